From an optimization exercise on the open Yosys and OpenROAD flow, aimed at small area; shortcuts taken in it are not production practice. The RTL was checked by simulation tests, not by an equivalence proof against the original design. Order is by start time. A run may have started before the one above it ended, and the first run may already hold edits. Not every run is shown, and edits may drop behaviour that the tests do not exercise. Power is estimated from default activity; no workload was simulated.

==> design.v <==
`default_nettype none
package isaPkg;
	typedef logic [31:0] wordT;
	typedef logic [31:0] instrT;
	typedef logic [4:0] regAddrT;
	typedef logic [15:0] immT;
	typedef logic [5:0] opcodeT;
	typedef logic [5:0] functT;
	localparam opcodeT SPECIAL = 6'b000000;   
	localparam opcodeT ADDI = 6'b001000;
	localparam opcodeT ADDIU = 6'b001001;
	localparam opcodeT ANDI = 6'b001100;
	localparam opcodeT ORI = 6'b001101;
	localparam functT ADD = 6'b100000;
	localparam functT ADDU = 6'b100001;
	localparam functT SUB = 6'b100010;
	localparam functT SUBU = 6'b100011;
	localparam functT AND = 6'b100100;
	localparam functT OR = 6'b100101;
	localparam functT SLT = 6'b101010;
	localparam int OPCODE_LSB = 26;
	localparam int RS_LSB = 21;
	localparam int RT_LSB = 16;
	localparam int RD_LSB = 11;
	localparam int FUNCT_LSB = 0;
	localparam int IMM_LSB = 0;
endpackage
`default_nettype wire
`default_nettype none
package execPkg;
	typedef enum logic [2:0] {
		ALU_ADD,
		ALU_SUB,
		ALU_AND,
		ALU_OR,
		ALU_SLT
	} aluOpT;
	typedef enum logic [1:0] {
		ST_IDLE,
		ST_READ,
		ST_EXEC,
		ST_WRITE
	} execStateT;
	typedef logic [34:0] uopT;
endpackage
`default_nettype wire
`timescale 1ns/100ps
`default_nettype none
module coreTop
(
	input logic clk,
	input logic rst,
	input logic instrStrobe,
	input logic [31:0] instr,
	output logic busy,
	output logic halted,
	output logic wbStrobe,
	output logic [4:0] wbAddr,
	output logic [31:0] wbData
);
	logic [4:0] cnt;
	logic clearing;
	logic active;
	logic lap2;
	logic cy;
	logic [30:0] wbs;
	logic [31:0] ring [1:31];
	logic [31:0] heads;
	logic [5:0] opcode;
	logic [5:0] funct;
	logic [4:0] rs;
	logic [4:0] rt;
	logic [4:0] rd;
	logic rtype;
	logic legal;
	logic opAdd;
	logic opSub;
	logic opAnd;
	logic opOr;
	logic opSlt;
	logic useImm;
	logic [4:0] dest;
	assign opcode = instr[31:26];
	assign funct = instr[5:0];
	assign rs = instr[25:21];
	assign rt = instr[20:16];
	assign rd = instr[15:11];
	assign rtype = (opcode == 6'b000000);
	always_comb
	begin
		opAdd = 1'b0;
		opSub = 1'b0;
		opAnd = 1'b0;
		opOr = 1'b0;
		opSlt = 1'b0;
		case (opcode)
			6'b000000:
				case (funct)
					6'b100000, 6'b100001: opAdd = 1'b1;
					6'b100010, 6'b100011: opSub = 1'b1;
					6'b100100: opAnd = 1'b1;
					6'b100101: opOr = 1'b1;
					6'b101010: opSlt = 1'b1;
					default: ;
				endcase
			6'b001000, 6'b001001: opAdd = 1'b1;
			6'b001100: opAnd = 1'b1;
			6'b001101: opOr = 1'b1;
			default: ;
		endcase
	end
	assign legal = opAdd | opSub | opAnd | opOr | opSlt;
	assign useImm = !rtype;
	assign dest = rtype ? rd : rt;
	logic go;
	logic run;
	logic last;
	logic write;
	logic finish;
	assign go = instrStrobe && legal && !halted && !clearing;
	assign run = go && ((cnt == 5'd0) || active);
	assign last = !opSlt || lap2;
	assign write = run && last;
	assign finish = write && (cnt == 5'd31);
	assign busy = legal && !finish;
	assign wbStrobe = finish;
	assign wbAddr = dest;
	always_ff @(posedge clk or negedge rst)
	begin
		if (!rst)
		begin
			cnt <= '0;
			clearing <= 1'b1;
			active <= 1'b0;
			lap2 <= 1'b0;
			halted <= 1'b0;
		end
		else
		begin
			cnt <= cnt + 5'd1;
			if (cnt == 5'd31)
			begin
				clearing <= 1'b0;
				lap2 <= run && opSlt && !lap2;
			end
			active <= run && (cnt != 5'd31);
			if (instrStrobe && !legal && !halted)
				halted <= 1'b1;
		end
	end
	logic a;
	logic b;
	logic immBit;
	logic bx;
	logic cin;
	logic sum;
	logic cout;
	logic res;
	logic newBit;
	assign heads[0] = 1'b0;
	for (genvar i = 1; i < 32; i++)
	begin : gHead
		assign heads[i] = ring[i][0];
	end
	assign a = heads[rs];
	assign immBit = cnt[4] ? (instr[15] && !opcode[2]) : instr[cnt[3:0]];
	assign b = useImm ? immBit : heads[rt];
	assign bx = b ^ (opSub || opSlt);
	assign cin = (cnt == 5'd0) ? (opSub || opSlt) : cy;
	assign sum = a ^ bx ^ cin;
	assign cout = (a && bx) || (cin && (a ^ bx));
	always_comb
	begin
		if (opAnd)
			res = a && b;
		else if (opOr)
			res = a || b;
		else if (opSlt)
			res = (cnt == 5'd0) && cy;
		else
			res = sum;
	end
	assign newBit = res && !clearing;
	always_ff @(posedge clk)
	begin
		if (opSlt && !lap2 && cnt == 5'd31)
			cy <= (a ^ b) ? a : sum;   
		else
			cy <= cout;
		wbs <= {newBit, wbs[30:1]};
	end
	assign wbData = {res, wbs};
	for (genvar i = 1; i < 32; i++)
	begin : gReg
		logic we;
		assign we = clearing || (write && dest == 5'(i));
		always_ff @(posedge clk)
			ring[i] <= {we ? newBit : ring[i][0], ring[i][31:1]};
	end
endmodule
`default_nettype wire
==> run.sh <==
#!/bin/bash
# synth_recipe.tcl (not shown) runs the flow's synth.tcl, then flattens the netlist and writes it again
# the make line also repeats each setting of config.mk as NAME=value (left out here)
make -C /OpenROAD-flow-scripts/flow DESIGN_CONFIG=/design/flow/config.mk WORK_HOME=/design/flow/orfs CLKGATE_MAP_FILE= SYNTH_SCRIPT=/design/flow/synth_recipe.tcl finish
==> config.mk <==
export PLATFORM = sky130hd
export DESIGN_NAME = coreTop
export DESIGN_NICKNAME = coreTop
export VERILOG_FILES = /design/flow/design.v
export SDC_FILE = /design/flow/constraint.sdc
export NUM_CORES = 4
export LEC_CHECK = 0
export CAP_MARGIN = 20
export CORE_MARGIN = 2
export CORE_UTILIZATION = 40
export SLEW_MARGIN = 20
==> constraint.sdc <==
create_clock -name core_clock -period 10.0 [get_ports {clk}]
set_input_delay 2.0000 -clock core_clock [delete_from_list [all_inputs] [get_ports {clk}]]
set_output_delay 2.0000 -clock core_clock [all_outputs]
set_load 0.01 [all_outputs]
==> results of run 1 <==
## path summary, 6_finish.rpt
check,endpoint,slack [ns]
worst max register to register,ring[30][31]$_DFF_P_,5.43
worst max-delay path,wbData[31],1.61
min in group asynchronous,cnt[3]$_DFF_PN0_,1.71
worst min-delay path,ring[10][19]$_DFF_P_,0.31
worst min register to register,ring[10][19]$_DFF_P_,0.31
max in group asynchronous,clearing$_DFFE_PN1N_,7.93
## power by group
group,switching (mW),internal [mW]
logic,0.0908,0.0932
registers,0.0167,4.15
clock network,1.44,2.20
total,1.55,6.44
## cell families (layout without fill, tap and decap cells)
family | count (synthesis) | after routing | synth area share, %
buffers and inverters | 41 | 264 | 0.772
adders and majority gates | 6 | 6 | 0.356
AOI/OAI and AO/OA | 95 | 95 | 2.85
xor gates and xnor gates | 3 | 3 | 0.113
and+or+nand+nor | 162 | 162 | 3.88
muxes | 52 | 52 | 2.63
DFF | 1033 | 1033 | 89.4
## worst register-to-register path, cell delays in order, from the launching register on
cell                       delay [ns]
sky130_fd_sc_hd__dfxtp_1         0.56
sky130_fd_sc_hd__mux2i_1         0.14
sky130_fd_sc_hd__mux4_2          0.48
sky130_fd_sc_hd__and3b_1         0.17
sky130_fd_sc_hd__a31oi_1         0.17
sky130_fd_sc_hd__nand3_1         0.19
sky130_fd_sc_hd__xor2_1          0.22
sky130_fd_sc_hd__fa_1            0.53
sky130_fd_sc_hd__mux2i_1         0.12
sky130_fd_sc_hd__a311oi_4        0.40
sky130_fd_sc_hd__buf_4           0.32
sky130_fd_sc_hd__nand2b_1        0.44
sky130_fd_sc_hd__o31ai_1         0.63
## flip-flops by register name (all words and copies together), names as in the netlist
register and cells:
ring 992, wbs 31, cnt 5, active 1, clearing 1, cy 1, halted 1, lap2 1
## cells in the final DEF (no fill, tap or decap), types with 6 or more instances in the layout
master | Yosys | layout
sky130_fd_sc_hd__a211oi_1 | 6 | 6
sky130_fd_sc_hd__a21oi_1 | 16 | 16
sky130_fd_sc_hd__a22oi_1 | 6 | 6
sky130_fd_sc_hd__buf_4 | 1 | 6
sky130_fd_sc_hd__bufinv_16 | 0 | 11
sky130_fd_sc_hd__clkbuf_1 | 14 | 17
sky130_fd_sc_hd__clkbuf_16 | 0 | 95
sky130_fd_sc_hd__clkbuf_8 | 0 | 21
sky130_fd_sc_hd__clkdlybuf4s50_1 | 0 | 74
sky130_fd_sc_hd__clkinv_2 | 0 | 11
sky130_fd_sc_hd__dfrtp_1 | 8 | 8
sky130_fd_sc_hd__dfxtp_1 | 1024 | 1024
sky130_fd_sc_hd__inv_1 | 14 | 14
sky130_fd_sc_hd__inv_6 | 0 | 7
sky130_fd_sc_hd__mux2i_1 | 44 | 44
sky130_fd_sc_hd__mux4_2 | 7 | 7
sky130_fd_sc_hd__nand2_1 | 28 | 28
sky130_fd_sc_hd__nand2b_1 | 10 | 10
sky130_fd_sc_hd__nand3_1 | 14 | 14
sky130_fd_sc_hd__nand4_1 | 8 | 8
sky130_fd_sc_hd__nor2_1 | 27 | 27
sky130_fd_sc_hd__nor2b_1 | 21 | 21
sky130_fd_sc_hd__nor3_1 | 13 | 12
sky130_fd_sc_hd__nor4_1 | 7 | 7
sky130_fd_sc_hd__o211ai_1 | 7 | 7
sky130_fd_sc_hd__o21ai_0 | 21 | 20
sky130_fd_sc_hd__o31ai_1 | 16 | 16
## per-layer routing
layer,share of wire [%],routed length [um],GRT usage [%],vias up
li1,-,-,-,4873
met1,51,18200,17.6,4690
met2,40,14300,16.7,236
met3,6.0,2120,3.71,85
met4,2.5,904,4.75,4
met5,0.062,22,0,-
## final cells by class
cell class              instances  share of cell area [%]
clock buffers                 133                    9.72
clock inverters                37                    1.90
inverters                      14                   0.187
multi-input cells             318                    8.16
flip-flops and latches       1033                    73.8
well taps                     765                    3.41
repair buffers                 80                    2.80
==> notes.md, run 1 <==
Hold WS 0.314 ns; TritonCTS Buffers 92; count of antenna-violating nets left after detailed routing 0; setup-violating endpoint count in the final report 0; die outline width 245 um; finished layout cell area 0.0281 mm2; area of the core 0.0575 mm2; number of iterations in the first detailed-routing pass 5; library cell with the highest instance count after synthesis sky130_fd_sc_hd__dfxtp_1; number of H-tree branching levels 3; vias after detailed routing 9,888; post-synthesis instance total 1,392; number of distinct standard cells referenced by the synthesized netlist 59; Placed Cells incl. Taps 2,210; grt total ovfl 0; result of the run timing/DRC/antenna clean; vertical extent of the die 245 um; via count normalized by instance count 4.15; starting density of the core 40.3%; required time of the critical path 8.00 ns; final period demand of the worst path 8.39 ns; post-CTS setup buffer count 0; wire length of the first global-routing pass 55,100 um; clk latency of the worst-skew pair 0.63 ns; number of antenna violations at the first check in global routing 5; clock sink count 1,033; area share of the leading cell type in the synthesized netlist 88.4%; overall power after layout 7.99 mW; Placement Cell Area 0.0248 mm2; R2R depth 12; Synth area leader sky130_fd_sc_hd__dfxtp_1; boundary pin count 75; primary flip-flop cell chosen by synthesis mapping sky130_fd_sc_hd__dfxtp_1; unrepaired setup endpoints after global routing false; least setup slack across all paths after layout 1.61 ns; critical path capture point type output pin; diodes inserted 0; startpoint kind of the worst setup timing path input port; Buffers on Ports 74; worst setup slack after placement 1.63 ns; sequential element share of the synthesized area 89.4%; die footprint 0.0599 mm2; HPWL after DPL 21,700 um; register area 0.0207 mm2; CTS tree done; final standard cell count with taps included and fillers excluded 2,380; maximum number of pins on one net before global-route repair 34; final hold vios 0; CTS root buf sky130_fd_sc_hd__clkbuf_16; family with the most delay on the worst path buffers and inverters; Max Slew Vio Count 0; endpoint arrival time on the critical path 6.39 ns; Syn-to-layout area delta 21.1%; average instance area after synthesis 16.7 um2; critical path class input port to output pin; Crit path largest cell delay 1.13 ns; transition time at the pin with the least slew margin 1.01 ns; number of buffers on the longest clock path 3; Hold Path Depth 0; layout cell share with drive strength beyond 1 11.3%; post-cts repair resize count 0; Post-Route Utilization 48.8%; Worst slew margin 32.6%; max-cap violation count 0; Worst path depth 11; type of the worst min-delay path flip-flop to flip-flop; sequence of cells on the critical path clkdlybuf4s50_1 -> mux4_2 -> mux2i_1 -> o21ai_0 -> or4_1 -> nand3_1 -> xor2_1 -> fa_1 -> mux2i_1 -> a311oi_4 -> clkdlybuf4s50_1; P_leak 11.1 nW; highest fanout seen on the critical path 19; Final Wtd Congestion 0.808; number of global-route vias before repair 9,647; Filler cells 4,848; top achievable clock speed 119 MHz; worst path bufs/invs 2; post-CTS clock slew at the launch and capture registers of the worst setup and hold paths 0.06 ns; Post-synth top cells sky130_fd_sc_hd__dfxtp_1, sky130_fd_sc_hd__mux2i_1, sky130_fd_sc_hd__nand2_1; Detailed Route Iter0 Violations 618; floorplan row count 88; post-synth design cell area 0.0232 mm2; DRC violation count after routing 0; peak supply drop 0.181 mV; post-route fraction of the period consumed by the critical path 83.9%; post-synthesis net count 1,433; launching point of the worst reg2reg path ring[3][0]$_DFF_P_; count of yosys warnings during synthesis 2; routed wirelength normalized by instance count 14.9 um; total routing resource utilization after global routing 12.1%; setup_tns 0 ns; area occupied by multi-input gates 0.00229 mm2; number of enable flip-flop cells after synthesis 0; Hold Path Origin ring[10][20]$_DFF_P_; Post-synth ARST share 0.871%; synth top area cells sky130_fd_sc_hd__dfxtp_1, sky130_fd_sc_hd__mux2i_1, sky130_fd_sc_hd__dfrtp_1, sky130_fd_sc_hd__mux4_2, sky130_fd_sc_hd__nor2b_1; total power per unit cell area 285 mW/mm2; Final #Nets 1,580; worst clock skew 0.0214 ns; post-synthesis register bit count 1,033; Critical-path top delay cell sky130_fd_sc_hd__clkdlybuf4s50_1; beginning of the critical path instr[16]; # hold bufs at CTS 0; total routed wirelength 35,500 um
==> inputs of run 2 (changes only) <==
--- a/config.mk
+++ b/config.mk
@@ -5,7 +5,9 @@
 export SDC_FILE = /design/flow/constraint.sdc
 export NUM_CORES = 4
 export LEC_CHECK = 0
+export ABC_AREA = 1
 export CAP_MARGIN = 20
 export CORE_MARGIN = 2
-export CORE_UTILIZATION = 40
+export CORE_UTILIZATION = 60
+export PLACE_DENSITY = 0.7
 export SLEW_MARGIN = 20
==> run 2 against run 1 <==
Net effect:
- largest cell class unchanged
- clock power decreased by 6.9%
- still clean
- highest routed layer is now met4
- register-to-register slack improved by 1.1 ns
- critical endpoint unchanged
- flip-flop and latch count unchanged
- wire length increased by 9.0%
- area after synthesis increased by 1.8%
- via count increased by 11%
- largest power group unchanged
- critical path type unchanged
- global-route usage increased by 7.7 points
- clock skew increased by 0.0028 ns
- fmax increased by 6.4%
- final cell count increased by 1.1%
- combinational power about the same
- worst hold slack got worse by 0.0074 ns
==> notes.md, run 2 <==
boundary pin count 75 (unchanged); Final #Nets 1,856 (+17%); worst reg-to-reg setup slack 6.49 ns (+1.06 ns); highest fanout seen on the critical path 17 (-2); Most Frequent Cell on Critical Path sky130_fd_sc_hd__nand2_1; Post-synth ARST share 0.871% (unchanged); grt total ovfl 0 (unchanged); primary flip-flop cell chosen by synthesis mapping sky130_fd_sc_hd__dfxtp_1; average instance area after synthesis 14.1 um2 (-16%); number of global-route vias before repair 11,400 (+18%); sequence of cells on the critical path clkdlybuf4s50_1 -> clkinv_1 -> o211ai_1 -> nand3_1 -> nand3_1 -> nand3b_1 -> nand2_1 -> inv_1 -> fa_1 -> nand2_1 -> nand2_1 -> nand2_1 -> a21boi_0 -> clkdlybuf4s50_1; post-synthesis net count 1,719 (+20%); number of antenna violations at the first check in global routing 0 (-5); setup-violating endpoint count in the final report 0 (unchanged); post-synthesis register bit count 1,033 (unchanged); post-cts repair resize count 0 (unchanged); library cell with the highest instance count after synthesis sky130_fd_sc_hd__dfxtp_1; via count normalized by instance count 4.56 (+9.6%); post-synthesis instance total 1,678 (+21%); critical path capture point type output pin; CTS tree done; Filler cells 2,495 (-49%); routed wirelength normalized by instance count 16.1 um (+7.8%); area of the core 0.0387 mm2 (-33%); number of buffers on the longest clock path 3 (unchanged); Hold WS 0.306 ns (-0.00743 ns); vias after detailed routing 11,000 (+11%); Regs by FF count ring x992, wbs x31, cnt x5; worst setup slack after placement 2.11 ns (+0.484 ns); R2R depth 20 (+8); Hold Path Depth 0 (unchanged); worst clock skew 0.0242 ns (+0.00278 ns); number of flip-flops under the largest register name 992 (unchanged); clk latency of the worst-skew pair 0.62 ns (about the same); clock sink count 1,033 (unchanged); post-route fraction of the period consumed by the critical path 78.9% (-5.1 points); Post-synth top cells sky130_fd_sc_hd__dfxtp_1, sky130_fd_sc_hd__nand2_1, sky130_fd_sc_hd__inv_1; vertical extent of the die 202 um (-17%); setup_tns 0 ns (unchanged); layout cell share with drive strength beyond 1 9.22% (-2.1 points); total routing resource utilization after global routing 19.8% (+7.7 points); Hold Path Origin ring[21][19]$_DFF_P_; unrepaired setup endpoints after global routing false; sequential element share of the synthesized area 87.8% (-1.6 points); starting density of the core 60.9% (+21 points); area share of the leading cell type in the synthesized netlist 86.9% (-1.6 points); top achievable clock speed 127 MHz (+6.4%); final period demand of the worst path 7.89 ns (-0.508 ns); synth top area cells sky130_fd_sc_hd__dfxtp_1, sky130_fd_sc_hd__nand2_1, sky130_fd_sc_hd__inv_1, sky130_fd_sc_hd__nor2_1, sky130_fd_sc_hd__nand3_1; number of distinct standard cells referenced by the synthesized netlist 30 (-49%); P_leak 11.6 nW (+4.4%); end of the worst hold path ring[21][18]$_DFF_P_; count of yosys warnings during synthesis 2 (unchanged); number of iterations in the first detailed-routing pass 5 (unchanged); count of antenna-violating nets left after detailed routing 0 (unchanged); total routed wirelength 38,700 um (+9.0%); endpoint arrival time on the critical path 5.89 ns (-0.50 ns); CTS root buf sky130_fd_sc_hd__clkbuf_16; post-synth design cell area 0.0236 mm2 (+1.8%); die footprint 0.0409 mm2 (-32%); launching point of the worst reg2reg path cnt[0]$_DFF_PN0_; floorplan row count 72 (-18%); final hold vios 0 (unchanged); TritonCTS Buffers 89 (-3.3%); Syn-to-layout area delta 17.9%; transition time at the pin with the least slew margin 0.733 ns (-0.274 ns); Detailed Route Iter0 Violations 653 (+5.7%); Final Wtd Congestion 0.847 (+4.7%); family with the most delay on the worst path buffers and inverters; most common library cell in the layout ignoring fill and taps sky130_fd_sc_hd__dfxtp_1; critical path class input port to output pin; worst path bufs/invs 4 (+2); required time of the critical path 8.00 ns (about the same); number of H-tree branching levels 3 (unchanged); total power per unit cell area 279 mW/mm2 (-2.1%); DRC violation count after routing 0 (unchanged); least setup slack across all paths after layout 2.11 ns (+0.508 ns); diodes inserted 0 (unchanged); # hold bufs at CTS 0 (unchanged); register bank with the most flops ring; Crit path largest cell delay 0.80 ns (-0.33 ns); Worst slew margin 51.0% (+18 points); most frequent cells in the layout sky130_fd_sc_hd__dfxtp_1, sky130_fd_sc_hd__nand2_1, sky130_fd_sc_hd__clkbuf_16, sky130_fd_sc_hd__inv_1, sky130_fd_sc_hd__nor2_1; post-CTS setup buffer count 0 (unchanged); maximum number of pins on one net before global-route repair 35 (+2.9%); Max Slew Vio Count 0 (unchanged); post-CTS clock slew at the launch and capture registers of the worst setup and hold paths 0.07 ns (about the same); Synth area leader sky130_fd_sc_hd__dfxtp_1; number of enable flip-flop cells after synthesis 0 (unchanged); die outline width 202 um (-17%); max-cap violation count 0 (unchanged); result of the run timing/DRC/antenna clean; Critical-path top delay cell sky130_fd_sc_hd__clkdlybuf4s50_1; wire length of the first global-routing pass 61,900 um (+12%); peak supply drop 0.240 mV (+32%); startpoint kind of the worst setup timing path input port; type of the worst min-delay path flip-flop to flip-flop; Buffers on Ports 74 (unchanged); HPWL after DPL 20,700 um (-4.6%); end of the worst register-to-register path ring[10][31]$_DFF_P_
run 2: report_power, final:
| part | leakage, nW | internal [mW] | total, mW | switching [mW] |
|---|---|---|---|---|
| Clock | 1.48 | 1.94 | 3.39 | 1.45 |
| Combinational | 1.74 | 0.0922 | 0.187 | 0.0952 |
| Sequential | 8.41 | 4.15 | 4.17 | 0.0171 |
| Total | 11.6 | 6.18 | 7.75 | 1.57 |
run 2: final cells by class:
| type | count | area (um2) | area share [%] |
|---|---|---|---|
| clock inverter | 34 | 323 | 1.16 |
| multi-input combinational | 507 | 2300 | 8.25 |
| inverter | 106 | 398 | 1.43 |
| clock buffer | 129 | 2650 | 9.53 |
| sequential | 1033 | 20700 | 74.5 |
| timing repair buffer | 78 | 778 | 2.80 |
| tap | 518 | 648 | 2.33 |
run 2: cells by family after synthesis:
family / share of synthesized area, %
buffers and inverters: 2.45
AO/OA/AOI/OAI: 0.668
flip-flops: 87.8
adder cells (fa/ha/maj): 0.350
XOR/XNOR: 0.0742
AND/OR/NAND/NOR: 8.62
run 2: metal layers:
metal	global-route usage, %	share of wire (%)
met1	26.8	46
met2	31.2	46
met3	4.72	4.7
met4	7.38	2.5
met5	0	0
run 2: metrics by stage:
stage | power [mW] | instances | area [um2] | util, %
global route | 8.01 | 2405 | 27800 | 71.8
finish | 7.75 | 2405 | 27800 | 71.8
CTS | 7.84 | 2404 | 27800 | 71.8
global placement | 4.45 | 2241 | 24800 | 64.1
floorplan | 4.33 | 1678 | 23600 | -
detailed placement | 4.45 | 2241 | 24800 | 64.1
run 2: worst register-to-register path: cells and delay by family, from the launching register on:
kind	cells	cell delay, ns
AO/OA/AOI/OAI	2	0.36
adder cells (fa/ha/maj)	1	0.46
buffers and inverters	3	0.82
flip-flops	1	0.57
AND/OR/NAND/NOR	14	1.18
run 2: how the worst max path moves through the flow:
stage	startpoint	end	slack, ns	depth (start not counted)
floorplan	instr[16]	wbData[31]	3.98	17
global placement	instr[16]	wbData[31]	2.10	16
detailed placement	instr[21]	wbData[31]	2.11	14
CTS	instr[21]	wbData[31]	2.09	14
global route	instr[21]	wbData[31]	1.81	14
finish	instr[21]	wbData[31]	2.11	14
==> inputs of run 3 (changes only) <==
==> flow/run.sh (new file) <==
#!/bin/bash
# Standard ORFS layout with a leaner clock tree (no dummy loads, clkbuf_8 leaves)
# and the smallest buffer on every port. Each ORFS step logs to orfs/logs/.
set -euo pipefail
export CTS_ARGS="-sink_clustering_enable -repair_clock_nets -dont_use_dummy_load -buf_list sky130_fd_sc_hd__clkbuf_8 -sink_clustering_size 20 -sink_clustering_max_diameter 60"
export BUFFER_PORTS_ARGS="-buffer_cell sky130_fd_sc_hd__buf_1"
bash standard.sh > standard_flow.log 2>&1
==> standard.sh (new file) <==
#!/bin/bash
# synth_recipe.tcl (not shown) runs the flow's synth.tcl, then flattens the netlist and writes it again
# the make line also repeats each setting of config.mk as NAME=value (left out here)
make -C /OpenROAD-flow-scripts/flow DESIGN_CONFIG=/design/flow/config.mk WORK_HOME=/design/flow/orfs CLKGATE_MAP_FILE= SYNTH_SCRIPT=/design/flow/synth_recipe.tcl "${@:-finish}"
==> config.mk (replaced) <==
export PLATFORM = sky130hd
export DESIGN_NAME = coreTop
export DESIGN_NICKNAME = coreTop
export VERILOG_FILES = /design/flow/design.v
export SDC_FILE = /design/flow/constraint.sdc
export NUM_CORES = 4
export LEC_CHECK = 0
export CAP_MARGIN = 20
export CORE_MARGIN = 2
export CORE_UTILIZATION = 40
export SLEW_MARGIN = 20
removed: run.sh
==> run 3 against run 2 <==
Net effect:
- still clean
- worst setup slack improved by 0.19 ns
- sequential power about the same
- core utilization is 28 points lower
- fmax up 2.5%
- register-to-register slack got worse by 0.69 ns
- clock skew is 0.064 ns higher
- non-clock buffer count up 1
- critical path depth is 1 lower
- die area up 46%
- critical endpoint unchanged
- largest power group unchanged
- highest routed layer is now met5
==> notes.md, run 3 <==
multiplexer share of the synthesized area 2.63% (+2.6 points); DRC violation count after routing 0 (unchanged); post-synth design cell area 0.0232 mm2 (-1.8%); startpoint kind of the worst setup timing path input port; total met3 wirelength after detailed routing 2100 um (+15%); maximum number of pins on one net before global-route repair 35 (unchanged); end of the worst hold path ring[19][30]$_DFF_P_; area occupied by multi-input gates 0.00228 mm2 (-0.60%); vertical extent of the die 245 um (+21%); via count normalized by instance count 4.18 (-8.3%); number of antenna violations at the first check in global routing 5 (+5); boundary pin count 75 (unchanged); Filler cells 5,185 (+110%); number of flip-flops under the largest register name 992 (unchanged); TritonCTS Buffers 60 (-33%); diodes inserted 0 (unchanged); final hold vios 0 (unchanged); floorplan row count 88 (+22%); register bank with the most flops ring; family with the most delay on the worst path buffers and inverters; post-CTS clock slew at the launch and capture registers of the worst setup and hold paths 0.11 ns (+0.04 ns); Buffers on Ports 74 (unchanged); number of global-route vias before repair 9,556 (-16%); number of H-tree branching levels 2 (-1); number of enable flip-flop cells after synthesis 0 (unchanged); detailed-routed wire length on met2 13,200 um (-27%); starting density of the core 40.3% (-21 points); post-route fraction of the period consumed by the critical path 76.9% (-1.9 points); post-synthesis adder-cell area fraction 0.356% (+0.0063 points); library cell with the highest instance count after synthesis sky130_fd_sc_hd__dfxtp_1; sequential element share of the synthesized area 89.4% (+1.6 points); required time of the critical path 8.00 ns (about the same); Post-synth top cells sky130_fd_sc_hd__dfxtp_1, sky130_fd_sc_hd__mux2i_1, sky130_fd_sc_hd__nand2_1; final period demand of the worst path 7.69 ns (-0.194 ns); post-synthesis register bit count 1,033 (unchanged); Top Metal Used met5; wire length on met1 17,100 um (-4.9%); worst clock skew 0.0878 ns (+0.0636 ns); clock sink count 1,033 (unchanged); top achievable clock speed 130 MHz (+2.5%); type of the worst min-delay path flip-flop to flip-flop; post-cts repair resize count 0 (unchanged); switching fraction of total power 19.9% (-0.33 points); peak supply drop 0.138 mV (-43%); post-synthesis net count 1,433 (-17%); number of buffers on the longest clock path 3 (unchanged); Worst slew margin 34.3% (-17 points); number of iterations in the first detailed-routing pass 4 (-1); endpoint arrival time on the critical path 5.69 ns (-0.20 ns); Post-synth ARST share 0.871% (unchanged); Synth area leader sky130_fd_sc_hd__dfxtp_1; Detailed Route Iter0 Violations 472 (-28%); number of distinct standard cells referenced by the synthesized netlist 59 (+97%); Hold WS 0.272 ns (-0.0347 ns); HPWL after DPL 21,100 um (+2.2%); power spent charging and discharging nets 1.17 mW (-25%); CTS tree done; clk latency of the worst-skew pair 0.67 ns (+0.05 ns); area of the core 0.0575 mm2 (+48%); R2R depth 12 (-40%); CTS root buf sky130_fd_sc_hd__clkbuf_8; result of the run timing/DRC/antenna clean; parity-gate share of the synthesized area counting xor and xnor cells 0.113% (+0.039 points); synth top area cells sky130_fd_sc_hd__dfxtp_1, sky130_fd_sc_hd__mux2i_1, sky130_fd_sc_hd__dfrtp_1, sky130_fd_sc_hd__mux4_2, sky130_fd_sc_hd__nor2b_1; critical path class input port to output pin; count of antenna-violating nets left after detailed routing 0 (unchanged); grt total ovfl 0 (unchanged); post-synthesis instance total 1,392 (-17%); end of the worst register-to-register path ring[31][31]$_DFF_P_; count of yosys warnings during synthesis 2 (unchanged); register area 0.0207 mm2 (unchanged); Hold Path Origin ring[19][31]$_DFF_P_; total routed wirelength 33,200 um (-14%); setup_tns 0 ns (unchanged); total routing resource utilization after global routing 11.3% (-8.5 points); Final #Nets 1,547 (-17%); Post-Route Utilization 43.8% (-28 points); die footprint 0.0599 mm2 (+46%); wire length of the first global-routing pass 52,700 um (-15%); Syn-to-layout area delta 8.53%; post-CTS setup buffer count 0 (unchanged); Final Wtd Congestion 0.785 (-7.3%); die outline width 245 um (+21%); Crit path largest cell delay 0.54 ns (-0.26 ns); largest family of logic cells by synthesized area simple AND/OR/NAND/NOR gates; critical path capture point type output pin; average instance area after synthesis 16.7 um2 (+18%); clock group share of total power 27.2% (-17 points); P_leak 9.76 nW (-16%); worst reg-to-reg setup slack 5.80 ns (-0.69 ns); area share of the leading cell type in the synthesized netlist 88.4% (+1.6 points); worst path bufs/invs 4 (unchanged); most common library cell in the layout ignoring fill and taps sky130_fd_sc_hd__dfxtp_1; launching point of the worst reg2reg path ring[2][0]$_DFF_P_; highest fanout seen on the critical path 17 (unchanged); Compound-Gate Fraction of Synth Area 2.85% (+2.2 points); layout cell share with drive strength beyond 1 5.78% (-3.4 points); Simple-Gate Fraction of Synth Area 3.88% (-4.7 points); combinational fraction of design power 2.2% (-0.2 points); routed wirelength normalized by instance count 14.6 um (-8.9%); sequence of cells on the critical path buf_1 -> buf_4 -> mux4_2 -> mux2i_1 -> o21ai_0 -> or4_1 -> nand3_1 -> xor2_1 -> fa_1 -> mux2i_1 -> a311oi_4 -> buf_4 -> buf_1; total power per unit cell area 234 mW/mm2 (-16%); Critical-path top delay cell sky130_fd_sc_hd__fa_1; Max Slew Vio Count 0 (unchanged); Hold Path Depth 0 (unchanged); setup-violating endpoint count in the final report 0 (unchanged); # hold bufs at CTS 0 (unchanged); Regs by FF count ring x992, wbs x31, cnt x5; unrepaired setup endpoints after global routing false; sequential cell fraction of total power 70.6% (+17 points); primary flip-flop cell chosen by synthesis mapping sky130_fd_sc_hd__dfxtp_1; Power Internal 4.73 mW (-24%); transition time at the pin with the least slew margin 0.978 ns (+0.245 ns); vias after detailed routing 9,479 (-13%); overall power after layout 5.90 mW (-24%); most frequent cells in the layout sky130_fd_sc_hd__dfxtp_1, sky130_fd_sc_hd__buf_1, sky130_fd_sc_hd__clkbuf_8, sky130_fd_sc_hd__mux2i_1, sky130_fd_sc_hd__nand2_1; max-cap violation count 0 (unchanged)
-- run 3: worst reg2reg max path, stage by stage (launching register included) --
cell	delay, ns
sky130_fd_sc_hd__dfxtp_1	0.54
sky130_fd_sc_hd__mux2i_1	0.15
sky130_fd_sc_hd__mux4_2	0.46
sky130_fd_sc_hd__and3b_1	0.18
sky130_fd_sc_hd__a31oi_1	0.15
sky130_fd_sc_hd__nand3_1	0.20
sky130_fd_sc_hd__xor2_1	0.23
sky130_fd_sc_hd__fa_1	0.54
sky130_fd_sc_hd__mux2i_1	0.12
sky130_fd_sc_hd__a311oi_4	0.26
sky130_fd_sc_hd__buf_4	0.31
sky130_fd_sc_hd__nand2b_1	0.45
sky130_fd_sc_hd__o31ai_1	0.51
-- run 3: worst max path at each step --
stage | startpoint | depth (start not counted) | end
5_1_grt | instr[16] | 13 | wbData[31]
3_3_place_gp | instr[16] | 13 | wbData[31]
4_1_cts | instr[16] | 13 | wbData[31]
3_5_place_dp | instr[16] | 13 | wbData[31]
6_report | instr[16] | 13 | wbData[31]
2_1_floorplan | instr[27] | 10 | wbData[31]
-- run 3: power by group through the flow --
stage | registers [mW] | logic (mW) | clock network [mW]
after floorplan | 4.28 | 0.0524 | 0
after global placement | 4.26 | 0.130 | 0
after detailed placement | 4.26 | 0.129 | 0
after CTS | 4.17 | 0.130 | 1.69
after global routing | 4.17 | 0.139 | 1.84
final | 4.17 | 0.128 | 1.61
-- run 3: logic make-up (layout without fill, tap and decap cells) --
family,after synthesis,after routing
xor gates and xnor gates,3,3
and+or+nand+nor,162,162
AOI/OAI and AO/OA,95,95
buffers and inverters,41,153
adders and majority gates,6,6
muxes,52,52
DFF,1033,1033
-- run 3: stage by stage --
step | cell area, um2 | cells | worst slack, ns
floorplan | 23200 | 1392 | 2.94
global placement | 24300 | 2209 | 2.34
detailed placement | 24300 | 2209 | 2.32
CTS | 25200 | 2269 | 2.30
global route | 25200 | 2269 | 2.10
finish | 25200 | 2269 | 2.31
-- run 3: layer usage --
layer | vias up | track usage [%]
li1 | 4707 | -
met1 | 4487 | 16.4
met2 | 207 | 16.1
met3 | 70 | 3.21
met4 | 8 | 3.89
met5 | - | 0
-- run 3: final cells by class --
cell class | count | area share (%)
Clock buffer | 60 | 3.28
Inverter | 14 | 0.209
Multi-Input combinational cell | 318 | 9.07
Sequential cell | 1033 | 82.4
Tap cell | 765 | 3.80
Timing Repair Buffer | 79 | 1.25
==> inputs of run 4 (changes only) <==
--- a/design.v
+++ b/design.v
@@ -60,10 +60,9 @@
 );
 	logic [4:0] cnt;
 	logic clearing;
-	logic active;
-	logic lap2;
+	logic [1:0] st;   
 	logic cy;
-	logic [30:0] wbs;
+	logic [31:0] wbs;
 	logic [31:0] ring [1:31];
 	logic [31:0] heads;
 	logic [5:0] opcode;
@@ -78,7 +77,6 @@
 	logic opAnd;
 	logic opOr;
 	logic opSlt;
-	logic useImm;
 	logic [4:0] dest;
 	assign opcode = instr[31:26];
 	assign funct = instr[5:0];
@@ -110,16 +108,19 @@
 		endcase
 	end
 	assign legal = opAdd | opSub | opAnd | opOr | opSlt;
-	assign useImm = !rtype;
 	assign dest = rtype ? rd : rt;
+	logic [1:0] lap;
 	logic go;
 	logic run;
+	logic copyLap;
 	logic last;
 	logic write;
 	logic finish;
+	assign lap = (st == 2'd0) ? 2'd1 : st;
 	assign go = instrStrobe && legal && !halted && !clearing;
-	assign run = go && ((cnt == 5'd0) || active);
-	assign last = !opSlt || lap2;
+	assign run = go && ((cnt == 5'd0) || (st != 2'd0));
+	assign copyLap = rtype && (lap == 2'd1);
+	assign last = !rtype || (opSlt ? (lap == 2'd3) : (lap == 2'd2));
 	assign write = run && last;
 	assign finish = write && (cnt == 5'd31);
 	assign busy = legal && !finish;
@@ -131,23 +132,25 @@
 		begin
 			cnt <= '0;
 			clearing <= 1'b1;
-			active <= 1'b0;
-			lap2 <= 1'b0;
+			st <= 2'd0;
 			halted <= 1'b0;
 		end
 		else
 		begin
 			cnt <= cnt + 5'd1;
 			if (cnt == 5'd31)
-			begin
 				clearing <= 1'b0;
-				lap2 <= run && opSlt && !lap2;
-			end
-			active <= run && (cnt != 5'd31);
+			if (!run || (cnt == 5'd31 && last))
+				st <= 2'd0;
+			else if (cnt == 5'd31)
+				st <= lap + 2'd1;
+			else
+				st <= lap;
 			if (instrStrobe && !legal && !halted)
 				halted <= 1'b1;
 		end
 	end
+	logic mo;
 	logic a;
 	logic b;
 	logic immBit;
@@ -162,16 +165,19 @@
 	begin : gHead
 		assign heads[i] = ring[i][0];
 	end
-	assign a = heads[rs];
+	assign mo = heads[(lap == 2'd1) ? rs : rt];
 	assign immBit = cnt[4] ? (instr[15] && !opcode[2]) : instr[cnt[3:0]];
-	assign b = useImm ? immBit : heads[rt];
+	assign a = rtype ? wbs[0] : mo;
+	assign b = rtype ? mo : immBit;
 	assign bx = b ^ (opSub || opSlt);
 	assign cin = (cnt == 5'd0) ? (opSub || opSlt) : cy;
 	assign sum = a ^ bx ^ cin;
 	assign cout = (a && bx) || (cin && (a ^ bx));
 	always_comb
 	begin
-		if (opAnd)
+		if (copyLap)
+			res = mo;
+		else if (opAnd)
 			res = a && b;
 		else if (opOr)
 			res = a || b;
@@ -183,13 +189,13 @@
 	assign newBit = res && !clearing;
 	always_ff @(posedge clk)
 	begin
-		if (opSlt && !lap2 && cnt == 5'd31)
+		if (opSlt && lap == 2'd2 && cnt == 5'd31)
 			cy <= (a ^ b) ? a : sum;   
 		else
 			cy <= cout;
-		wbs <= {newBit, wbs[30:1]};
-	end
-	assign wbData = {res, wbs};
+		wbs <= {newBit, wbs[31:1]};
+	end
+	assign wbData = {res, wbs[31:1]};
 	for (genvar i = 1; i < 32; i++)
 	begin : gReg
 		logic we;
==> flow/run.sh (replaced) <==
#!/bin/bash
# Standard ORFS synthesis, then the combinational logic re-mapped for area with
# Yosys/ABC (flip-flops and their names kept), then the standard ORFS layout with
# a leaner clock tree (no dummy loads) and the smallest buffer on every port.
# Each tool writes its own log: standard_*.log and resyn.log here, ORFS steps in orfs/logs/.
set -euo pipefail
HERE=$(cd "$(dirname "$0")" && pwd)
RES=orfs/results/$FLOW_PLATFORM/coreTop/base
export CTS_ARGS="-sink_clustering_enable -repair_clock_nets -dont_use_dummy_load -buf_list sky130_fd_sc_hd__clkbuf_8 -sink_clustering_size 20 -sink_clustering_max_diameter 60"
export BUFFER_PORTS_ARGS="-buffer_cell sky130_fd_sc_hd__buf_1"
bash standard.sh synth > standard_synth.log 2>&1
cp $RES/1_2_yosys.v $RES/1_2_yosys.std.v
RESYN_LIB=$FLOW_HOME/platforms/$FLOW_PLATFORM/lib/sky130_fd_sc_hd__tt_025C_1v80.lib \
RESYN_IN=$RES/1_2_yosys.std.v RESYN_OUT=$RES/1_2_yosys.v RESYN_SCRIPT=$HERE/resyn.abc \
	yosys -c $HERE/resyn.tcl > resyn.log 2>&1
rm -f $RES/1_synth.odb $RES/1_synth.sdc
bash standard.sh > standard_finish.log 2>&1
==> flow/resyn.abc (new file) <==
strash
balance -l; resub -K 6 -l; rewrite -l; resub -K 6 -N 2 -l; refactor -l; resub -K 8 -l; balance -l; resub -K 8 -N 2 -l; rewrite -l; resub -K 10 -l; rewrite -z -l; resub -K 10 -N 2 -l; balance -l; resub -K 12 -l; refactor -z -l; resub -K 12 -N 2 -l; rewrite -z -l; balance -l
balance -l; resub -K 6 -l; rewrite -l; resub -K 6 -N 2 -l; refactor -l; resub -K 8 -l; balance -l; resub -K 8 -N 2 -l; rewrite -l; resub -K 10 -l; rewrite -z -l; resub -K 10 -N 2 -l; balance -l; resub -K 12 -l; refactor -z -l; resub -K 12 -N 2 -l; rewrite -z -l; balance -l
dch -f
amap -m
topo
==> flow/resyn.tcl (new file) <==
# Re-map the combinational logic of a mapped netlist for area; flip-flops stay as they are.
yosys -import
set lib $::env(RESYN_LIB)
read_liberty -ignore_miss_func $lib
foreach m [list sky130_fd_sc_hd__df* sky130_fd_sc_hd__sdf* sky130_fd_sc_hd__edf* sky130_fd_sc_hd__sedf* sky130_fd_sc_hd__dl* sky130_fd_sc_hd__conb_1] { catch { blackbox $m } }
read_verilog $::env(RESYN_IN)
hierarchy -top coreTop
flatten
opt_clean -purge
stat
opt -full
abc -liberty $lib -dont_use sky130_fd_sc_hd__lpflow_* -dont_use sky130_fd_sc_hd__probe* -script $::env(RESYN_SCRIPT)
opt_clean -purge
hilomap -singleton -hicell sky130_fd_sc_hd__conb_1 HI -locell sky130_fd_sc_hd__conb_1 LO
splitnets
opt_clean -purge
stat -liberty $lib
write_verilog -noattr -nohex -nodec $::env(RESYN_OUT)
==> run 4 against run 3 <==
Net effect:
- still clean on timing, DRC and antenna
- sequential power is essentially flat
- flip-flop and latch count grew 1
- combinational power shrank 16%
==> notes.md, run 4 <==
post-CTS clock slew at the launch and capture registers of the worst setup and hold paths 0.10 ns (about the same); vertical extent of the die 240 um (-1.8%); area occupied by multi-input gates 0.00143 mm2 (-37%); die outline width 240 um (-1.8%); area of the core 0.0551 mm2 (-4.1%); Syn-to-layout area delta 9.21%; sequence of cells on the critical path buf_1 -> clkinv_1 -> o22ai_1 -> clkinv_1 -> a22oi_1 -> a22oi_1 -> o221a_1 -> o41a_1 -> a31oi_1 -> nor2_1 -> a31oi_1 -> a21oi_1 -> o21ai_0 -> a21oi_1 -> o221ai_1 -> buf_4 -> o21ai_0 -> clkinv_1 -> buf_1; HPWL after DPL 18,200 um (-14%); startpoint kind of the worst setup timing path input port; end of the worst register-to-register path ring[9][31]$_DFF_P_; end of the worst hold path wbs[30]$_DFF_P_; number of flip-flops under the largest register name 992 (unchanged); grt total ovfl 0 (unchanged); Hold Path Origin wbs[31]$_DFF_P_; setup-violating endpoint count in the final report 0 (unchanged); highest fanout seen on the critical path 21 (+4); count of yosys warnings during synthesis 2 (unchanged); required time of the critical path 8.00 ns (about the same); number of global-route vias before repair 8,740 (-8.5%); endpoint arrival time on the critical path 7.21 ns (+1.52 ns); Critical-path top delay cell sky130_fd_sc_hd__clkinv_1; peak supply drop 0.180 mV (+31%); final period demand of the worst path 9.21 ns (+1.52 ns); number of buffers on the longest clock path 3 (unchanged); total power per unit cell area 242 mW/mm2 (+3.2%); Filler cells 4,943 (-4.7%); Buffers on Ports 74 (unchanged); routed wirelength normalized by instance count 13.1 um (-11%); number of iterations in the first detailed-routing pass 5 (+1); floorplan row count 86 (-2.3%); wire length of the first global-routing pass 46,100 um (-12%); clock sink count 1,034 (+0.097%); critical path class input port to output pin; number of antenna violations at the first check in global routing 0 (-5); transition time at the pin with the least slew margin 0.828 ns (-0.150 ns); Detailed Route Iter0 Violations 437 (-7.4%); count of antenna-violating nets left after detailed routing 0 (unchanged); worst path bufs/invs 6 (+2); vias after detailed routing 8,948 (-5.6%); Hold Path Depth 0 (unchanged); Crit path largest cell delay 0.67 ns (+0.13 ns); max-cap violation count 0 (unchanged); boundary pin count 75 (unchanged); via count normalized by instance count 4.05 (-3.1%); maximum number of pins on one net before global-route repair 26 (-26%); top achievable clock speed 109 MHz (-17%); total routed wirelength 29,000 um (-13%); launching point of the worst reg2reg path st[1]$_DFF_PN0_; final hold vios 0 (unchanged); Hold WS 0.259 ns (-0.0126 ns); starting density of the core 40.5% (+0.18 points); worst reg-to-reg setup slack 3.81 ns (-1.99 ns); type of the worst min-delay path flip-flop to flip-flop; clk latency of the worst-skew pair 0.67 ns (about the same); DRC violation count after routing 0 (unchanged); Most Frequent Cell on Critical Path sky130_fd_sc_hd__clkinv_1; # hold bufs at CTS 0 (unchanged); post-route fraction of the period consumed by the critical path 92.1% (+15 points); number of H-tree branching levels 2 (unchanged); register bank with the most flops ring; CTS root buf sky130_fd_sc_hd__clkbuf_8; CTS tree done; most common library cell in the layout ignoring fill and taps sky130_fd_sc_hd__dfxtp_1; post-synthesis net count 1,362 (-5.0%); worst clock skew 0.0943 ns (+0.00659 ns); TritonCTS Buffers 60 (unchanged); layout cell share with drive strength beyond 1 4.31% (-1.5 points); P_leak 9.31 nW (-4.6%); family with the most delay on the worst path compound AO/OA/AOI/OAI gates; average instance area after synthesis 16.8 um2 (+0.99%); post-CTS setup buffer count 0 (unchanged); post-cts repair resize count 0 (unchanged); R2R depth 17 (+5); register area 0.0207 mm2 (about the same); Final #Nets 1,500 (-3.0%); Final Wtd Congestion 0.782 (-0.43%); Worst slew margin 44.8% (+10 points); result of the run timing/DRC/antenna clean; unrepaired setup endpoints after global routing false; most frequent cells in the layout sky130_fd_sc_hd__dfxtp_1, sky130_fd_sc_hd__nor2_1, sky130_fd_sc_hd__buf_1, sky130_fd_sc_hd__clkbuf_8, sky130_fd_sc_hd__nor3_1; diodes inserted 0 (unchanged); Max Slew Vio Count 0 (unchanged); die footprint 0.0577 mm2 (-3.7%); critical path capture point type output pin; post-synthesis instance total 1,327 (-4.7%); total routing resource utilization after global routing 10.3% (-0.97 points); Regs by FF count ring x992, wbs x32, cnt x5; beginning of the critical path instr[16]; post-synth design cell area 0.0223 mm2 (-3.7%); setup_tns 0 ns (unchanged)
[run 4: changes by cell type in the layout (fill, tap and decap cells not counted), moves of 8 or more]
cell,change
sky130_fd_sc_hd__nor2_1,+51
sky130_fd_sc_hd__mux2i_1,-44
sky130_fd_sc_hd__clkinv_1,+38
sky130_fd_sc_hd__nor3_1,+30
sky130_fd_sc_hd__nor2b_1,-17
sky130_fd_sc_hd__o31ai_1,-15
sky130_fd_sc_hd__inv_1,-14
sky130_fd_sc_hd__nand2_1,-14
sky130_fd_sc_hd__o221a_1,+13
sky130_fd_sc_hd__nand3_1,-12
sky130_fd_sc_hd__o21ai_0,-11
sky130_fd_sc_hd__o22ai_1,+9
sky130_fd_sc_hd__nand2b_1,-8
sky130_fd_sc_hd__or3_1,+8
[run 4: power breakdown]
group          switching, mW  internal [mW]
registers             0.0199           4.16
logic                 0.0758         0.0324
clock network           1.07          0.539
total                   1.17           4.73
[run 4: worst register-to-register path, cell delays in order, from the launching register on]
cell and delay, ns:
sky130_fd_sc_hd__dfrtp_1 0.45, sky130_fd_sc_hd__clkinv_1 0.31, sky130_fd_sc_hd__o22ai_1 0.71, sky130_fd_sc_hd__clkinv_1 0.67
sky130_fd_sc_hd__a22oi_1 0.54, sky130_fd_sc_hd__a22oi_1 0.16, sky130_fd_sc_hd__o221a_1 0.23, sky130_fd_sc_hd__o41a_1 0.41
sky130_fd_sc_hd__a31oi_1 0.39, sky130_fd_sc_hd__nor2_1 0.12, sky130_fd_sc_hd__a31oi_1 0.31, sky130_fd_sc_hd__a21oi_1 0.15
sky130_fd_sc_hd__o21ai_0 0.23, sky130_fd_sc_hd__a21oi_1 0.10, sky130_fd_sc_hd__o221ai_1 0.17, sky130_fd_sc_hd__buf_4 0.28
sky130_fd_sc_hd__or2_0 0.66, sky130_fd_sc_hd__o221a_1 0.31
[run 4: through the flow]
step	area [um2]	utilization (%)	std cells	power, mW	setup slack [ns]
final	24400	44.2	2211	5.90	0.786
after floorplan	22300	-	1327	4.32	1.73
after global routing	24400	44.2	2211	6.15	0.250
after detailed placement	23500	42.7	2151	4.38	0.773
after global placement	23500	42.7	2151	4.38	0.792
after CTS	24400	44.2	2211	5.98	0.727
[run 4: worst max path at each step]
stage / to / slack, ns / cells after the start
6_report: wbData[31] / 0.79 / 19
3_5_place_dp: wbData[31] / 0.77 / 19
2_1_floorplan: wbData[31] / 1.73 / 16
4_1_cts: wbData[31] / 0.73 / 19
3_3_place_gp: wbData[31] / 0.79 / 19
5_1_grt: wbData[31] / 0.25 / 19
[run 4: cell type report]
type	count	area share, %
Tap cell	748	3.84
Clock buffer	60	3.39
Multi-Input combinational cell	255	5.87
Sequential cell	1034	85.1
Inverter	38	0.585
Timing Repair Buffer	76	1.20
[run 4: per-layer routing]
metal | vias to the layer above | share of wire [%] | track usage [%]
met5 | - | 0 | 0
met1 | 4176 | 51 | 15.0
li1 | 4515 | - | -
met4 | 0 | 3.0 | 4.55
met2 | 191 | 39 | 14.4
met3 | 66 | 6.6 | 2.74
==> inputs of run 5 (changes only) <==
--- a/design.v
+++ b/design.v
@@ -165,7 +165,7 @@
 	begin : gHead
 		assign heads[i] = ring[i][0];
 	end
-	assign mo = heads[(lap == 2'd1) ? rs : rt];
+	assign mo = heads[st[1] ? rt : rs];   
 	assign immBit = cnt[4] ? (instr[15] && !opcode[2]) : instr[cnt[3:0]];
 	assign a = rtype ? wbs[0] : mo;
 	assign b = rtype ? mo : immBit;
==> flow/resyn.abc (replaced) <==
strash
&get -n
&deepsyn -T 60
&put
balance -l; resub -K 6 -l; rewrite -l; resub -K 6 -N 2 -l; refactor -l; resub -K 8 -l; balance -l; resub -K 8 -N 2 -l; rewrite -l; resub -K 10 -l; rewrite -z -l; resub -K 10 -N 2 -l; balance -l; resub -K 12 -l; refactor -z -l; resub -K 12 -N 2 -l; rewrite -z -l; balance -l
dch -f
amap -m
topo
==> run 5 against run 4 <==
Net effect:
- critical path type unchanged
- largest cell class unchanged
- via count is 2.3% lower
- largest power group unchanged
- worst hold slack worse by 0.082 ns
- sequential power hardly changed
- critical path depth fell by 2
- non-clock buffer count did not move
- clock power about the same
- area after synthesis fell by 1.2%
- core utilization decreased by 0.29 points
- die area shrank 1.1%
==> notes.md, run 5 <==
register bank with the most flops ring; number of flip-flops under the largest register name 992 (unchanged); # hold bufs at CTS 0 (unchanged); vertical extent of the die 239 um (-0.57%); DRC violation count after routing 0 (unchanged); total met3 wirelength after detailed routing 1870 um (-2.6%); least setup slack across all paths after layout 2.52 ns (+1.74 ns); routed wirelength normalized by instance count 13.4 um (+2.2%); P_leak 9.27 nW (-0.37%); number of antenna violations at the first check in global routing 3 (+3); Syn-to-layout area delta 9.13% (about the same); transition time at the pin with the least slew margin 0.811 ns (-0.0178 ns); maximum number of pins on one net before global-route repair 28 (+7.7%); average instance area after synthesis 17.0 um2 (+1.3%); Filler cells 4,797 (-3.0%); die footprint 0.0570 mm2 (-1.1%); Worst slew margin 46.0% (+1.2 points); Max Slew Vio Count 0 (unchanged); number of global-route vias before repair 8,472 (-3.1%); clk latency of the worst-skew pair 0.71 ns (+0.04 ns); final hold vios 0 (unchanged); finished layout cell area 0.0241 mm2 (-1.2%); total power per unit cell area 245 mW/mm2 (+1.4%); Final Wtd Congestion 0.801 (+2.4%); critical path capture point type output pin; number of iterations in the first detailed-routing pass 5 (unchanged); via count normalized by instance count 4.09 (+1.1%); Regs by FF count ring x992, wbs x32, cnt x5; clock sink count 1,034 (unchanged); total routing resource utilization after global routing 10.3% (-0.053 points); grt total ovfl 0 (unchanged); Post-Route Utilization 44.0% (-0.29 points); most frequent cells in the layout sky130_fd_sc_hd__dfxtp_1, sky130_fd_sc_hd__buf_1, sky130_fd_sc_hd__nor2_1, sky130_fd_sc_hd__o21ai_0, sky130_fd_sc_hd__clkbuf_8; type of the worst min-delay path flip-flop to flip-flop; Final #Nets 1,469 (-2.1%); most common library cell in the layout ignoring fill and taps sky130_fd_sc_hd__dfxtp_1; startpoint kind of the worst setup timing path input port; count of yosys warnings during synthesis 2 (unchanged); worst setup slack after placement 2.56 ns (+1.78 ns); Detailed Route Iter0 Violations 465 (+6.4%); boundary pin count 75 (unchanged); post-CTS setup buffer count 0 (unchanged); area of the core 0.0548 mm2 (-0.59%); vias after detailed routing 8,739 (-2.3%); post-synthesis instance total 1,295 (-2.4%); overall power after layout 5.91 mW (+0.17%); result of the run timing/DRC/antenna clean; peak supply drop 0.175 mV (-2.7%); TritonCTS Buffers 61 (+1.7%); wire length of the first global-routing pass 45,400 um (-1.5%); setup-violating endpoint count in the final report 0 (unchanged); highest fanout seen on the critical path 5 (-76%); Buffers on Ports 74 (unchanged); die outline width 239 um (-0.57%); total routed wirelength 28,600 um (-1.3%); critical path class input port to output pin; required time of the critical path 8.00 ns (about the same); post-cts repair resize count 0 (unchanged); top achievable clock speed 134 MHz (+23%); diodes inserted 0 (unchanged); final period demand of the worst path 7.48 ns (-1.74 ns); post-CTS clock slew at the launch and capture registers of the worst setup and hold paths 0.11 ns (about the same); number of H-tree branching levels 2 (unchanged); endpoint arrival time on the critical path 5.48 ns (-1.73 ns); CTS root buf sky130_fd_sc_hd__clkbuf_8; Placement Cell Area 0.0232 mm2 (-1.3%); worst clock skew 0.138 ns (+0.0439 ns); max-cap violation count 0 (unchanged); unrepaired setup endpoints after global routing false; number of buffers on the longest clock path 3 (unchanged); Top Metal Used met4; layout cell share with drive strength beyond 1 4.47% (+0.16 points); starting density of the core 40.3% (-0.24 points); wire length on met1 14,600 um (-1.8%); count of antenna-violating nets left after detailed routing 0 (unchanged); setup_tns 0 ns (unchanged); post-synth design cell area 0.0221 mm2 (-1.2%); HPWL after DPL 18,300 um (+0.32%); floorplan row count 86 (unchanged); post-route fraction of the period consumed by the critical path 74.8% (-17 points); post-synthesis net count 1,330 (-2.3%); detailed-routed wire length on met2 11,100 um (-1.4%); CTS tree done
## run 5: layer usage
layer  vias up  global-route usage [%]
met2       218                    14.1
met4         0                    4.47
met1      4080                    15.1
met3        74                    2.91
met5         -                       0
li1       4367                       -
## run 5: stage by stage
stage,hold WS [ns],cells
2_1_floorplan,0.310,1295
3_3_place_gp,0.310,2075
3_5_place_dp,0.312,2075
4_1_cts,0.166,2136
5_1_grt,0.161,2136
6_report,0.177,2136
## run 5: worst paths after layout
| path | endpoint | slack (ns) | start | cells past startpoint |
|---|---|---|---|---|
| worst min-delay path | ring[1][23]$_DFF_P_ | 0.18 | ring[1][24]$_DFF_P_ | 0 |
| max in group asynchronous | st[0]$_DFF_PN0_ | 8.25 | rst | 1 |
| worst min register to register | ring[1][23]$_DFF_P_ | 0.18 | ring[1][24]$_DFF_P_ | 0 |
| worst max-delay path | wbData[31] | 2.52 | instr[17] | 17 |
| min in group asynchronous | cnt[2]$_DFF_PN0_ | 1.32 | rst | 1 |
| worst max register to register | ring[2][31]$_DFF_P_ | 5.25 | st[1]$_DFF_PN0_ | 17 |
## run 5: cell type report
cell class | count | area [um2] | share of cell area [%]
Tap cell | 704 | 881 | 3.66
Timing Repair Buffer | 76 | 293 | 1.22
Multi-Input combinational cell | 226 | 1180 | 4.91
Clock buffer | 61 | 840 | 3.49
Inverter | 35 | 131 | 0.546
Sequential cell | 1034 | 20700 | 86.2
## run 5: critical path, stage by stage
cell and delay (ns):
sky130_fd_sc_hd__buf_1 0.23, sky130_fd_sc_hd__o22ai_1 0.20, sky130_fd_sc_hd__nor2_1 0.30, sky130_fd_sc_hd__clkinv_1 0.21, sky130_fd_sc_hd__o21ai_0 0.21, sky130_fd_sc_hd__a211oi_1 0.07
sky130_fd_sc_hd__o41a_1 0.41, sky130_fd_sc_hd__a31oi_1 0.33, sky130_fd_sc_hd__a21oi_1 0.21, sky130_fd_sc_hd__nor2_1 0.19, sky130_fd_sc_hd__clkinv_1 0.13, sky130_fd_sc_hd__a21oi_1 0.15
sky130_fd_sc_hd__a311oi_1 0.06, sky130_fd_sc_hd__a31o_1 0.21, sky130_fd_sc_hd__a21oi_1 0.23, sky130_fd_sc_hd__o21ai_0 0.17, sky130_fd_sc_hd__buf_1 0.17
## run 5: power by group
| group | switching [mW] | total [mW] | internal, mW |
|---|---|---|---|
| clock network | 1.07 | 1.62 | 0.546 |
| registers | 0.0210 | 4.18 | 4.16 |
| logic | 0.0733 | 0.106 | 0.0328 |
==> inputs of run 6 (changes only) <==
--- a/flow/run.sh
+++ b/flow/run.sh
@@ -6,7 +6,7 @@
 set -euo pipefail
 HERE=$(cd "$(dirname "$0")" && pwd)
 RES=orfs/results/$FLOW_PLATFORM/coreTop/base
-export CTS_ARGS="-sink_clustering_enable -repair_clock_nets -dont_use_dummy_load -buf_list sky130_fd_sc_hd__clkbuf_8 -sink_clustering_size 20 -sink_clustering_max_diameter 60"
+export CTS_ARGS="-sink_clustering_enable -repair_clock_nets -dont_use_dummy_load -buf_list sky130_fd_sc_hd__clkbuf_4 -sink_clustering_size 12 -sink_clustering_max_diameter 40"
 export BUFFER_PORTS_ARGS="-buffer_cell sky130_fd_sc_hd__buf_1"
 bash standard.sh synth > standard_synth.log 2>&1
 cp $RES/1_2_yosys.v $RES/1_2_yosys.std.v
==> run 6 against run 5 <==
Net effect:
- flip-flop and latch count is the same
- worst hold slack gained 0.081 ns
- synthesized cell count is the same
- total power shrank 1.1%
- highest routed layer unchanged
- clock power shrank 4%
- critical path depth is the same
- wire length grew 1.3%
- sequential power is essentially flat
- sequential share of layout area grew 0.24 points
- critical path type unchanged
- largest power group unchanged
- clock skew shrank 0.010 ns
==> notes.md, run 6 <==
TritonCTS Buffers 102 (+67%); critical path class input port to output pin; worst path bufs/invs 4 (unchanged); number of flip-flops under the largest register name 992 (unchanged); switching fraction of total power 20.2% (+0.43 points); CTS root buf sky130_fd_sc_hd__clkbuf_4; max-cap violation count 0 (unchanged); setup_tns 0 ns (unchanged); number of H-tree branching levels 3 (+1); HPWL after DPL 18,300 um (unchanged); Crit path largest cell delay 0.41 ns (about the same); post-synthesis instance total 1,295 (unchanged); Syn-to-layout area delta 8.83%; floorplan row count 86 (unchanged); end of the worst register-to-register path ring[25][31]$_DFF_P_; wire length of the first global-routing pass 46,400 um (+2.2%); unrepaired setup endpoints after global routing false; Hold Path Depth 0 (unchanged); final period demand of the worst path 7.47 ns (-0.00791 ns); boundary pin count 75 (unchanged); launching point of the worst reg2reg path st[1]$_DFF_PN0_; Power Internal 4.66 mW (-1.6%); final standard cell count with taps included and fillers excluded 2,180 (+2.1%); number of antenna violations at the first check in global routing 5 (+2); startpoint kind of the worst setup timing path input port; starting density of the core 40.3% (unchanged); P_leak 9.30 nW (+0.33%); sequence of cells on the critical path buf_1 -> o22ai_1 -> nor2_1 -> clkinv_1 -> o21ai_0 -> a211oi_1 -> o41a_1 -> a31oi_1 -> a21oi_1 -> nor2_1 -> clkinv_1 -> a21oi_1 -> a311oi_1 -> a31o_1 -> a21oi_1 -> o21ai_0 -> buf_1; clock group share of total power 26.6% (-0.8 points); final hold vios 0 (unchanged); maximum number of pins on one net before global-route repair 28 (unchanged); Worst slew margin 43.8% (-2.1 points); most common library cell in the layout ignoring fill and taps sky130_fd_sc_hd__dfxtp_1; total routed wirelength 29,000 um (+1.3%); post-CTS clock slew at the launch and capture registers of the worst setup and hold paths 0.11 ns (about the same); setup-violating endpoint count in the final report 0 (unchanged); die footprint 0.0570 mm2 (unchanged); post-synthesis net count 1,330 (unchanged); critical path capture point type output pin; DRC violation count after routing 0 (unchanged); most frequent cells in the layout sky130_fd_sc_hd__dfxtp_1, sky130_fd_sc_hd__clkbuf_4, sky130_fd_sc_hd__buf_1, sky130_fd_sc_hd__nor2_1, sky130_fd_sc_hd__o21ai_0; Buffers on Ports 74 (unchanged); post-route fraction of the period consumed by the critical path 74.7% (-0.079 points); top achievable clock speed 134 MHz (+0.11%); worst reg-to-reg setup slack 5.32 ns (+0.07 ns); beginning of the critical path instr[17]; area occupied by multi-input gates 0.00118 mm2 (unchanged); Placement Cell Area 0.0232 mm2 (unchanged); vias after detailed routing 9,001 (+3.0%); number of iterations in the first detailed-routing pass 4 (-1); # hold bufs at CTS 0 (unchanged); peak supply drop 0.147 mV (-16%); type of the worst min-delay path flip-flop to flip-flop; die outline width 239 um (unchanged); grt total ovfl 0 (unchanged); R2R depth 17 (unchanged); family with the most delay on the worst path compound AO/OA/AOI/OAI gates; sequential cell fraction of total power 71.6% (+0.8 points); count of yosys warnings during synthesis 2 (unchanged); vertical extent of the die 239 um (unchanged); post-CTS setup buffer count 0 (unchanged); post-synth design cell area 0.0221 mm2 (unchanged); count of antenna-violating nets left after detailed routing 0 (unchanged); register area 0.0207 mm2 (unchanged); highest fanout seen on the critical path 5 (unchanged); total routing resource utilization after global routing 10.6% (+0.33 points); Regs by FF count ring x992, wbs x32, cnt x5; number of global-route vias before repair 8,901 (+5.1%); end of the worst hold path ring[5][4]$_DFF_P_; Final #Nets 1,510 (+2.8%); Filler cells 4,834 (+0.77%); average instance area after synthesis 17.0 um2 (unchanged); CTS tree done; post-cts repair resize count 0 (unchanged); routed wirelength normalized by instance count 13.3 um (-0.72%); required time of the critical path 8.00 ns (about the same); Most Frequent Cell on Critical Path sky130_fd_sc_hd__a21oi_1; endpoint arrival time on the critical path 5.47 ns (about the same); result of the run timing/DRC/antenna clean; Final Wtd Congestion 0.801 (unchanged); Max Slew Vio Count 0 (unchanged); Post-Route Utilization 43.8% (-0.12 points); area of the core 0.0548 mm2 (unchanged); total power per unit cell area 243 mW/mm2 (-0.80%); clk latency of the worst-skew pair 0.86 ns (+0.15 ns); clock sink count 1,034 (unchanged); worst clock skew 0.128 ns (-0.0101 ns); combinational fraction of design power 1.8% (about the same); power spent charging and discharging nets 1.18 mW (+1.1%); register bank with the most flops ring; finished layout cell area 0.0240 mm2 (-0.28%); layout cell share with drive strength beyond 1 7.13% (+2.7 points); Critical-path top delay cell sky130_fd_sc_hd__o41a_1; Hold Path Origin ring[5][5]$_DFF_P_; Placed Cells incl. Taps 2,075 (unchanged); via count normalized by instance count 4.13 (+0.92%); transition time at the pin with the least slew margin 0.842 ns (+0.0319 ns); Worst path depth 17 (unchanged); number of buffers on the longest clock path 3 (unchanged); Detailed Route Iter0 Violations 470 (+1.1%)
## run 6: routing by layer
layer	up-vias	wire [um]	GRT usage, %	share of wire (%)
met5	-	0	0	0
met4	0	939	5.68	3.2
met3	74	2170	3.74	7.5
met2	225	11400	14.1	39
met1	4198	14500	15.0	50
li1	4504	-	-	-
## run 6: metrics by stage
stage,hold slack (ns),worst slack [ns],power (mW)
6_report,0.258,2.53,5.84
3_3_place_gp,0.310,2.63,4.38
3_5_place_dp,0.312,2.56,4.38
5_1_grt,0.260,2.08,6.13
4_1_cts,0.247,2.55,5.95
2_1_floorplan,0.310,2.65,4.33
## run 6: power by group through the flow
stage | logic, mW | registers (mW) | clock network (mW)
floorplan | 0.0316 | 4.29 | 0
global placement | 0.108 | 4.28 | 0
detailed placement | 0.107 | 4.28 | 0
CTS | 0.107 | 4.18 | 1.66
global route | 0.116 | 4.19 | 1.82
finish | 0.106 | 4.18 | 1.56
## run 6: area by class of cell
class	count	area share, %
Antenna cell	3	0.0313
Clock buffer	102	3.19
Inverter	35	0.547
Multi-Input combinational cell	226	4.92
Sequential cell	1034	86.4
Tap cell	704	3.67
Timing Repair Buffer	76	1.22
## run 6: how the worst max path moves through the flow
stage	to
after floorplan	wbData[31]
after global placement	wbData[31]
after detailed placement	wbData[31]
after CTS	wbData[31]
after global routing	wbData[31]
final	wbData[31]
## run 6: worst register-to-register path: stages, from the launching register on
cell                       delay (ns)
sky130_fd_sc_hd__dfrtp_1         0.55
sky130_fd_sc_hd__clkinv_1        0.35
sky130_fd_sc_hd__o22ai_1         0.33
sky130_fd_sc_hd__nand2_1         0.23
sky130_fd_sc_hd__clkinv_1        0.14
sky130_fd_sc_hd__a222oi_1        0.10
sky130_fd_sc_hd__and3_1          0.20
sky130_fd_sc_hd__o41a_1          0.42
sky130_fd_sc_hd__a31oi_1         0.32
sky130_fd_sc_hd__a21oi_1         0.21
sky130_fd_sc_hd__nor2_1          0.19
sky130_fd_sc_hd__clkinv_1        0.13
sky130_fd_sc_hd__a311oi_1        0.24
sky130_fd_sc_hd__a31o_1          0.16
sky130_fd_sc_hd__a21oi_1         0.10
sky130_fd_sc_hd__nor2_1          0.45
sky130_fd_sc_hd__nand2_1         0.20
sky130_fd_sc_hd__o21ai_0         0.36
==> inputs of run 7 (changes only) <==
--- a/flow/run.sh
+++ b/flow/run.sh
@@ -6,7 +6,7 @@
 set -euo pipefail
 HERE=$(cd "$(dirname "$0")" && pwd)
 RES=orfs/results/$FLOW_PLATFORM/coreTop/base
-export CTS_ARGS="-sink_clustering_enable -repair_clock_nets -dont_use_dummy_load -buf_list sky130_fd_sc_hd__clkbuf_4 -sink_clustering_size 12 -sink_clustering_max_diameter 40"
+export CTS_ARGS="-sink_clustering_enable -repair_clock_nets -dont_use_dummy_load -buf_list sky130_fd_sc_hd__clkbuf_8 -sink_clustering_size 22 -sink_clustering_max_diameter 50"
 export BUFFER_PORTS_ARGS="-buffer_cell sky130_fd_sc_hd__buf_1"
 bash standard.sh synth > standard_synth.log 2>&1
 cp $RES/1_2_yosys.v $RES/1_2_yosys.std.v
==> run 7 against run 6 <==
Net effect:
- final cell count is 1.8% lower
- critical path depth unchanged
- synthesized cell count unchanged
- fmax up 0.67%
- global-route usage fell by 0.19 points
- count of clock-buffer cells in the layout is 36 lower
- largest power group unchanged
==> notes.md, run 7 <==
startpoint kind of the worst setup timing path input port; die footprint 0.0570 mm2 (unchanged); sequence of cells on the critical path buf_1 -> o22ai_1 -> nor2_1 -> clkinv_1 -> o21ai_0 -> a211oi_1 -> o41a_1 -> a31oi_1 -> a21oi_1 -> nor2_1 -> clkinv_1 -> a21oi_1 -> a311oi_1 -> a31o_1 -> a21oi_1 -> o21ai_0 -> buf_1; average instance area after synthesis 17.0 um2 (unchanged); Hold Path Origin ring[2][29]$_DFF_P_; total power per unit cell area 248 mW/mm2 (+1.7%); Worst slew margin 46.9% (+3.1 points); R2R depth 17 (unchanged); number of iterations in the first detailed-routing pass 6 (+2); number of flip-flops under the largest register name 992 (unchanged); Crit path largest cell delay 0.40 ns (about the same); highest fanout seen on the critical path 5 (unchanged); # hold bufs at CTS 0 (unchanged); endpoint arrival time on the critical path 5.42 ns (-0.05 ns); Most Frequent Cell on Critical Path sky130_fd_sc_hd__a21oi_1; post-CTS setup buffer count 0 (unchanged); beginning of the critical path instr[17]; register bank with the most flops ring; Max Slew Vio Count 0 (unchanged); worst path bufs/invs 4 (unchanged); Hold WS 0.238 ns (-0.0203 ns); floorplan row count 86 (unchanged); count of antenna-violating nets left after detailed routing 0 (unchanged); result of the run timing/DRC/antenna clean; Regs by FF count ring x992, wbs x32, cnt x5; Post-Route Utilization 44.1% (+0.25 points); least setup slack across all paths after layout 2.58 ns (+0.0497 ns); required time of the critical path 8.00 ns (about the same); vias after detailed routing 8,756 (-2.7%); via count normalized by instance count 4.09 (-0.95%); vertical extent of the die 239 um (unchanged); most frequent cells in the layout sky130_fd_sc_hd__dfxtp_1, sky130_fd_sc_hd__buf_1, sky130_fd_sc_hd__clkbuf_8, sky130_fd_sc_hd__nor2_1, sky130_fd_sc_hd__o21ai_0; grt total ovfl 0 (unchanged); Placed Cells incl. Taps 2,075 (unchanged); worst clock skew 0.130 ns (+0.00136 ns); Placement Cell Area 0.0232 mm2 (unchanged); Final #Nets 1,474 (-2.4%); number of H-tree branching levels 3 (unchanged); total routed wirelength 28,700 um (-0.84%); clock sink count 1,034 (unchanged); Detailed Route Iter0 Violations 412 (-12%); post-CTS clock slew at the launch and capture registers of the worst setup and hold paths 0.11 ns (about the same); total routing resource utilization after global routing 10.4% (-0.19 points); post-synthesis instance total 1,295 (unchanged); transition time at the pin with the least slew margin 0.796 ns (-0.0460 ns); family with the most delay on the worst path compound AO/OA/AOI/OAI gates; setup-violating endpoint count in the final report 0 (unchanged); post-route fraction of the period consumed by the critical path 74.2% (-0.50 points); CTS root buf sky130_fd_sc_hd__clkbuf_8; critical path capture point type output pin; routed wirelength normalized by instance count 13.4 um (+0.97%); die outline width 239 um (unchanged); wire length of the first global-routing pass 45,600 um (-1.7%); area of the core 0.0548 mm2 (unchanged); Buffers on Ports 74 (unchanged); layout cell share with drive strength beyond 1 4.80% (-2.3 points); top achievable clock speed 135 MHz (+0.67%); finished layout cell area 0.0241 mm2 (+0.56%); number of buffers on the longest clock path 3 (unchanged); post-synth design cell area 0.0221 mm2 (unchanged); starting density of the core 40.3% (unchanged); unrepaired setup endpoints after global routing false; Critical-path top delay cell sky130_fd_sc_hd__o41a_1; clk latency of the worst-skew pair 0.67 ns (-0.19 ns); P_leak 9.31 nW (about the same); number of antenna violations at the first check in global routing 2 (-3); worst setup slack after placement 2.56 ns (unchanged); post-cts repair resize count 0 (unchanged); number of global-route vias before repair 8,512 (-4.4%); overall power after layout 5.97 mW (+2.2%); diodes inserted 0 (-3); final standard cell count with taps included and fillers excluded 2,141 (-1.8%); TritonCTS Buffers 66 (-35%); final hold vios 0 (unchanged); most common library cell in the layout ignoring fill and taps sky130_fd_sc_hd__dfxtp_1; setup_tns 0 ns (unchanged); peak supply drop 0.161 mV (+10%); Hold Path Depth 0 (unchanged); CTS tree done; HPWL after DPL 18,300 um (unchanged); type of the worst min-delay path flip-flop to flip-flop; DRC violation count after routing 0 (unchanged); launching point of the worst reg2reg path st[1]$_DFF_PN0_; Filler cells 4,815 (-0.39%); max-cap violation count 0 (unchanged); final period demand of the worst path 7.42 ns (-0.0497 ns); Syn-to-layout area delta 9.44%; Worst path depth 17 (unchanged); Final Wtd Congestion 0.801 (unchanged); post-synthesis net count 1,330 (unchanged); boundary pin count 75 (unchanged); critical path class input port to output pin; count of yosys warnings during synthesis 2 (unchanged); maximum number of pins on one net before global-route repair 28 (unchanged)
## run 7: cell types whose count changed in the layout (fill, tap and decap cells not counted), sizes merged
cell / previous run / this run
diode: 3 / 0
clkbuf: 102 / 66
## run 7: path summary, 6_finish.rpt
path                            slack [ns]                  end
worst max-delay path                  2.58           wbData[31]
worst min-delay path                  0.24  ring[2][28]$_DFF_P_
worst max register to register        5.24  ring[2][31]$_DFF_P_
worst min register to register        0.24  ring[2][28]$_DFF_P_
max in group asynchronous             8.25      st[1]$_DFF_PN0_
min in group asynchronous             1.32     cnt[1]$_DFF_PN0_
## run 7: area by class of cell
| class | count | area [um2] | share of cell area [%] |
|---|---|---|---|
| clock buffer | 66 | 908 | 3.76 |
| tap | 704 | 881 | 3.65 |
| timing repair buffer | 76 | 293 | 1.21 |
| inverter | 35 | 131 | 0.544 |
| multi-input combinational | 226 | 1180 | 4.89 |
| sequential | 1034 | 20700 | 85.9 |
## run 7: routing by layer
layer  global-route usage, %  share of wire [%]  vias to the layer above
li1                        -                  -                     4377
met1                    15.1                 51                     4107
met2                    14.0                 39                      208
met3                    3.19                7.4                       64
met4                    5.04                3.0                        0
met5                       0                  0                        -
## run 7: where the power goes
| part | switching, mW | internal [mW] |
|---|---|---|
| logic | 0.0730 | 0.0328 |
| clock network | 1.09 | 0.597 |
| registers | 0.0211 | 4.16 |
| total | 1.18 | 4.79 |

-- static timing again, ports no longer ideal --
Ports are ideal in the flow. The routed layouts listed here were re-timed in OpenROAD.
Step 1, drivers: a clkbuf_16 drives clk and a buf_2 each remaining input, both assumed.
Step 2 moves the port delays by t, midway between the first and last clock arrival at a register: inputs arrive t later, outputs are due t later. That takes back most of the time a late clock gives input paths.
Three values: ideal, step 1, step 2; two values: the first two.
run | shift t [ns] | setup slack, ns | worst setup path after step 2 | latest minus earliest clock arrival (ns) | worst register clock-pin slew, ns
run 1 | 0.676 | 1.605 / 1.521 / 1.521 | input to output | 0.024 / 0.024 | 0.07 / 0.07
run 2 | 0.659 | 2.113 / 2.089 / 2.089 | input to output | 0.027 / 0.027 | 0.07 / 0.07
run 3 | 0.681 | 2.307 / 2.261 / 2.261 | input to output | 0.088 / 0.088 | 0.11 / 0.11
run 4 | 0.676 | 0.786 / 0.761 / 0.761 | input to output | 0.095 / 0.094 | 0.11 / 0.11
run 5 | 0.688 | 2.523 / 2.500 / 2.500 | input to output | 0.140 / 0.140 | 0.11 / 0.11
run 6 | 0.841 | 2.531 / 2.508 / 2.508 | input to output | 0.130 / 0.130 | 0.12 / 0.12
run 7 | 0.652 | 2.581 / 2.558 / 2.558 | input to output | 0.141 / 0.141 | 0.12 / 0.12
After both steps every run listed still meets setup and hold. The setup slack of run 1, which loses most, moves by -0.084 ns with the drivers and by -0.084 ns with both steps.
